From an optimization exercise on the open Yosys and OpenROAD flow, aimed at small area; shortcuts taken in it are not production practice.
RTL that was checked went through simulation tests only; none was proved equivalent to the original.
The runs stand in the order in which they began. Some may have run side by side, so a run need not build on the results above it, and the first need not be the original design.
Some runs may be left out. An edit can pass the tests and still lose a function that they never use.
Only the layout flow was run in runs 2 to 7; the RTL was not checked for function there.
Power and IR drop assume default switching activity.

===== flow/config.mk =====
export PLATFORM = sky130hd
export DESIGN_NAME = regfile_scoreboard
export DESIGN_NICKNAME = regfile_scoreboard
export VERILOG_FILES = /design/flow/design.v
export SDC_FILE = /design/flow/constraint.sdc
export NUM_CORES = 4
export LEC_CHECK = 0
export CAP_MARGIN = 20
export CORE_MARGIN = 2
export CORE_UTILIZATION = 40
export SETUP_SLACK_MARGIN = 0.3
export SLEW_MARGIN = 20
export SYNTH_HIERARCHICAL = 1
export SYNTH_MINIMUM_KEEP_SIZE = 0

===== flow/constraint.sdc =====
create_clock -name core_clock -period 4.2 [get_ports {clk}]
set_input_delay 0.8400 -clock core_clock [delete_from_list [all_inputs] [get_ports {clk}]]
set_output_delay 0.8400 -clock core_clock [all_outputs]
set_load 0.01 [all_outputs]

===== flow/design.v =====
package rv_pkg;
    localparam int XLEN_DEF  = 32;
    localparam int NREGS_DEF = 32;
    typedef logic [4:0]          reg_idx_t;
    typedef logic [XLEN_DEF-1:0] xword_t;
endpackage
module rf_wr_bit (
    input  logic q,
    input  logic wd,
    input  logic we,
    input  logic wen,
    output logic d
);
    assign d = (q & wen) | (wd & we);
endmodule
module rf_wr_row
#(
    parameter int XLEN = rv_pkg::XLEN_DEF
) (
    input  logic [XLEN-1:0] q,
    input  logic [XLEN-1:0] wd,
    input  logic            we,
    input  logic            wen,
    output logic [XLEN-1:0] d
);
    for (genvar b = 0; b < XLEN; b++) begin : g_bit
        rf_wr_bit u_bit (.q(q[b]), .wd(wd[b]), .we(we), .wen(wen), .d(d[b]));
    end
endmodule
module rf_aoi3 (
    input  logic [2:0] sel,
    input  logic [2:0] d,
    output logic       yn
);
    assign yn = ~|(sel & d);
endmodule
module rf_aoi2 (
    input  logic [1:0] sel,
    input  logic [1:0] d,
    output logic       yn
);
    assign yn = ~|(sel & d);
endmodule
module rf_nand_or
#(
    parameter int N = 11
) (
    input  logic [N-1:0] yn,
    output logic         y
);
    assign y = ~&yn;
endmodule
module rf_rd_bit (
    input  logic [31:0] sel,
    input  logic [31:0] d,
    output logic        y
);
    logic [10:0] w_yn;
    for (genvar k = 0; k < 10; k++) begin : g_aoi
        rf_aoi3 u_aoi (.sel(sel[3*k +: 3]), .d(d[3*k +: 3]), .yn(w_yn[k]));
    end
    rf_aoi2 u_aoi2 (.sel(sel[31:30]), .d(d[31:30]), .yn(w_yn[10]));
    rf_nand_or #(.N(11)) u_or (.yn(w_yn), .y(y));
endmodule
module regfile_scoreboard
#(
    parameter int XLEN   = rv_pkg::XLEN_DEF,
    parameter int NREGS  = rv_pkg::NREGS_DEF,
    parameter int NUM_RD = 2,
    parameter bit BYPASS = 1'b1
) (
    input  logic                            clk,
    input  logic                            rst_n,
    input  logic [NUM_RD*$clog2(NREGS)-1:0] rs_addr,
    output logic [NUM_RD*XLEN-1:0]          rs_data,
    output logic [NUM_RD-1:0]               rs_busy,
    input  logic                            issue_valid,
    input  logic [$clog2(NREGS)-1:0]        issue_rd,
    input  logic                            wb_valid,
    input  logic [$clog2(NREGS)-1:0]        wb_rd,
    input  logic [XLEN-1:0]                 wb_data,
    input  logic                            flush,
    output logic [NREGS-1:0]                busy_vec
);
    localparam int AW = $clog2(NREGS);
    logic [XLEN-1:0]  w_q [NREGS];
    logic [NREGS-1:0] r_valid;
    logic [NREGS-1:0] r_pend;
    logic [NREGS-1:0] w_we;
    logic [NREGS-1:0] w_iss;
    logic [NREGS-1:0] w_ok;
    always_comb begin
        w_we  = '0;
        w_iss = '0;
        for (int r = 1; r < NREGS; r++) begin
            w_we[r]  = wb_valid && (wb_rd == AW'(r));
            w_iss[r] = issue_valid && (issue_rd == AW'(r));
        end
    end
    always_ff @(posedge clk or negedge rst_n) begin
        if (!rst_n) begin
            r_pend <= '0;
        end else begin
            r_pend <= {NREGS{~flush}} & (w_iss | (r_pend & ~w_we));
        end
    end
    assign busy_vec = r_pend;
    always_ff @(posedge clk or negedge rst_n) begin
        if (!rst_n) begin
            r_valid <= '0;
        end else begin
            r_valid <= r_valid | w_we;
        end
    end
    assign w_q[0] = '0;
    for (genvar r = 1; r < NREGS; r++) begin : g_reg
        logic [XLEN-1:0] r_q;
        logic [XLEN-1:0] w_d;
        rf_wr_row #(.XLEN(XLEN)) u_wr (
            .q   (r_q),
            .wd  (wb_data),
            .we  (w_we[r]),
            .wen (~w_we[r]),
            .d   (w_d)
        );
        always_ff @(posedge clk) begin
            r_q <= w_d;
        end
        assign w_q[r] = r_q;
    end
    assign w_ok = r_valid & ~w_we;
    for (genvar g = 0; g < NUM_RD; g++) begin : g_rd
        logic [AW-1:0]    w_addr;
        logic [NREGS-1:0] w_dec;
        logic [NREGS-1:0] w_sel;
        logic             w_hit;
        assign w_addr = rs_addr[g*AW +: AW];
        always_comb begin
            w_dec = '0;
            for (int r = 1; r < NREGS; r++) begin
                w_dec[r] = (w_addr == AW'(r));
            end
        end
        assign w_hit = BYPASS && rst_n && |(w_dec & w_we);
        assign w_sel = {w_dec[NREGS-1:1] & w_ok[NREGS-1:1], w_hit};
        for (genvar b = 0; b < XLEN; b++) begin : g_bit
            logic [NREGS-1:0] w_col;
            for (genvar r = 1; r < NREGS; r++) begin : g_col
                assign w_col[r] = w_q[r][b];
            end
            assign w_col[0] = wb_data[b];
            rf_rd_bit u_rd (
                .sel (w_sel),
                .d   (w_col),
                .y   (rs_data[g*XLEN + b])
            );
        end
        assign rs_busy[g] = |(w_dec & ~w_we & r_pend);
    end
endmodule

===== flow/run.sh =====
#!/bin/bash
# synth_recipe.tcl (not shown) runs the flow's synth.tcl, then flattens the netlist and writes it again
# the make line also repeats each setting of config.mk as NAME=value (left out here)
make -C /OpenROAD-flow-scripts/flow DESIGN_CONFIG=/design/flow/config.mk WORK_HOME=/design/flow/orfs CLKGATE_MAP_FILE= SYNTH_SCRIPT=/design/flow/synth_recipe.tcl finish

==> metrics.yaml, run 1 <==
status: "finished with violations"
so_faults: "setup timing"
slowest_stage: "nand4_1"
layout_common_cells: "a22o_1, dfxtp_1, buf_4, a222oi_1, nand4_1"
dp_cells: 5850
yosysTopAreaCellShare_pct: 47.17
slew_headroom_pct: 16.35
die_w_um: 328.4
synth-compound-area-share_pct: 40.01
skew_ns: 0
cts_tree: "done"
power_density_mw_per_mm2: 477.7
critPathArrivalTime_ns: 4.33
critPathMaxFanout: 7
synthSimpleGateAreaFrac_pct: 8.119
worst_setup_path_start_kind: "primary input"
synth_comb_area_leader: "compound AO/OA/AOI/OAI gates"
dpl.hpwl_um: 144400
leakagePower_nw: 23.16
initial_utilization_pct: 40.17
antenna_found_initial: 10
rsz0062_at_grt: "yes"
cts_buffer_depth: 3
irDropWorstVdd_mv: 0.3865
row_count: 119
hp-class: "in2async"
grt_pass1_vias: 42836
finalSetupTns_ns: -47.07
worst_hold_slack_ns: 0.06137
routed_wl_um: 221500
stdcell_area_mm2: 0.05875
nets: 4720
cts_buffers: 112
period_minus_slack_ns: 5.171
ys_types: 58
holdBufCountCts: 0
yosysWarnings: 8
maxCapViolations: 0
crit_chain: "buf_8 > buf_6 > and4bb_4 > buf_12 > nand2_8 > buf_6 > o22a_1 > nand4_1 > o41a_4 > buf_6 > a222oi_1 > nand4_1 > buf_4 > or3_4 > buf_6"
yosysSeqAreaShare_pct: 50.91
tightest_slew_ns: 1.251
clk_latency_ns: 0.71
core_mm2: 0.1048
final_hold_viol_count: 0
place.gp.congestion: 0.9949
ant_nets: 0
post-route-period-util_pct: 123.1
clk_pin_slew_worst_paths_ns: 0.06
syn_area_per_cell_um2: 11.72
cts-root-buf: "clkbuf_16"
path_buf_inv: 7
cp.required_ns: 3.36
worst_slack_ns: -0.9706
max_stage_delay_ns: 0.48
dieArea_mm2: 0.1079
track_usage_pct: 39.18
fp.dieH_um: 328.4
htree_levels: 3
grt_overflow: 0
synth_edf_count: 0
syn_area_mm2: 0.04210
ys_ff_latch: 1055
post_synth_fa_ha_maj_area_fraction_pct: 0
drtIter0Drc: 9646
num_vias: 46084
synthTopCellsByArea: "dfxtp_1, a22o_1, a222oi_1"
area_growth_pct: 39.54
drive_gt1_share_pct: 29.98
firstDrtPassIters: 14
synth_flop_cell: "dfxtp_1"
yosysTopAreaCell: "dfxtp_1"
synth_xor_xnor_area_share_pct: 0.02080
grt_start_max_net_pins: 36
crit_path_end_kind: "output port"
fin_cells: 6146
synthCells: 3591
port_buffers: 154
crit_type: "in2out"
yosys-mux-area-fraction_pct: 0.07132
setup_violations: 66
routed_via_density: 7.498
p_total_w: 0.02807
postSynth.asyncResetShare_pct: 5.972
critPathTopFamily: "simple AND/OR/NAND/NOR gates"
dpl-instance-area_mm2: 0.05342
drcViolationCount: 0
clkSinkCount: 1055
fmax_mhz: 193.4
maxSlewViolCount: 0
grt_pass1_wl_um: 311800
ioPinCount: 155
critPathMostFrequentCell: "buf_6"
routedWlPerCell_um: 36.04
## synth_stat cells (all sizes together) (4+ instances only)
library cell  instances
nand2b               35
a222oi              640
o2111ai              34
inv                  32
a22oi                78
nand3b                7
nand3                70
and3                  7
or3                  67
and3b                 4
buf                  16
nand2                99
and2                  4
nor4                 26
o32ai                 9
dfxtp               992
a22o                992
or3b                  6
a21oi                24
nand4               132
nor3                 59
or2                  16
nor3b                 6
o21ai                23
nor2                 45
dfrtp                63
o31ai                 5
nor2b                10
a2111oi               4
clkbuf               45
## cell type report
| type | instances | area [um2] |
|---|---|---|
| Fill cell | 8956 | 46070 |
| Multi-Input combinational cell | 2448 | 21960 |
| Sequential cell | 1055 | 21440 |
| Timing Repair Buffer | 1014 | 9711 |
| Clock buffer | 173 | 3418 |
| Tap cell | 1391 | 1740 |
| Clock inverter | 28 | 297.8 |
| Inverter | 32 | 180.2 |
| Antenna cell | 5 | 12.51 |
## per-module statistics from Yosys (local to each module, per instance), excerpt
module | cell area (um2) | times used | cells inside
regfile_scoreboard | 24690 | 1 | 1639
rf_aoi2 | 12.51 | 64 | 1
rf_aoi3 | 10.01 | 640 | 1
rf_wr_bit | 8.758 | 992 | 1
## state kept, by name (all words and copies together), names as in the netlist
register and count:
g.r_q 992, r_pend 32, r_valid 31
## path summary, 6_finish.rpt
path                                            start  cells after the start                     to  slack [ns]
worst max register to register    r_pend[7]$_DFF_PN0_                      5    r_pend[7]$_DFF_PN0_        3.16
min in group core_clock         r_valid[25]$_DFF_PN0_                      1  r_valid[25]$_DFF_PN0_        0.47
max in group asynchronous                       rst_n                      3   r_valid[9]$_DFF_PN0_        2.82
worst min register to register  r_valid[25]$_DFF_PN0_                      1  r_valid[25]$_DFF_PN0_        0.47
worst min-delay path                            rst_n                      1   r_valid[6]$_DFF_PN0_        0.06
worst max-delay path                         wb_valid                     15             rs_data[7]       -0.97
## where the power goes
part	switching (W)	internal [W]	leakage, nW
sequential	0.00159	0.0120	9.06
clock	0.00430	0.00582	1.84
combinational	0.00184	0.00253	12.3
## stage by stage
| step | util (%) | setup WS, ns |
|---|---|---|
| 2_1_floorplan | - | -0.3997 |
| 3_3_place_gp | 50.90 | -1.908 |
| 3_5_place_dp | 50.96 | -1.917 |
| 4_1_cts | 55.52 | -0.9090 |
| 5_1_grt | 56.04 | -1.002 |
| 6_report | 56.05 | -0.9706 |
## worst reg2reg max path: stages (launching register included)
cell and delay [ns]:
dfrtp_1 0.40, o21ai_4 0.08, buf_4 0.13, buf_4 0.12, buf_4 0.12, a21oi_1 0.11
## per-layer routing
metal	wire length [um]	GRT usage (%)	part of all wire, %
met4	13230	20.62	6.0
met3	32680	12.55	15
met1	82650	51.44	37
met5	28	0	0.013
met2	92900	57.25	42
## timing repair
action	CTS	global route
gates resized for setup	423	91
setup buffers	51	22
pin swaps	156	129
endpoints found under the setup margin	66	66
gates cloned	12	0
## cell families (layout without fill, tap and decap cells)
group                     after synthesis  in the layout
buffers and inverters                  93           1247
AOI/OAI and AO/OA                    1827           1829
xor gates and xnor gates                1              1
DFF                                  1055           1055
and+or+nand+nor                       612            615
other                                   0              5
muxes                                   3              3
==> run 2: changes to the inputs <==
--- a/flow/design.v
+++ b/flow/design.v
@@ -62,6 +62,60 @@
     rf_aoi2 u_aoi2 (.sel(sel[31:30]), .d(d[31:30]), .yn(w_yn[10]));
     rf_nand_or #(.N(11)) u_or (.yn(w_yn), .y(y));
 endmodule
+module rf_dec
+#(
+    parameter int NREGS = rv_pkg::NREGS_DEF
+) (
+    input  logic                     en,
+    input  logic [$clog2(NREGS)-1:0] a,
+    output logic [NREGS-1:0]         y,
+    output logic [NREGS-1:0]         yn
+);
+    always_comb begin
+        y = '0;
+        for (int r = 1; r < NREGS; r++) begin
+            y[r] = en && (a == $clog2(NREGS)'(r));
+        end
+    end
+    assign yn = ~y;
+endmodule
+module rf_rd_sel
+#(
+    parameter int NREGS = rv_pkg::NREGS_DEF
+) (
+    input  logic [$clog2(NREGS)-1:0] a,
+    input  logic [NREGS-1:0]         ok,
+    output logic [NREGS-1:0]         sel
+);
+    always_comb begin
+        sel = '0;
+        for (int r = 1; r < NREGS; r++) begin
+            sel[r] = ok[r] && (a == $clog2(NREGS)'(r));
+        end
+    end
+endmodule
+module rf_hit
+#(
+    parameter int AW = 5
+) (
+    input  logic          rst_n,
+    input  logic          wb_valid,
+    input  logic [AW-1:0] wb_rd,
+    input  logic [AW-1:0] a,
+    output logic          hit
+);
+    assign hit = rst_n && wb_valid && (wb_rd == a) && (a != '0);
+endmodule
+module rf_busy_rd
+#(
+    parameter int NREGS = rv_pkg::NREGS_DEF
+) (
+    input  logic [$clog2(NREGS)-1:0] a,
+    input  logic [NREGS-1:0]         pm,
+    output logic                     busy
+);
+    assign busy = pm[a];
+endmodule
 module regfile_scoreboard
 #(
     parameter int XLEN   = rv_pkg::XLEN_DEF,
@@ -87,31 +141,40 @@
     logic [NREGS-1:0] r_valid;
     logic [NREGS-1:0] r_pend;
     logic [NREGS-1:0] w_we;
+    logic [NREGS-1:0] w_wen;
     logic [NREGS-1:0] w_iss;
+    logic [NREGS-1:0] w_issn;
     logic [NREGS-1:0] w_ok;
-    always_comb begin
-        w_we  = '0;
-        w_iss = '0;
-        for (int r = 1; r < NREGS; r++) begin
-            w_we[r]  = wb_valid && (wb_rd == AW'(r));
-            w_iss[r] = issue_valid && (issue_rd == AW'(r));
-        end
-    end
+    logic [NREGS-1:0] w_pm;
+    rf_dec #(.NREGS(NREGS)) u_wdec (
+        .en (wb_valid),
+        .a  (wb_rd),
+        .y  (w_we),
+        .yn (w_wen)
+    );
+    rf_dec #(.NREGS(NREGS)) u_idec (
+        .en (issue_valid),
+        .a  (issue_rd),
+        .y  (w_iss),
+        .yn (w_issn)
+    );
     always_ff @(posedge clk or negedge rst_n) begin
         if (!rst_n) begin
-            r_pend <= '0;
+            r_pend[NREGS-1:1] <= '0;
         end else begin
-            r_pend <= {NREGS{~flush}} & (w_iss | (r_pend & ~w_we));
-        end
-    end
+            r_pend[NREGS-1:1] <= {(NREGS-1){~flush}} & (w_iss[NREGS-1:1] | (r_pend[NREGS-1:1] & w_wen[NREGS-1:1]));
+        end
+    end
+    assign r_pend[0] = 1'b0;
     assign busy_vec = r_pend;
     always_ff @(posedge clk or negedge rst_n) begin
         if (!rst_n) begin
-            r_valid <= '0;
+            r_valid[NREGS-1:1] <= '0;
         end else begin
-            r_valid <= r_valid | w_we;
-        end
-    end
+            r_valid[NREGS-1:1] <= r_valid[NREGS-1:1] | w_we[NREGS-1:1];
+        end
+    end
+    assign r_valid[0] = 1'b0;
     assign w_q[0] = '0;
     for (genvar r = 1; r < NREGS; r++) begin : g_reg
         logic [XLEN-1:0] r_q;
@@ -120,7 +183,7 @@
             .q   (r_q),
             .wd  (wb_data),
             .we  (w_we[r]),
-            .wen (~w_we[r]),
+            .wen (w_wen[r]),
             .d   (w_d)
         );
         always_ff @(posedge clk) begin
@@ -128,21 +191,27 @@
         end
         assign w_q[r] = r_q;
     end
-    assign w_ok = r_valid & ~w_we;
+    assign w_ok = r_valid & w_wen;
+    assign w_pm = r_pend & w_wen;
     for (genvar g = 0; g < NUM_RD; g++) begin : g_rd
         logic [AW-1:0]    w_addr;
-        logic [NREGS-1:0] w_dec;
+        logic [NREGS-1:0] w_rsel;
         logic [NREGS-1:0] w_sel;
         logic             w_hit;
         assign w_addr = rs_addr[g*AW +: AW];
-        always_comb begin
-            w_dec = '0;
-            for (int r = 1; r < NREGS; r++) begin
-                w_dec[r] = (w_addr == AW'(r));
-            end
-        end
-        assign w_hit = BYPASS && rst_n && |(w_dec & w_we);
-        assign w_sel = {w_dec[NREGS-1:1] & w_ok[NREGS-1:1], w_hit};
+        rf_rd_sel #(.NREGS(NREGS)) u_sel (
+            .a   (w_addr),
+            .ok  (w_ok),
+            .sel (w_rsel)
+        );
+        rf_hit #(.AW(AW)) u_hit (
+            .rst_n    (rst_n),
+            .wb_valid (BYPASS && wb_valid),
+            .wb_rd    (wb_rd),
+            .a        (w_addr),
+            .hit      (w_hit)
+        );
+        assign w_sel = {w_rsel[NREGS-1:1], w_hit};
         for (genvar b = 0; b < XLEN; b++) begin : g_bit
             logic [NREGS-1:0] w_col;
             for (genvar r = 1; r < NREGS; r++) begin : g_col
@@ -155,6 +224,10 @@
                 .y   (rs_data[g*XLEN + b])
             );
         end
-        assign rs_busy[g] = |(w_dec & ~w_we & r_pend);
-    end
-endmodule
+        rf_busy_rd #(.NREGS(NREGS)) u_busy (
+            .a    (w_addr),
+            .pm   (w_pm),
+            .busy (rs_busy[g])
+        );
+    end
+endmodule
--- a/flow/config.mk
+++ b/flow/config.mk
@@ -8,7 +8,7 @@
 export CAP_MARGIN = 20
 export CORE_MARGIN = 2
 export CORE_UTILIZATION = 40
-export SETUP_SLACK_MARGIN = 0.3
+export SETUP_SLACK_MARGIN = 0
 export SLEW_MARGIN = 20
 export SYNTH_HIERARCHICAL = 1
 export SYNTH_MINIMUM_KEEP_SIZE = 0
==> metrics.yaml, run 2 <==
ioPinCount: 155
fin_cells: 5908
dp_cells: 5545
dpl.hpwl_um: 136500
yosysWarnings: 12
drive_gt1_share_pct: 28.03
grt_overflow: 0
die_w_um: 327.7
cts-root-buf: "clkbuf_16"
crit_type: "in2out"
fmax_mhz: 205.1
tightest_slew_ns: 0.9343
top_regs: "g.r_q x992, r_pend x31, r_valid x31"
firstDrtPassIters: 15
r2r_start: "r_valid[18]$_DFF_PN0_"
num_vias: 45647
clk_pin_slew_worst_paths_ns: 0.06
area_growth_pct: 38.47
status: "finished with violations"
dpl-instance-area_mm2: 0.05091
antenna_found_initial: 7
critPathArrivalTime_ns: 4.04
reg2reg_depth: 1
cp.required_ns: 3.36
core_mm2: 0.1036
crit_chain: "buf_8 > buf_6 > and4b_2 > nand2_2 > and2_4 > and3_4 > buf_12 > buf_6 > a222oi_1 > nand4_1 > or3_4 > buf_6"
stdcell_area_mm2: 0.05803
htree_levels: 3
row_count: 118
worst_slack_ns: -0.6769
worst_setup_path_start_kind: "primary input"
r2r_end: "r_valid[18]$_DFF_PN0_"
port_buffers: 153
holdBufCountCts: 0
syn_area_per_cell_um2: 11.95
routed_via_density: 7.726
dieArea_mm2: 0.1074
finalSetupTns_ns: -18.95
fp.dieH_um: 327.7
ant_nets: 0
routedWlPerCell_um: 38.80
cts_tree: "done"
so_faults: "setup timing"
post-route-period-util_pct: 116.1
irDropWorstVdd_mv: 0.3653
synthCells: 3508
clkSinkCount: 1054
syn_area_mm2: 0.04191
grt_pass1_vias: 42415
nets: 4492
layout_common_cells: "a22o_1, dfxtp_1, a222oi_1, buf_4, buf_6"
routed_wl_um: 229300
drtIter0Drc: 10608
critPathMostFrequentCell: "buf_6"
regMostFlops: "g.r_q"
reg2reg_setup_slack_ns: 3.38
hp-class: "in2async"
cts_buffers: 111
max_stage_delay_ns: 0.71
grt_start_max_net_pins: 42
maxSlewViolCount: 0
grt_pass1_wl_um: 316000
leakagePower_nw: 22.72
crit_path_end_kind: "output port"
power_density_mw_per_mm2: 486.1
slowest_stage: "nand4_1"
final_hold_viol_count: 0
period_minus_slack_ns: 4.877
initial_utilization_pct: 40.43
rsz0062_at_grt: "yes"
largest_reg_flops: 992
slew_headroom_pct: 37.71
maxCapViolations: 0
setup_violations: 64
track_usage_pct: 40.42
clk_latency_ns: 0.71
cts_buffer_depth: 3
critPathMaxFanout: 5
drcViolationCount: 0
skew_ns: 0
worst_hold_slack_ns: 0.1136
place.gp.congestion: 0.9807
place_ws_ns: -1.317
[run 2: final cells by class]
cell class                      instances  area [um2]
Sequential cell                      1054       21410
Clock buffer                          156        3209
Antenna cell                            8       20.02
Clock inverter                         42       560.5
Inverter                                2       7.507
Timing Repair Buffer                  834        9689
Multi-Input combinational cell       2432       21410
Fill cell                            8743       45620
Tap cell                             1380        1727
[run 2: repair_timing]
item                       CTS  global route
gates cloned                36             7
pin swaps                  381           195
setup buffers               75            56
resized for setup          618           103
setup endpoints to repair   66            65
[run 2: critical path, delay by kind of cell]
| family | cells | cell delay [ns] |
|---|---|---|
| and+or+nand+nor | 6 | 2.06 |
| AOI/OAI and AO/OA | 1 | 0.50 |
| buffers and inverters | 5 | 0.62 |
[run 2: power breakdown]
| group | internal, W | switching (W) | total (W) |
|---|---|---|---|
| Combinational | 0.00255 | 0.00174 | 0.00429 |
| Sequential | 0.0120 | 0.00162 | 0.0136 |
| Clock | 0.00594 | 0.00439 | 0.0103 |
| Total | 0.0205 | 0.00775 | 0.0282 |
[run 2: through the flow]
| step | total power (W) | utilization, % |
|---|---|---|
| floorplan | 0.01563 | - |
| global placement | 0.01735 | 49.12 |
| detailed placement | 0.01749 | 49.12 |
| CTS | 0.02784 | 55.22 |
| global route | 0.02890 | 55.97 |
| finish | 0.02821 | 55.99 |
[run 2: routing by layer]
layer | vias up | global-route usage, % | wire, um
met5 | - | 0 | 13
met4 | 2 | 27.92 | 18990
met3 | 953 | 15.80 | 37440
met2 | 4568 | 55.09 | 89810
met1 | 22211 | 52.04 | 83000
li1 | 17913 | - | -
[run 2: worst max-delay path by stage]
stage	from	endpoint	slack [ns]	cells past startpoint
finish	wb_rd[0]	rs_data[14]	-0.68	12
global route	wb_rd[1]	rs_data[14]	-0.57	12
CTS	wb_rd[1]	rs_data[14]	-0.26	12
detailed placement	wb_rd[4]	rs_data[8]	-1.32	12
global placement	wb_rd[4]	rs_data[8]	-1.32	12
floorplan	wb_rd[4]	rs_data[0]	0.005	7
==> run 3: changes to the inputs <==
--- a/flow/design.v
+++ b/flow/design.v
@@ -115,6 +115,26 @@
     output logic                     busy
 );
     assign busy = pm[a];
+endmodule
+module rf_rd_mask
+#(
+    parameter int NREGS = rv_pkg::NREGS_DEF
+) (
+    input  logic                     wb_valid,
+    input  logic [$clog2(NREGS)-1:0] wb_rd,
+    input  logic [NREGS-1:0]         valid,
+    input  logic [NREGS-1:0]         pend,
+    output logic [NREGS-1:0]         ok,
+    output logic [NREGS-1:0]         pm
+);
+    always_comb begin
+        ok = '0;
+        pm = '0;
+        for (int r = 1; r < NREGS; r++) begin
+            ok[r] = valid[r] && !(wb_valid && (wb_rd == $clog2(NREGS)'(r)));
+            pm[r] = pend[r]  && !(wb_valid && (wb_rd == $clog2(NREGS)'(r)));
+        end
+    end
 endmodule
 module regfile_scoreboard
 #(
@@ -191,8 +211,14 @@
         end
         assign w_q[r] = r_q;
     end
-    assign w_ok = r_valid & w_wen;
-    assign w_pm = r_pend & w_wen;
+    rf_rd_mask #(.NREGS(NREGS)) u_mask (
+        .wb_valid (wb_valid),
+        .wb_rd    (wb_rd),
+        .valid    (r_valid),
+        .pend     (r_pend),
+        .ok       (w_ok),
+        .pm       (w_pm)
+    );
     for (genvar g = 0; g < NUM_RD; g++) begin : g_rd
         logic [AW-1:0]    w_addr;
         logic [NREGS-1:0] w_rsel;
--- a/flow/config.mk
+++ b/flow/config.mk
@@ -7,7 +7,8 @@
 export LEC_CHECK = 0
 export CAP_MARGIN = 20
 export CORE_MARGIN = 2
-export CORE_UTILIZATION = 40
+export CORE_UTILIZATION = 65
+export CTS_BUF_LIST = sky130_fd_sc_hd__clkbuf_4 sky130_fd_sc_hd__clkbuf_8
 export SETUP_SLACK_MARGIN = 0
 export SLEW_MARGIN = 20
 export SYNTH_HIERARCHICAL = 1
==> metrics.yaml, run 3 <==
status: "aborted with a tool error"
haltStage: "5_1_grt"
error: "[ERROR GRT-0232] Routing congestion too high. Check the congestion heatmap in the GUI."
dp_cells: 4971
yosysWarnings: 13
port_buffers: 153
grt_overflow: 37
clkSinkCount: 1054
place.gp.congestion: 1.060
syn_area_per_cell_um2: 11.98
initial_utilization_pct: 65.74
row_count: 93
syn_area_mm2: 0.04230
dpl-instance-area_mm2: 0.04966
fp.dieH_um: 259.1
grt_start_max_net_pins: 61
htree_levels: 4
place_ws_ns: -0.9235
cts_buffer_depth: 3
dpl.hpwl_um: 125300
cts_buffers: 163
cts-root-buf: "clkbuf_8"
die_w_um: 259.1
ioPinCount: 155
synthCells: 3530
track_usage_pct: 84.67
## run 3: per-stage QoR
step | hold WS [ns] | TNS [ns]
after CTS | 0.2664 | -0.1751
after detailed placement | 0.4418 | -52.33
after global placement | 0.4421 | -49.47
after floorplan | 0.4286 | 0
## run 3: what timing repair did
action	4_1_cts
gates resized for setup	548
setup buffers	79
hold buffers	1
cloned	46
endpoints found under the hold margin	2
pin swaps	362
endpoints found under the setup margin	66
## run 3: worst min path at each step
stage                     startpoint                    end  slack, ns  cells past startpoint
2_1_floorplan  r_valid[12]$_DFF_PN0_  r_valid[12]$_DFF_PN0_       0.43                      1
3_3_place_gp   r_valid[16]$_DFF_PN0_  r_valid[16]$_DFF_PN0_       0.44                      1
4_1_cts                        rst_n   r_pend[18]$_DFF_PN0_       0.27                      2
3_5_place_dp   r_valid[13]$_DFF_PN0_  r_valid[13]$_DFF_PN0_       0.44                      1
## run 3: power groups by stage
stage	Clock [W]	Combinational, W	Sequential, W
global placement	0	0.00372	0.0135
floorplan	0	0.00242	0.0132
detailed placement	0	0.00389	0.0137
CTS	0.00947	0.00408	0.0136
## run 3: layer usage
layer / GRT usage (%) / GRT overflow
met1: 85.13 / 2
met2: 93.78 / 9
met3: 76.53 / 2
met4: 82.37 / 24
met5: 61.54 / 0
==> run 4: changes to the inputs <==
--- a/flow/design.v
+++ b/flow/design.v
@@ -34,33 +34,45 @@
 );
     assign yn = ~|(sel & d);
 endmodule
-module rf_aoi2 (
-    input  logic [1:0] sel,
-    input  logic [1:0] d,
-    output logic       yn
-);
-    assign yn = ~|(sel & d);
-endmodule
-module rf_nand_or
+module rf_nand2 (
+    input  logic sel,
+    input  logic d,
+    output logic yn
+);
+    assign yn = ~(sel & d);
+endmodule
+module rf_and_n
 #(
     parameter int N = 11
 ) (
     input  logic [N-1:0] yn,
     output logic         y
 );
-    assign y = ~&yn;
+    assign y = &yn;
+endmodule
+module rf_byp_mux (
+    input  logic hit,
+    input  logic wdn,
+    input  logic none,
+    output logic y
+);
+    assign y = ~(hit ? wdn : none);
 endmodule
 module rf_rd_bit (
-    input  logic [31:0] sel,
-    input  logic [31:0] d,
+    input  logic [31:1] sel,
+    input  logic [31:1] d,
+    input  logic        hit,
+    input  logic        wdn,
     output logic        y
 );
     logic [10:0] w_yn;
+    logic        w_none;
     for (genvar k = 0; k < 10; k++) begin : g_aoi
-        rf_aoi3 u_aoi (.sel(sel[3*k +: 3]), .d(d[3*k +: 3]), .yn(w_yn[k]));
-    end
-    rf_aoi2 u_aoi2 (.sel(sel[31:30]), .d(d[31:30]), .yn(w_yn[10]));
-    rf_nand_or #(.N(11)) u_or (.yn(w_yn), .y(y));
+        rf_aoi3 u_aoi (.sel(sel[3*k+1 +: 3]), .d(d[3*k+1 +: 3]), .yn(w_yn[k]));
+    end
+    rf_nand2 u_nand (.sel(sel[31]), .d(d[31]), .yn(w_yn[10]));
+    rf_and_n #(.N(11)) u_and (.yn(w_yn), .y(w_none));
+    rf_byp_mux u_mux (.hit(hit), .wdn(wdn), .none(w_none), .y(y));
 endmodule
 module rf_dec
 #(
@@ -111,30 +123,11 @@
     parameter int NREGS = rv_pkg::NREGS_DEF
 ) (
     input  logic [$clog2(NREGS)-1:0] a,
-    input  logic [NREGS-1:0]         pm,
+    input  logic [NREGS-1:0]         pend,
+    input  logic                     hit,
     output logic                     busy
 );
-    assign busy = pm[a];
-endmodule
-module rf_rd_mask
-#(
-    parameter int NREGS = rv_pkg::NREGS_DEF
-) (
-    input  logic                     wb_valid,
-    input  logic [$clog2(NREGS)-1:0] wb_rd,
-    input  logic [NREGS-1:0]         valid,
-    input  logic [NREGS-1:0]         pend,
-    output logic [NREGS-1:0]         ok,
-    output logic [NREGS-1:0]         pm
-);
-    always_comb begin
-        ok = '0;
-        pm = '0;
-        for (int r = 1; r < NREGS; r++) begin
-            ok[r] = valid[r] && !(wb_valid && (wb_rd == $clog2(NREGS)'(r)));
-            pm[r] = pend[r]  && !(wb_valid && (wb_rd == $clog2(NREGS)'(r)));
-        end
-    end
+    assign busy = pend[a] && !hit;
 endmodule
 module regfile_scoreboard
 #(
@@ -164,8 +157,7 @@
     logic [NREGS-1:0] w_wen;
     logic [NREGS-1:0] w_iss;
     logic [NREGS-1:0] w_issn;
-    logic [NREGS-1:0] w_ok;
-    logic [NREGS-1:0] w_pm;
+    logic [XLEN-1:0]  w_wdn;
     rf_dec #(.NREGS(NREGS)) u_wdec (
         .en (wb_valid),
         .a  (wb_rd),
@@ -211,24 +203,16 @@
         end
         assign w_q[r] = r_q;
     end
-    rf_rd_mask #(.NREGS(NREGS)) u_mask (
-        .wb_valid (wb_valid),
-        .wb_rd    (wb_rd),
-        .valid    (r_valid),
-        .pend     (r_pend),
-        .ok       (w_ok),
-        .pm       (w_pm)
-    );
+    assign w_wdn = ~wb_data;
     for (genvar g = 0; g < NUM_RD; g++) begin : g_rd
         logic [AW-1:0]    w_addr;
-        logic [NREGS-1:0] w_rsel;
         logic [NREGS-1:0] w_sel;
         logic             w_hit;
         assign w_addr = rs_addr[g*AW +: AW];
         rf_rd_sel #(.NREGS(NREGS)) u_sel (
             .a   (w_addr),
-            .ok  (w_ok),
-            .sel (w_rsel)
+            .ok  (r_valid),
+            .sel (w_sel)
         );
         rf_hit #(.AW(AW)) u_hit (
             .rst_n    (rst_n),
@@ -237,22 +221,23 @@
             .a        (w_addr),
             .hit      (w_hit)
         );
-        assign w_sel = {w_rsel[NREGS-1:1], w_hit};
         for (genvar b = 0; b < XLEN; b++) begin : g_bit
-            logic [NREGS-1:0] w_col;
+            logic [NREGS-1:1] w_col;
             for (genvar r = 1; r < NREGS; r++) begin : g_col
                 assign w_col[r] = w_q[r][b];
             end
-            assign w_col[0] = wb_data[b];
             rf_rd_bit u_rd (
-                .sel (w_sel),
+                .sel (w_sel[NREGS-1:1]),
                 .d   (w_col),
+                .hit (w_hit),
+                .wdn (w_wdn[b]),
                 .y   (rs_data[g*XLEN + b])
             );
         end
         rf_busy_rd #(.NREGS(NREGS)) u_busy (
             .a    (w_addr),
-            .pm   (w_pm),
+            .pend (r_pend),
+            .hit  (w_hit),
             .busy (rs_busy[g])
         );
     end
--- a/flow/config.mk
+++ b/flow/config.mk
@@ -7,7 +7,7 @@
 export LEC_CHECK = 0
 export CAP_MARGIN = 20
 export CORE_MARGIN = 2
-export CORE_UTILIZATION = 65
+export CORE_UTILIZATION = 50
 export CTS_BUF_LIST = sky130_fd_sc_hd__clkbuf_4 sky130_fd_sc_hd__clkbuf_8
 export SETUP_SLACK_MARGIN = 0
 export SLEW_MARGIN = 20
==> metrics.yaml, run 4 <==
status: "finished with violations"
so_faults: "setup timing"
multi_input_area_mm2: 0.02084
syn_area_mm2: 0.04193
ioPinCount: 155
grt_pass1_wl_um: 304600
track_usage_pct: 48.20
skew_ns: 0
routedWlPerCell_um: 38.53
cts-root-buf: "clkbuf_8"
syn_area_per_cell_um2: 11.96
regMostFlops: "g.r_q"
synthCells: 3506
maxSlewViolCount: 0
die_w_um: 293.6
p_total_w: 0.02735
fmax_mhz: 235.3
power_density_mw_per_mm2: 495.1
dpl.hpwl_um: 133100
layout_common_cells: "a22o_1, dfxtp_1, a222oi_1, buf_4, clkbuf_8"
htree_levels: 4
grt_start_max_net_pins: 51
slew_headroom_pct: 33.29
routed_wl_um: 215800
grt_overflow: 0
clk_pin_slew_worst_paths_ns: 0.06
critPathArrivalTime_ns: 3.41
irDropWorstVdd_mv: 0.3467
initial_utilization_pct: 50.34
maxCapViolations: 0
firstDrtPassIters: 17
drcViolationCount: 0
crit_path_end_kind: "output port"
routed_via_density: 8.052
rsz0062_at_grt: "yes"
fp.dieH_um: 293.6
fin_cells: 5600
crit_type: "in2out"
place.gp.congestion: 1.008
area_growth_pct: 31.77
row_count: 106
top_regs: "g.r_q x992, r_pend x31, r_valid x31"
core_mm2: 0.08329
final_util_pct: 66.34
antenna_found_initial: 9
leakagePower_nw: 21.96
period_minus_slack_ns: 4.250
nets: 4441
tightest_slew_ns: 0.9972
num_vias: 45090
post-route-period-util_pct: 101.2
finalSetupTns_ns: -0.07151
ant_nets: 0
cts_tree: "done"
drtIter0Drc: 10928
worst_setup_path_start_kind: "primary input"
clk_latency_ns: 0.87
grt_pass1_vias: 43891
setup_violations: 4
dieArea_mm2: 0.08619
regArea_mm2: 0.02141
drive_gt1_share_pct: 25.08
clkSinkCount: 1054
hp-class: "in2reg"
cts_buffer_depth: 3
final_hold_viol_count: 0
cp.required_ns: 3.36
critPathMaxFanout: 13
largest_reg_flops: 992
dp_cells: 5244
yosysWarnings: 12
port_buffers: 153
worst_slack_ns: -0.04977
nFillCells: 6351
place_ws_ns: -0.6734
cts_buffers: 173
[run 4: stage by stage]
step / hold slack, ns / cell area (um2)
2_1_floorplan: 0.4427 / 41950
3_3_place_gp: 0.4572 / 50470
3_5_place_dp: 0.4620 / 50470
4_1_cts: 0.4795 / 55100
5_1_grt: 0.4833 / 55240
6_report: 0.4704 / 55250
[run 4: report_power, final]
group / total [W] / internal [W] / switching [W]
Combinational: 0.00406 / 0.00233 / 0.00172
Sequential: 0.0136 / 0.0120 / 0.00163
Clock: 0.00970 / 0.00538 / 0.00432
Total: 0.0274 / 0.0197 / 0.00767
[run 4: path summary, 6_finish.rpt]
check | cells after the start | end | startpoint | slack [ns]
max | 11 | rs_data[58] | rs_addr[6] | -0.05
min | 2 | r_pend[8]$_DFF_PN0_ | flush | 0.47
max reg2reg | 1 | r_valid[28]$_DFF_PN0_ | r_valid[28]$_DFF_PN0_ | 3.36
min reg2reg | 1 | r_valid[2]$_DFF_PN0_ | r_valid[2]$_DFF_PN0_ | 0.48
max in group asynchronous | 3 | r_valid[10]$_DFF_PN0_ | rst_n | 2.95
min in group asynchronous | 3 | r_valid[30]$_DFF_PN0_ | rst_n | 0.56
[run 4: worst max-delay path, cell delays in order]
cell and delay, ns:
buf_2 0.13, buf_6 0.14, and3b_2 0.25, and3_4 0.19
buf_12 0.15, a222oi_1 0.52, nand4_1 0.45, buf_4 0.31
nor3_4 0.19, mux2i_1 0.10, buf_2 0.14
[run 4: layout make-up]
class,instances,area share (%)
flip-flops and latches,1054,38.75
well taps,1080,2.446
multi-input cells,2391,37.72
diodes,7,0.03170
inverters,36,0.2446
clock buffers,271,6.218
repair buffers,728,14.07
clock inverters,33,0.5276
[run 4: layer usage]
| metal | global-route usage (%) | share of wire [%] | vias to the layer above |
|---|---|---|---|
| li1 | - | - | 17742 |
| met1 | 58.58 | 35 | 21850 |
| met2 | 69.19 | 41 | 4383 |
| met3 | 18.43 | 16 | 1107 |
| met4 | 35.85 | 8.8 | 8 |
| met5 | 0 | 0.067 | - |
[run 4: what timing repair did]
item	in CTS	in global routing
setup buffers	14	10
gates cloned	23	2
endpoints found under the hold margin	12	0
hold buffers	1	0
endpoints found under the setup margin	66	59
pin swaps	161	74
resized for setup	260	61
==> run 5: changes to the inputs <==
--- a/flow/config.mk
+++ b/flow/config.mk
@@ -9,6 +9,7 @@
 export CORE_MARGIN = 2
 export CORE_UTILIZATION = 50
 export CTS_BUF_LIST = sky130_fd_sc_hd__clkbuf_4 sky130_fd_sc_hd__clkbuf_8
+export GPL_TIMING_DRIVEN = 0
 export SETUP_SLACK_MARGIN = 0
 export SLEW_MARGIN = 20
 export SYNTH_HIERARCHICAL = 1
==> metrics.yaml, run 5 <==
layout_common_cells: "a22o_1, dfxtp_1, a222oi_1, clkbuf_8, nand4_1"
post-route-period-util_pct: 105.0
row_count: 106
cts_buffers: 174
htree_levels: 4
worst_hold_slack_ns: 0.03854
maxCapViolations: 0
fmax_mhz: 226.9
critPathArrivalTime_ns: 3.57
final_hold_viol_count: 0
critPathMaxFanout: 14
hp-class: "in2async"
ioPinCount: 155
reg2reg_depth: 1
place.gp.congestion: 0.9362
setup_violations: 18
fp.dieH_um: 293.6
die_w_um: 293.6
leakagePower_nw: 20.93
maxSlewViolCount: 0
num_vias: 43859
firstDrtPassIters: 13
cts_buffer_depth: 3
track_usage_pct: 47.76
irDropWorstVdd_mv: 0.3792
worst_slack_ns: -0.2081
multi_input_area_mm2: 0.02092
clkSinkCount: 1054
clk_pin_slew_worst_paths_ns: 0.05
rsz0062_at_grt: "yes"
period_minus_slack_ns: 4.408
largest_reg_flops: 992
slew_headroom_pct: 30.11
grt_pass1_wl_um: 299800
drtIter0Drc: 9677
initial_utilization_pct: 50.34
syn_area_mm2: 0.04193
worst_setup_path_start_kind: "primary input"
clk_latency_ns: 0.87
skew_ns: 0
dp_cells: 4891
status: "finished with violations"
regMostFlops: "g.r_q"
cts-root-buf: "clkbuf_8"
antenna_found_initial: 10
drive_gt1_share_pct: 21.85
crit_path_end_kind: "output port"
dpl.hpwl_um: 136100
regArea_mm2: 0.02141
grt_overflow: 0
dieArea_mm2: 0.08619
synthCells: 3506
crit_type: "in2out"
fin_cells: 5309
so_faults: "setup timing"
yosysWarnings: 12
core_mm2: 0.08329
port_buffers: 153
nets: 4140
drcViolationCount: 0
grt_start_max_net_pins: 33
routed_wl_um: 214000
syn_area_per_cell_um2: 11.96
power_density_mw_per_mm2: 510.5
cts_tree: "done"
grt_pass1_vias: 43182
tightest_slew_ns: 1.048
routed_via_density: 8.261
nFillCells: 6282
cp.required_ns: 3.36
area_growth_pct: 28.12
routedWlPerCell_um: 40.31
top_regs: "g.r_q x992, r_pend x31, r_valid x31"
ant_nets: 0
-- run 5: cell count changes in the layout (fill, tap and decap cells not counted), moves of 18 or more --
cell,delta
buf_2,+24
and3_1,-28
nand2_2,+23
buf_16,+69
buf_6,-20
nand2_1,-23
buf_12,-33
clkdlybuf4s50_1,-35
nor3_2,+18
buf_4,-322
-- run 5: report_power, final --
group | total [W] | switching, W | internal, W
logic | 0.00386 | 0.00169 | 0.00217
registers | 0.0136 | 0.00158 | 0.0120
clock network | 0.0100 | 0.00447 | 0.00554
total | 0.0274 | 0.00774 | 0.0197
-- run 5: final timing paths --
path / slack, ns / end / from
worst max-delay path: -0.21 / rs_data[26] / rs_addr[1]
worst min-delay path: 0.04 / r_valid[20]$_DFF_PN0_ / rst_n
worst max register to register: 3.33 / r_valid[14]$_DFF_PN0_ / r_valid[14]$_DFF_PN0_
worst min register to register: 0.49 / r_valid[27]$_DFF_PN0_ / r_valid[27]$_DFF_PN0_
max in group asynchronous: 2.99 / r_pend[21]$_DFF_PN0_ / rst_n
min in group core_clock: 0.41 / g_reg[13].r_q[14]$_DFF_P_ / wb_data[14]
-- run 5: area by class of cell --
class                   count  area share (%)
diodes                      5         0.02329
plain buffers              27          0.3354
clock buffers             277           6.410
clock inverters            40          0.7640
inverters                  36          0.2516
multi-input cells        2392           38.95
flip-flops and latches   1054           39.86
well taps                1080           2.516
repair buffers            398           10.89
-- run 5: critical path, cell delays in order --
cell and delay [ns]:
buf_6 0.13, nor2_1 0.64, and3_4 0.37, buf_4 0.30, a222oi_1 0.13, nand4_1 0.33
nor3_2 0.08, mux2i_1 0.37, dlygate4sd2_1 0.34
-- run 5: metrics by stage --
stage	total power (W)	setup TNS, ns	cell area [um2]	setup slack (ns)	util, %
final	0.02742	-0.8539	53720	-0.2081	64.50
after global routing	0.02825	-2.176	53710	-0.2395	64.49
after CTS	0.02713	0	53360	0.0002931	64.07
after detailed placement	0.01733	-58.58	48530	-1.120	58.27
after global placement	0.01684	-1176.48	44830	-4.448	53.83
after floorplan	0.01563	0	41950	0.5385	-
-- run 5: layer usage --
layer	share of wire, %	wire, um	global-route usage (%)	up-vias
met4	9.3	19880	38.55	10
met5	0.080	172	0.2836	-
met3	16	33490	19.94	1211
met2	42	89130	69.02	4253
met1	33	71310	55.37	21267
li1	-	-	-	17118
-- run 5: timing repair --
item                       in CTS  in global routing
pin swaps                     194                153
setup buffers                  68                 22
hold buffers                    2                  0
setup endpoints to repair      66                 52
hold endpoints to repair       19                  0
gates cloned                    1                  3
gates resized for setup       188                 96
==> run 6: changes to the inputs <==
==> flow/flow/run.sh (new file) <==
#!/bin/bash
# Standard ORFS layout with two changes: ports buffered with buf_2 cells
# instead of delay cells, and CTS without dummy loads. Each step's output
# goes to its own log here.
set -euo pipefail
bash standard.sh synth > synth.log 2>&1
bash standard.sh \
  'BUFFER_PORTS_ARGS=-buffer_cell sky130_fd_sc_hd__buf_2' \
  'CTS_ARGS=-sink_clustering_enable -repair_clock_nets -dont_use_dummy_load -sink_clustering_size 16 -sink_clustering_max_diameter 50 -buf_list {sky130_fd_sc_hd__clkbuf_8}' \
  finish > layout.log 2>&1
==> flow/standard.sh (new file) <==
#!/bin/bash
# synth_recipe.tcl (not shown) runs the flow's synth.tcl, then flattens the netlist and writes it again
# the make line also repeats each setting of config.mk as NAME=value (left out here)
make -C /OpenROAD-flow-scripts/flow DESIGN_CONFIG=/design/flow/config.mk WORK_HOME=/design/flow/orfs CLKGATE_MAP_FILE= SYNTH_SCRIPT=/design/flow/synth_recipe.tcl "${@:-finish}"
--- a/flow/config.mk
+++ b/flow/config.mk
@@ -8,9 +8,7 @@
 export CAP_MARGIN = 20
 export CORE_MARGIN = 2
 export CORE_UTILIZATION = 50
-export CTS_BUF_LIST = sky130_fd_sc_hd__clkbuf_4 sky130_fd_sc_hd__clkbuf_8
-export GPL_TIMING_DRIVEN = 0
-export SETUP_SLACK_MARGIN = 0
+export SETUP_SLACK_MARGIN = 0.2
 export SLEW_MARGIN = 20
 export SYNTH_HIERARCHICAL = 1
 export SYNTH_MINIMUM_KEEP_SIZE = 0
removed: flow/run.sh
==> metrics.yaml, run 6 <==
top_regs: "g.r_q x992, r_pend x31, r_valid x31"
cts-root-buf: "clkbuf_8"
setup_violations: 0
routedWlPerCell_um: 43.23
clk_pin_slew_worst_paths_ns: 0.10
syn_area_per_cell_um2: 11.96
grt_pass1_vias: 41651
port_buffers: 153
clkSinkCount: 1054
worst_setup_path_start_kind: "primary input"
fmax_mhz: 245.2
status: "no timing/DRC/antenna violations"
slew_headroom_pct: 17.44
critPathArrivalTime_ns: 3.24
routed_via_density: 8.545
power_density_mw_per_mm2: 470.7
tightest_slew_ns: 1.238
worst_slack_ns: 0.1224
worst_hold_slack_ns: 0.2958
grt_pass1_wl_um: 293800
regMostFlops: "g.r_q"
cts_buffer_depth: 3
grt_overflow: 0
reg2reg_setup_slack_ns: 3.23
fin_cells: 5105
p_total_w: 0.02337
area_growth_pct: 18.40
r2r_start: "r_valid[1]$_DFF_PN0_"
htree_levels: 3
synthCells: 3506
drcViolationCount: 0
rsz0062_at_grt: "yes"
cts_buffers: 118
syn_area_mm2: 0.04193
dp_cells: 4924
track_usage_pct: 46.54
fp.dieH_um: 293.6
num_vias: 43621
post-route-period-util_pct: 97.09
yosysWarnings: 12
cts_tree: "done"
routed_wl_um: 220700
grt_start_max_net_pins: 56
initial_utilization_pct: 50.34
period_minus_slack_ns: 4.078
hp-class: "in2async"
ant_nets: 0
place.gp.congestion: 0.9297
dieArea_mm2: 0.08619
critPathMaxFanout: 8
maxCapViolations: 0
crit_path_end_kind: "output port"
crit_type: "in2out"
r2r_end: "r_valid[1]$_DFF_PN0_"
maxSlewViolCount: 0
die_w_um: 293.6
clk_latency_ns: 0.75
ioPinCount: 155
irDropWorstVdd_mv: 0.3499
layout_common_cells: "a22o_1, dfxtp_1, a222oi_1, buf_4, buf_2"
largest_reg_flops: 992
reg2reg_depth: 2
antenna_found_initial: 7
nets: 4080
firstDrtPassIters: 17
dpl.hpwl_um: 121100
place_ws_ns: 0.1089
cp.required_ns: 3.36
core_mm2: 0.08329
skew_ns: 0
leakagePower_nw: 19.10
drtIter0Drc: 9931
drive_gt1_share_pct: 19.30
final_hold_viol_count: 0
row_count: 106
finalSetupTns_ns: 0
## run 6: final cells by class
cell class                 instances  area [um2]
antenna                            4       10.01
clock buffer                     118        1624
fill                            6827       33650
inverter                          36       135.1
multi-input combinational       2391       20790
sequential                      1054       21410
tap                             1080        1351
timing repair buffer             422        4317
## run 6: repair_timing
action,4_1_cts,5_1_grt
endpoints found under the setup margin,18,54
hold buffers,1,0
pin swaps,16,126
hold endpoints to repair,7,0
cloned,1,30
setup buffers,0,26
gates resized for setup,11,104
## run 6: worst max-delay path by stage
stage / from / to / slack (ns)
6_report: rs_addr[0] / rs_data[19] / 0.12
3_5_place_dp: rs_addr[4] / rs_data[0] / 0.11
5_1_grt: rs_addr[4] / rs_data[2] / 0.11
3_3_place_gp: rs_addr[1] / rs_data[8] / 0.14
2_1_floorplan: wb_rd[1] / rs_data[0] / 0.54
4_1_cts: rs_addr[4] / rs_data[4] / 0.16
## run 6: worst max-delay path, cell delays in order
cell and delay [ns]:
buf_6 0.11, buf_6 0.12, and3b_2 0.24, and3_4 0.25
buf_12 0.17, a222oi_1 0.37, nand4_1 0.52, nor3_2 0.34
mux2i_1 0.10, buf_2 0.15
## run 6: per-stage QoR
stage	util (%)	instance area (um2)
2_1_floorplan	-	41950
3_3_place_gp	55.89	46550
3_5_place_dp	55.89	46550
4_1_cts	57.93	48250
5_1_grt	59.60	49640
6_report	59.60	49640
## run 6: report_power, final
part / total [W] / internal, W / switching [W] / leakage [nW]
sequential: 0.0135 / 0.0120 / 0.00157 / 9.04
combinational: 0.00380 / 0.00211 / 0.00169 / 9.21
clock: 0.00604 / 0.00247 / 0.00357 / 0.848
## run 6: metal layers
| layer | up-vias | part of all wire [%] | track usage (%) |
|---|---|---|---|
| met1 | 21255 | 34 | 57.56 |
| met2 | 4365 | 40 | 66.06 |
| met3 | 1168 | 17 | 17.04 |
| met5 | - | 0.055 | 1.191 |
| li1 | 16831 | - | - |
| met4 | 2 | 9.1 | 34.59 |
==> run 7: changes to the inputs <==
--- a/flow/design.v
+++ b/flow/design.v
@@ -206,14 +206,16 @@
     assign w_wdn = ~wb_data;
     for (genvar g = 0; g < NUM_RD; g++) begin : g_rd
         logic [AW-1:0]    w_addr;
-        logic [NREGS-1:0] w_sel;
+        logic [NREGS-1:0] w_sel [2];
         logic             w_hit;
         assign w_addr = rs_addr[g*AW +: AW];
-        rf_rd_sel #(.NREGS(NREGS)) u_sel (
-            .a   (w_addr),
-            .ok  (r_valid),
-            .sel (w_sel)
-        );
+        for (genvar h = 0; h < 2; h++) begin : g_half
+            rf_rd_sel #(.NREGS(NREGS)) u_sel (
+                .a   (w_addr),
+                .ok  (r_valid),
+                .sel (w_sel[h])
+            );
+        end
         rf_hit #(.AW(AW)) u_hit (
             .rst_n    (rst_n),
             .wb_valid (BYPASS && wb_valid),
@@ -227,7 +229,7 @@
                 assign w_col[r] = w_q[r][b];
             end
             rf_rd_bit u_rd (
-                .sel (w_sel[NREGS-1:1]),
+                .sel (w_sel[b / (XLEN / 2)][NREGS-1:1]),
                 .d   (w_col),
                 .hit (w_hit),
                 .wdn (w_wdn[b]),
==> metrics.yaml, run 7 <==
setup_violations: 0
wl_met2_um: 83800
core_mm2: 0.08475
track_usage_pct: 44.98
crit_type: "in2out"
nets: 4231
dp_cells: 5202
slew_headroom_pct: 16.21
period_minus_slack_ns: 4.073
num_vias: 44139
grt_pass1_wl_um: 288400
fp.dieH_um: 295.8
post-route-period-util_pct: 96.96
htree_levels: 3
largest_reg_flops: 992
routed_via_density: 8.294
routed_wl_um: 206900
maxSlewViolCount: 0
skew_ns: 0
cts_buffer_depth: 3
fin_cells: 5322
ioPinCount: 155
tightest_slew_ns: 1.252
routedWlPerCell_um: 38.87
place_ws_ns: -0.07463
irDropWorstVdd_mv: 0.3000
status: "no timing/DRC/antenna violations"
multi_input_area_mm2: 0.02125
cp.required_ns: 3.36
port_buffers: 153
antenna_found_initial: 9
grt_start_max_net_pins: 54
dieArea_mm2: 0.08748
nFillCells: 7116
final_util_pct: 58.68
clk_latency_ns: 0.75
area_growth_pct: 16.83
syn_area_mm2: 0.04256
worst_slack_ns: 0.1275
die_w_um: 295.8
drtIter0Drc: 10130
cts_tree: "done"
critPathMaxFanout: 19
regArea_mm2: 0.02141
fmax_mhz: 245.5
power_density_mw_per_mm2: 467.4
critPathArrivalTime_ns: 3.23
final_hold_viol_count: 0
wl_met1_um: 76300
place.gp.congestion: 1.034
yosysWarnings: 17
reg2reg_depth: 1
hold_depth: 1
dpl.hpwl_um: 128000
row_count: 107
maxCapViolations: 0
worst_hold_slack_ns: 0.5122
grt_pass1_vias: 41466
firstDrtPassIters: 13
clk_pin_slew_worst_paths_ns: 0.05
initial_utilization_pct: 50.23
leakagePower_nw: 19.58
crit_path_end_kind: "output port"
top_regs: "g.r_q x992, r_pend x31, r_valid x31"
drive_gt1_share_pct: 19.87
synthCells: 3600
route.met3.wl_um: 35210
cts_buffers: 112
ant_nets: 0
drcViolationCount: 0
clkSinkCount: 1054
maxUsedRoutingLayer: "met5"
rsz0062_at_grt: "yes"
cts-root-buf: "clkbuf_8"
post_cts_buffers: 0
layout_common_cells: "a22o_1, dfxtp_1, a222oi_1, buf_4, buf_2"
grt_overflow: 0
syn_area_per_cell_um2: 11.82
regMostFlops: "g.r_q"
worst_setup_path_start_kind: "primary input"
hp-class: "reg2reg"
run 7: where the power goes:
| part | switching (W) | leakage, nW | internal, W |
|---|---|---|---|
| combinational | 0.00164 | 9.73 | 0.00213 |
| sequential | 0.00172 | 9.04 | 0.0120 |
| clock | 0.00345 | 0.805 | 0.00235 |
| total | 0.00681 | 19.6 | 0.0164 |
run 7: metrics by stage:
step | cell area, um2 | power, W | setup TNS, ns
2_1_floorplan | 42580 | 0.01567 | 0
5_1_grt | 49720 | 0.02397 | 0
6_report | 49730 | 0.02325 | 0
4_1_cts | 49560 | 0.02300 | 0
3_3_place_gp | 47920 | 0.01712 | -0.07332
3_5_place_dp | 47920 | 0.01738 | -0.4196
run 7: per-layer routing:
layer	vias up	track usage, %
li1	17294	-
met2	4329	63.18
met4	14	20.79
met3	909	20.15
met5	-	1.608
met1	21593	58.68
run 7: area by class of cell:
cell class	instances	area share [%]
well taps	1144	2.878
clock buffers	112	3.100
inverters	36	0.2717
flip-flops and latches	1054	43.06
repair buffers	485	7.926
multi-input cells	2485	42.74
diodes	6	0.03019
run 7: final timing paths:
kind	end	slack [ns]	from
setup / recovery	rs_data[12]	0.13	rs_addr[0]
hold / removal	g_reg[11].r_q[25]$_DFF_P_	0.51	g_reg[11].r_q[25]$_DFF_P_
setup reg to reg	r_valid[6]$_DFF_PN0_	3.26	r_valid[6]$_DFF_PN0_
hold reg to reg	g_reg[11].r_q[25]$_DFF_P_	0.51	g_reg[11].r_q[25]$_DFF_P_
max in group asynchronous	r_valid[4]$_DFF_PN0_	2.59	rst_n
min in group asynchronous	r_valid[2]$_DFF_PN0_	0.53	rst_n
run 7: repair_timing:
| item | in CTS | in global routing |
|---|---|---|
| hold buffers | 2 | 0 |
| endpoints found under the hold margin | 7 | 0 |
| pin swaps | 16 | 50 |
| gates resized for setup | 32 | 55 |
| setup endpoints to repair | 61 | 54 |
run 7: worst max-delay path: stages:
cell	delay, ns
buf_6	0.15
nor2b_1	0.20
buf_4	0.15
and3_1	0.38
buf_4	0.30
a222oi_1	0.35
nand4_1	0.30
nor3_2	0.29
mux2i_1	0.10
buf_2	0.15
==> run 8: changes to the inputs <==
--- a/flow/design.v
+++ b/flow/design.v
@@ -151,8 +151,10 @@
 );
     localparam int AW = $clog2(NREGS);
     logic [XLEN-1:0]  w_q [NREGS];
-    logic [NREGS-1:0] r_valid;
-    logic [NREGS-1:0] r_pend;
+    logic [NREGS-1:1] r_valid;
+    logic [NREGS-1:1] r_pend;
+    logic [NREGS-1:0] w_valid;
+    logic [NREGS-1:0] w_pend;
     logic [NREGS-1:0] w_we;
     logic [NREGS-1:0] w_wen;
     logic [NREGS-1:0] w_iss;
@@ -172,21 +174,21 @@
     );
     always_ff @(posedge clk or negedge rst_n) begin
         if (!rst_n) begin
-            r_pend[NREGS-1:1] <= '0;
+            r_pend <= '0;
         end else begin
-            r_pend[NREGS-1:1] <= {(NREGS-1){~flush}} & (w_iss[NREGS-1:1] | (r_pend[NREGS-1:1] & w_wen[NREGS-1:1]));
-        end
-    end
-    assign r_pend[0] = 1'b0;
-    assign busy_vec = r_pend;
+            r_pend <= {(NREGS-1){~flush}} & (w_iss[NREGS-1:1] | (r_pend & w_wen[NREGS-1:1]));
+        end
+    end
+    assign w_pend = {r_pend, 1'b0};
+    assign busy_vec = w_pend;
     always_ff @(posedge clk or negedge rst_n) begin
         if (!rst_n) begin
-            r_valid[NREGS-1:1] <= '0;
+            r_valid <= '0;
         end else begin
-            r_valid[NREGS-1:1] <= r_valid[NREGS-1:1] | w_we[NREGS-1:1];
-        end
-    end
-    assign r_valid[0] = 1'b0;
+            r_valid <= r_valid | w_we[NREGS-1:1];
+        end
+    end
+    assign w_valid = {r_valid, 1'b0};
     assign w_q[0] = '0;
     for (genvar r = 1; r < NREGS; r++) begin : g_reg
         logic [XLEN-1:0] r_q;
@@ -206,16 +208,14 @@
     assign w_wdn = ~wb_data;
     for (genvar g = 0; g < NUM_RD; g++) begin : g_rd
         logic [AW-1:0]    w_addr;
-        logic [NREGS-1:0] w_sel [2];
+        logic [NREGS-1:0] w_sel;
         logic             w_hit;
         assign w_addr = rs_addr[g*AW +: AW];
-        for (genvar h = 0; h < 2; h++) begin : g_half
-            rf_rd_sel #(.NREGS(NREGS)) u_sel (
-                .a   (w_addr),
-                .ok  (r_valid),
-                .sel (w_sel[h])
-            );
-        end
+        rf_rd_sel #(.NREGS(NREGS)) u_sel (
+            .a   (w_addr),
+            .ok  (w_valid),
+            .sel (w_sel)
+        );
         rf_hit #(.AW(AW)) u_hit (
             .rst_n    (rst_n),
             .wb_valid (BYPASS && wb_valid),
@@ -229,7 +229,7 @@
                 assign w_col[r] = w_q[r][b];
             end
             rf_rd_bit u_rd (
-                .sel (w_sel[b / (XLEN / 2)][NREGS-1:1]),
+                .sel (w_sel[NREGS-1:1]),
                 .d   (w_col),
                 .hit (w_hit),
                 .wdn (w_wdn[b]),
@@ -238,7 +238,7 @@
         end
         rf_busy_rd #(.NREGS(NREGS)) u_busy (
             .a    (w_addr),
-            .pend (r_pend),
+            .pend (w_pend),
             .hit  (w_hit),
             .busy (rs_busy[g])
         );
==> metrics.yaml, run 8 <==
rsz0062_at_grt: "yes"
routed_wl_um: 220700
yosysWarnings: 10
synthCells: 3506
slew_headroom_pct: 17.44
top_regs: "g.r_q x992, r_pend x31, r_valid x31"
routed_via_density: 8.545
crit_type: "in2out"
crit_path_end_kind: "output port"
dieArea_mm2: 0.08619
place.gp.congestion: 0.9297
port_buffers: 153
grt_overflow: 0
critPathMaxFanout: 8
path_buf_inv: 4
clk_latency_ns: 0.75
leakagePower_nw: 19.10
irDropWorstVdd_mv: 0.3499
layout_common_cells: "a22o_1, dfxtp_1, a222oi_1, buf_4, buf_2"
status: "no timing/DRC/antenna violations"
ant_nets: 0
firstDrtPassIters: 17
worst_setup_path_start_kind: "primary input"
tightest_slew_ns: 1.238
antenna_found_initial: 7
maxCapViolations: 0
grt_pass1_vias: 41651
cts_buffer_depth: 3
routedWlPerCell_um: 43.23
critPathMostFrequentCell: "buf_6"
fp.dieH_um: 293.6
clkSinkCount: 1054
core_mm2: 0.08329
num_vias: 43621
regArea_mm2: 0.02141
cts_buffers: 118
crit_chain: "buf_6 > buf_6 > and3b_2 > and3_4 > buf_12 > a222oi_1 > nand4_1 > nor3_2 > mux2i_1 > buf_2"
finalSetupTns_ns: 0
critPathArrivalTime_ns: 3.24
skew_ns: 0
largest_reg_flops: 992
cts_tree: "done"
stdcell_area_mm2: 0.04964
initial_utilization_pct: 50.34
cts-root-buf: "clkbuf_8"
fmax_mhz: 245.2
period_minus_slack_ns: 4.078
drtIter0Drc: 9931
grt_pass1_wl_um: 293800
maxSlewViolCount: 0
max_stage_delay_ns: 0.52
hp-class: "in2async"
multi_input_area_mm2: 0.02079
dpl.hpwl_um: 121100
drive_gt1_share_pct: 19.30
nFillCells: 6827
htree_levels: 3
area_growth_pct: 18.40
dpl-instance-area_mm2: 0.04655
row_count: 106
p_total_w: 0.02337
post-route-period-util_pct: 97.09
track_usage_pct: 46.54
power_density_mw_per_mm2: 470.7
cp.required_ns: 3.36
critPathTopFamily: "simple AND/OR/NAND/NOR gates"
ioPinCount: 155
final_util_pct: 59.60
nets: 4080
clk_pin_slew_worst_paths_ns: 0.10
slowest_stage: "nand4_1"
regMostFlops: "g.r_q"
grt_start_max_net_pins: 56
syn_area_per_cell_um2: 11.96
final_hold_viol_count: 0
die_w_um: 293.6
drcViolationCount: 0
syn_area_mm2: 0.04193
setup_violations: 0
==> run 8: final timing paths <==
kind                                        from  depth (start not counted)  slack (ns)                  endpoint
min                                        rst_n                          2        0.30      r_pend[26]$_DFF_PN0_
max reg2reg                 r_valid[1]$_DFF_PN0_                          2        3.23      r_valid[1]$_DFF_PN0_
min reg2reg                r_valid[20]$_DFF_PN0_                          1        0.48     r_valid[20]$_DFF_PN0_
min in group core_clock              wb_data[26]                          2        0.46  g_reg[4].r_q[26]$_DFF_P_
max                                   rs_addr[0]                         10        0.12               rs_data[19]
max in group asynchronous                  rst_n                          2        3.23     r_valid[20]$_DFF_PN0_
==> run 8: area by class of cell <==
cell class | count | area share [%]
well taps | 1080 | 2.722
clock buffers | 118 | 3.272
inverters | 36 | 0.2722
repair buffers | 422 | 8.695
flip-flops and latches | 1054 | 43.13
multi-input cells | 2391 | 41.89
diodes | 4 | 0.02016
==> run 8: timing repair <==
item                       4_1_cts  5_1_grt
hold endpoints to repair         7        0
setup endpoints to repair       18       54
pin swaps                       16      126
hold buffers                     1        0
setup buffers                    0       26
resized for setup               11      104
cloned                           1       30
==> run 8: power by group <==
group          total [W]  switching [W]  internal (W)
sequential        0.0135        0.00157        0.0120
combinational    0.00380        0.00169       0.00211
clock            0.00604        0.00357       0.00247
==> run 8: worst register-to-register path, stage by stage, from the launching register on <==
cell and delay [ns]:
dfrtp_1 0.44, buf_4 0.16, or2_2 0.26
==> run 8: metal layers <==
layer,track usage [%],wire [um],up-vias
met4,34.59,20040,2
met1,57.56,74990,21255
met2,66.06,87640,4365
met3,17.04,37880,1168
li1,-,-,16831
met5,1.191,122,-
==> run 8: per-stage QoR <==
stage          cells  setup WS (ns)  hold slack, ns
2_1_floorplan   3508         0.5385          0.4427
5_1_grt         5103         0.1110          0.3269
3_5_place_dp    4924         0.1089          0.4588
6_report        5105         0.1224          0.2958
4_1_cts         5044         0.1572          0.2697
3_3_place_gp    4924         0.1436          0.4574
==> run 9: changes to the inputs <==
==> flow/flow/run.sh (replaced) <==
#!/bin/bash
# Standard ORFS layout with two changes: ports buffered with buf_2 cells
# instead of delay cells, and CTS without dummy loads. Each step's output
# goes to its own log here.
set -euo pipefail
bash standard.sh synth > synth.log 2>&1
bash standard.sh \
  'BUFFER_PORTS_ARGS=-buffer_cell sky130_fd_sc_hd__buf_2' \
  'CTS_ARGS=-sink_clustering_enable -repair_clock_nets -dont_use_dummy_load -sink_clustering_size 18 -sink_clustering_max_diameter 60 -buf_list {sky130_fd_sc_hd__clkbuf_8}' \
  finish > layout.log 2>&1
--- a/flow/config.mk
+++ b/flow/config.mk
@@ -7,8 +7,8 @@
 export LEC_CHECK = 0
 export CAP_MARGIN = 20
 export CORE_MARGIN = 2
-export CORE_UTILIZATION = 50
-export SETUP_SLACK_MARGIN = 0.2
+export CORE_UTILIZATION = 55
+export SETUP_SLACK_MARGIN = 0.15
 export SLEW_MARGIN = 20
 export SYNTH_HIERARCHICAL = 1
 export SYNTH_MINIMUM_KEEP_SIZE = 0
==> metrics.yaml, run 9 <==
drive_gt1_share_pct: 15.69
cts_buffers: 80
port_buffers: 153
hp-class: "in2async"
grt_start_max_net_pins: 63
leakagePower_nw: 18.14
grt_use_met3_pct: 17.54
gr-usage-met2_pct: 68.53
cp.required_ns: 3.36
syn_area_mm2: 0.04193
ioPinCount: 155
post-route-period-util_pct: 98.29
clkSinkCount: 1054
dieArea_mm2: 0.07846
place.gp.congestion: 0.9580
firstDrtPassIters: 13
crit_chain: "clkbuf_4 > and3_2 > and3_4 > buf_12 > a222oi_1 > nand4_1 > nor3_2 > mux2i_1 > buf_2"
max_stage_delay_ns: 0.61
rsz0062_at_grt: "yes"
dpl-instance-area_mm2: 0.04605
critPathArrivalTime_ns: 3.29
clk_pin_slew_worst_paths_ns: 0.10
area_growth_pct: 13.43
htree_levels: 3
maxSlewViolCount: 0
startpoint: "rs_addr[7]"
track_usage_pct: 48.85
regMostFlops: "g.r_q"
grt_overflow: 0
use_met1_pct: 62.10
num_vias: 42691
p_total_w: 0.02221
stdcell_area_mm2: 0.04756
drcViolationCount: 0
cts_tree: "done"
critPathMaxFanout: 16
routed_via_density: 8.781
skew_ns: 0
yosysWarnings: 10
top_regs: "g.r_q x992, r_pend x31, r_valid x31"
drtIter0Drc: 10001
core_mm2: 0.07570
r2r_end: "r_valid[6]$_DFF_PN0_"
final_util_pct: 62.83
r2r_start: "r_valid[6]$_DFF_PN0_"
status: "no timing/DRC/antenna violations"
finalSetupTns_ns: 0
dpl.hpwl_um: 116200
grt_pass1_wl_um: 282200
fp.dieH_um: 280.1
worst_setup_path_start_kind: "primary input"
fmax_mhz: 242.2
syn_area_per_cell_um2: 11.96
clk_latency_ns: 0.77
power_density_mw_per_mm2: 467.1
setup_violations: 0
busiest_layer: "met2"
reg2reg_setup_slack_ns: 3.35
initial_utilization_pct: 55.39
reg2reg_depth: 1
nets: 3940
slew_headroom_pct: 14.20
ant_nets: 0
antenna_found_initial: 4
worst_hold_slack_ns: 0.3886
die_w_um: 280.1
maxCapViolations: 0
irDropWorstVdd_mv: 0.4146
nFillCells: 6083
largest_reg_flops: 992
synthCells: 3506
final_hold_viol_count: 0
routedWlPerCell_um: 41.90
period_minus_slack_ns: 4.128
tightest_slew_ns: 1.287
endpoint: "rs_data[57]"
slowest_stage: "nand4_1"
grt_pass1_vias: 41032
routed_wl_um: 203700
cts_buffer_depth: 3
crit_type: "in2out"
row_count: 101
crit_path_end_kind: "output port"
cts-root-buf: "clkbuf_8"
layout_common_cells: "a22o_1, dfxtp_1, a222oi_1, buf_2, nand4_1"
==> run 9: layout make-up <==
cell class | count | area (um2) | share of cell area (%)
antenna | 3 | 7.507 | 0.01578
clock buffer | 80 | 1101 | 2.315
inverter | 36 | 135.1 | 0.2841
multi-input combinational | 2391 | 20620 | 43.37
sequential | 1054 | 21410 | 45.02
tap | 978 | 1224 | 2.573
timing repair buffer | 320 | 3058 | 6.430
==> run 9: worst max-delay path: cells and delay by family <==
| kind | cells | cell delay (ns) |
|---|---|---|
| mux | 1 | 0.11 |
| compound gates | 1 | 0.37 |
| buf+inv | 3 | 0.52 |
| simple gates | 4 | 1.44 |
==> run 9: what timing repair did <==
item | in CTS | in global routing
endpoints found under the setup margin | 3 | 27
hold endpoints to repair | 0 | 0
resized for setup | 2 | 43
cloned | 0 | 10
pin swaps | 1 | 52
hold buffers | 0 | 0
setup buffers | 0 | 1
==> run 9: worst min-delay path by stage <==
stage	slack [ns]	end
floorplan	0.44	r_valid[10]$_DFF_PN0_
global placement	0.46	r_valid[4]$_DFF_PN0_
detailed placement	0.46	r_valid[18]$_DFF_PN0_
CTS	0.40	r_pend[31]$_DFF_PN0_
global route	0.44	r_pend[18]$_DFF_PN0_
finish	0.39	r_pend[1]$_DFF_PN0_
==> run 9: per-layer routing <==
metal,up-vias,part of all wire (%)
met5,-,0.026
met4,4,8.6
met3,1072,17
met2,4450,40
met1,20635,34
li1,16530,-
==> run 9: power breakdown <==
part / switching, W / internal [W] / total (W) / leakage [nW]
combinational: 0.00164 / 0.00203 / 0.00367 / 8.52
clock: 0.00331 / 0.00171 / 0.00502 / 0.575
sequential: 0.00158 / 0.0119 / 0.0135 / 9.04
total: 0.00652 / 0.0157 / 0.0222 / 18.1
==> run 9: through the flow <==
stage / cells / setup slack (ns)
after global placement: 4767 / 0.1938
final: 4862 / 0.07202
after detailed placement: 4767 / 0.1298
after floorplan: 3508 / 0.5385
after global routing: 4861 / 0.1041
after CTS: 4847 / 0.1517
==> run 10: changes to the inputs <==
--- a/flow/config.mk
+++ b/flow/config.mk
@@ -7,7 +7,7 @@
 export LEC_CHECK = 0
 export CAP_MARGIN = 20
 export CORE_MARGIN = 2
-export CORE_UTILIZATION = 55
+export CORE_UTILIZATION = 60
 export SETUP_SLACK_MARGIN = 0.15
 export SLEW_MARGIN = 20
 export SYNTH_HIERARCHICAL = 1
==> metrics.yaml, run 10 <==
status: "finished with violations"
so_faults: "setup timing"
routedWlPerCell_um: 42.99
ant_nets: 0
hp-class: "in2async"
area_growth_pct: 13.76
cp.required_ns: 3.36
rsz0062_at_grt: "yes"
crit_type: "in2out"
maxSlewViolCount: 0
crit_chain: "buf_4 > nor2b_1 > and3_1 > buf_12 > a222oi_1 > nand4_1 > nor3_2 > mux2i_1 > buf_2"
synthCells: 3506
num_vias: 44191
syn_area_per_cell_um2: 11.96
crit_path_end_kind: "output port"
leakagePower_nw: 18.26
post-route-period-util_pct: 101.7
antenna_found_initial: 7
maxCapViolations: 0
worst_setup_path_start_kind: "primary input"
clk_pin_slew_worst_paths_ns: 0.11
worst_slack_ns: -0.07269
setup_violations: 2
ioPinCount: 155
p_total_w: 0.02208
htree_levels: 3
period_minus_slack_ns: 4.273
nFillCells: 5248
critPathArrivalTime_ns: 3.43
drtIter0Drc: 12726
skew_ns: 0
place.gp.congestion: 1.051
grt_start_max_net_pins: 63
reg2reg_setup_slack_ns: 3.33
dieArea_mm2: 0.07201
firstDrtPassIters: 14
largest_reg_flops: 992
cts_buffer_depth: 3
fp.dieH_um: 268.4
top_regs: "g.r_q x992, r_pend x31, r_valid x31"
drcViolationCount: 0
core_mm2: 0.06895
initial_utilization_pct: 60.81
cts_tree: "done"
layout_common_cells: "a22o_1, dfxtp_1, a222oi_1, buf_2, buf_4"
power_density_mw_per_mm2: 462.9
grt_pass1_vias: 42336
clkSinkCount: 1054
final_util_pct: 69.18
syn_area_mm2: 0.04193
grt_overflow: 0
place_ws_ns: 0.09676
cts-root-buf: "clkbuf_8"
slowest_stage: "nand4_1"
die_w_um: 268.4
routed_via_density: 9.098
slew_headroom_pct: 34.77
critPathMaxFanout: 32
drive_gt1_share_pct: 15.84
routed_wl_um: 208800
finalSetupTns_ns: -0.07580
critPathTopFamily: "simple AND/OR/NAND/NOR gates"
regMostFlops: "g.r_q"
row_count: 96
nets: 3979
cts_buffers: 74
max_stage_delay_ns: 0.63
grt_pass1_wl_um: 287600
holdBufCountCts: 0
path_buf_inv: 3
track_usage_pct: 54.52
worst_hold_slack_ns: 0.3648
port_buffers: 153
clk_latency_ns: 0.71
dpl.hpwl_um: 115000
final_hold_viol_count: 0
yosysWarnings: 10
irDropWorstVdd_mv: 0.3675
fmax_mhz: 234.0
tightest_slew_ns: 0.9785
-- run 10: area by class of cell --
| cell class | count | area, um2 | area share [%] |
|---|---|---|---|
| sequential | 1054 | 21410 | 44.89 |
| multi-input combinational | 2391 | 20570 | 43.13 |
| timing repair buffer | 365 | 3385 | 7.095 |
| tap | 931 | 1165 | 2.442 |
| clock buffer | 74 | 1018 | 2.135 |
| inverter | 36 | 135.1 | 0.2833 |
| antenna | 6 | 15.01 | 0.03148 |
-- run 10: metrics by stage --
step | std cells | area, um2
5_1_grt | 4852 | 47690
3_3_place_gp | 4754 | 46110
6_report | 4857 | 47700
4_1_cts | 4828 | 47130
2_1_floorplan | 3508 | 41950
3_5_place_dp | 4754 | 46110
-- run 10: layer usage --
layer	global-route usage, %	share of wire (%)	vias to the layer above
met5	4.932	0.18	-
li1	-	-	16634
met2	74.70	39	5101
met3	26.40	19	1515
met1	64.39	32	20923
met4	43.15	10	18
-- run 10: path summary, 6_finish.rpt --
path,endpoint,cells past startpoint,start
worst min register to register,r_valid[16]$_DFF_PN0_,1,r_valid[16]$_DFF_PN0_
worst max-delay path,rs_data[7],9,rs_addr[0]
min in group core_clock,r_valid[16]$_DFF_PN0_,1,r_valid[16]$_DFF_PN0_
worst min-delay path,r_valid[26]$_DFF_PN0_,2,rst_n
max in group asynchronous,r_pend[25]$_DFF_PN0_,2,rst_n
worst max register to register,r_pend[11]$_DFF_PN0_,2,r_pend[11]$_DFF_PN0_
-- run 10: worst register-to-register path, stage by stage, from the launching register on --
cell and delay [ns]:
dfrtp_1 0.48, a21oi_1 0.20, nor2_1 0.05
-- run 10: repair_timing --
item | CTS | global route
resized for setup | 1 | 66
cloned | 0 | 11
endpoints found under the setup margin | 4 | 36
pin swaps | 4 | 47
setup buffers | 0 | 11
-- run 10: power breakdown --
part / leakage (nW) / internal (W) / switching (W)
Sequential: 9.04 / 0.0119 / 0.00159
Combinational: 8.68 / 0.00205 / 0.00165
Clock: 0.532 / 0.00159 / 0.00325
==> run 11: changes to the inputs <==
--- a/flow/design.v
+++ b/flow/design.v
@@ -41,38 +41,51 @@
 );
     assign yn = ~(sel & d);
 endmodule
-module rf_and_n
-#(
-    parameter int N = 11
+module rf_any
+#(
+    parameter int N = 4
 ) (
     input  logic [N-1:0] yn,
     output logic         y
 );
-    assign y = &yn;
-endmodule
-module rf_byp_mux (
-    input  logic hit,
-    input  logic wdn,
-    input  logic none,
+    assign y = ~&yn;
+endmodule
+module rf_or_gate (
+    input  logic [2:0] any,
+    input  logic       nhit,
+    output logic       yn
+);
+    assign yn = ~((|any) & nhit);
+endmodule
+module rf_nand2g (
+    input  logic a,
+    input  logic b,
     output logic y
 );
-    assign y = ~(hit ? wdn : none);
+    assign y = ~(a & b);
 endmodule
 module rf_rd_bit (
     input  logic [31:1] sel,
     input  logic [31:1] d,
     input  logic        hit,
-    input  logic        wdn,
+    input  logic        nhit,
+    input  logic        wd,
     output logic        y
 );
     logic [10:0] w_yn;
-    logic        w_none;
+    logic [2:0]  w_any;
+    logic        w_rdn;
+    logic        w_byn;
     for (genvar k = 0; k < 10; k++) begin : g_aoi
         rf_aoi3 u_aoi (.sel(sel[3*k+1 +: 3]), .d(d[3*k+1 +: 3]), .yn(w_yn[k]));
     end
     rf_nand2 u_nand (.sel(sel[31]), .d(d[31]), .yn(w_yn[10]));
-    rf_and_n #(.N(11)) u_and (.yn(w_yn), .y(w_none));
-    rf_byp_mux u_mux (.hit(hit), .wdn(wdn), .none(w_none), .y(y));
+    rf_any #(.N(4)) u_any0 (.yn(w_yn[3:0]), .y(w_any[0]));
+    rf_any #(.N(4)) u_any1 (.yn(w_yn[7:4]), .y(w_any[1]));
+    rf_any #(.N(3)) u_any2 (.yn(w_yn[10:8]), .y(w_any[2]));
+    rf_or_gate u_rd (.any(w_any), .nhit(nhit), .yn(w_rdn));
+    rf_nand2g u_byp (.a(hit), .b(wd), .y(w_byn));
+    rf_nand2g u_out (.a(w_rdn), .b(w_byn), .y(y));
 endmodule
 module rf_dec
 #(
@@ -159,7 +172,6 @@
     logic [NREGS-1:0] w_wen;
     logic [NREGS-1:0] w_iss;
     logic [NREGS-1:0] w_issn;
-    logic [XLEN-1:0]  w_wdn;
     rf_dec #(.NREGS(NREGS)) u_wdec (
         .en (wb_valid),
         .a  (wb_rd),
@@ -205,7 +217,6 @@
         end
         assign w_q[r] = r_q;
     end
-    assign w_wdn = ~wb_data;
     for (genvar g = 0; g < NUM_RD; g++) begin : g_rd
         logic [AW-1:0]    w_addr;
         logic [NREGS-1:0] w_sel;
@@ -231,8 +242,9 @@
             rf_rd_bit u_rd (
                 .sel (w_sel[NREGS-1:1]),
                 .d   (w_col),
-                .hit (w_hit),
-                .wdn (w_wdn[b]),
+                .hit  (w_hit),
+                .nhit (~w_hit),
+                .wd   (wb_data[b]),
                 .y   (rs_data[g*XLEN + b])
             );
         end
--- a/flow/config.mk
+++ b/flow/config.mk
@@ -7,7 +7,7 @@
 export LEC_CHECK = 0
 export CAP_MARGIN = 20
 export CORE_MARGIN = 2
-export CORE_UTILIZATION = 60
+export CORE_UTILIZATION = 55
 export SETUP_SLACK_MARGIN = 0.15
 export SLEW_MARGIN = 20
 export SYNTH_HIERARCHICAL = 1
==> metrics.yaml, run 11 <==
status: "finished with violations"
so_faults: "setup timing"
top_regs: "g.r_q x992, r_pend x31, r_valid x31"
core_mm2: 0.07557
crit_path_end_kind: "output port"
wl_met1_um: 70490
tightest_slew_ns: 1.219
ant_nets: 0
grt_start_max_net_pins: 49
firstDrtPassIters: 16
clkSinkCount: 1054
crit_type: "in2out"
track_usage_pct: 50.35
dpl.hpwl_um: 120500
reg2reg_setup_slack_ns: 3.34
power_density_mw_per_mm2: 465.3
cts_buffers: 81
irDropWorstVdd_mv: 0.3623
area_growth_pct: 14.68
post-route-period-util_pct: 102.1
r2r_end: "r_pend[14]$_DFF_PN0_"
fmax_mhz: 233.3
hp-class: "in2async"
worst_setup_path_start_kind: "primary input"
startpoint: "rs_addr[6]"
cts_buffer_depth: 3
grt_pass1_vias: 41562
num_vias: 43772
place_ws_ns: 0.1061
largest_reg_flops: 992
synthCells: 3540
layout_common_cells: "a22o_1, dfxtp_1, a222oi_1, nand2_1, buf_4"
grt_pass1_wl_um: 288900
nets: 4057
place.gp.congestion: 1.009
slowest_stage: "a222oi_1"
period_minus_slack_ns: 4.287
die_w_um: 279.7
yosysWarnings: 10
htree_levels: 3
drtIter0Drc: 10484
routed_via_density: 8.791
worst_slack_ns: -0.08679
rsz0062_at_grt: "yes"
finalSetupTns_ns: -0.08679
drive_gt1_share_pct: 17.46
final_hold_viol_count: 0
maxUsedRoutingLayer: "met5"
syn_area_mm2: 0.04182
fp.dieH_um: 279.7
setup_violations: 1
cts_tree: "done"
grt_overflow: 0
clk_latency_ns: 0.75
critPathArrivalTime_ns: 3.45
wl_met2_um: 82260
drcViolationCount: 0
row_count: 101
syn_area_per_cell_um2: 11.81
initial_utilization_pct: 55.33
cts-root-buf: "clkbuf_8"
slew_headroom_pct: 18.42
routedWlPerCell_um: 42.03
ioPinCount: 155
port_buffers: 153
maxSlewViolCount: 0
leakagePower_nw: 18.66
r2r_start: "r_pend[14]$_DFF_PN0_"
max_stage_delay_ns: 0.58
crit_chain: "clkbuf_4 > and3b_2 > and3_4 > buf_12 > a222oi_1 > nand4_1 > o31ai_4 > nand2_1 > buf_2"
cp.required_ns: 3.36
reg2reg_depth: 2
antenna_found_initial: 4
dieArea_mm2: 0.07825
regMostFlops: "g.r_q"
critPathMaxFanout: 16
route.met3.wl_um: 37330
routed_wl_um: 209300
clk_pin_slew_worst_paths_ns: 0.07
maxCapViolations: 0
endpoint: "rs_data[53]"
skew_ns: 0
[run 11: cell types whose count changed in the layout (fill, tap and decap cells not counted), moves of 8 or more]
cell     change
nand2_2     +22
inv_1       -32
o31ai_2     +61
buf_4       +42
nor3_2      -64
mux2i_1     -63
and3_1       -8
nand2_1    +106
[run 11: layer usage]
layer	global-route usage (%)	up-vias
met3	22.92	1248
li1	-	16851
met2	69.42	4597
met4	35.49	6
met1	61.80	21070
met5	2.627	-
[run 11: how the worst min path moves through the flow]
| stage | end | cells after the start |
|---|---|---|
| floorplan | r_valid[10]$_DFF_PN0_ | 1 |
| global placement | r_valid[6]$_DFF_PN0_ | 1 |
| detailed placement | r_valid[6]$_DFF_PN0_ | 1 |
| CTS | r_valid[1]$_DFF_PN0_ | 2 |
| global route | r_valid[1]$_DFF_PN0_ | 2 |
| finish | r_valid[1]$_DFF_PN0_ | 2 |
[run 11: final cells by class]
class / count / area [um2]
Fill cell: 6002 / 27620
Sequential cell: 1054 / 21410
Multi-Input combinational cell: 2455 / 20650
Timing Repair Buffer: 402 / 3522
Tap cell: 978 / 1224
Clock buffer: 81 / 1115
Inverter: 6 / 22.52
Antenna cell: 3 / 7.507
[run 11: where the power goes]
group	leakage (nW)	switching, W	internal [W]
sequential	9.04	0.00157	0.0119
combinational	9.04	0.00165	0.00207
clock	0.582	0.00333	0.00173
total	18.7	0.00656	0.0158
[run 11: timing repair]
item / CTS / global route
gates cloned: 0 / 9
setup buffers: 0 / 10
pin swaps: 1 / 83
resized for setup: 4 / 67
hold buffers: 0 / 0
endpoints found under the setup margin: 3 / 52
hold endpoints to repair: 0 / 0
[run 11: through the flow]
stage	hold slack, ns	cells	cell area [um2]	power, W	util, %
5_1_grt	0.2314	4977	47950	0.02293	63.45
6_report	0.2333	4979	47950	0.02231	63.46
2_1_floorplan	0.4427	3542	41840	0.01563	-
3_5_place_dp	0.4593	4876	46330	0.01718	61.31
3_3_place_gp	0.4571	4876	46330	0.01690	61.31
4_1_cts	0.2011	4957	47470	0.02199	62.81
[run 11: critical path: cells and delay by family]
kind / cells / cell delay (ns)
AO/OA/AOI/OAI: 2 / 1.06
AND/OR/NAND/NOR: 4 / 1.06
buffers and inverters: 3 / 0.47

-- re-timing with driven ports --
The results above use ideal ports. As a check the final layouts listed here were re-extracted and re-timed, cells and wires unchanged. Step 1: set_driving_cell puts a clkbuf_16 on clk and a buf_2 on each other input, an assumption about the parent block. Step 2 also shifts input and output timing later by t, the mid clock arrival at the registers, as if the neighbouring blocks saw the same clock. a / b / c = ideal ports / drivers / drivers and shift; a / b = the first two.
run	t, ns	setup slack, ns	worst register clock-pin slew, ns	worst slew at a driven data input, ns	cell pins on the clock port's net
run 1	0.775	-0.971 / -1.017 / -1.017	0.07 / 0.07	0.18	1
run 2	0.803	-0.677 / -0.724 / -0.724	0.07 / 0.07	0.11	1
run 4	0.918	-0.050 / -0.082 / -0.082	0.07 / 0.07	0.20	1
run 5	0.940	-0.208 / -0.242 / -0.242	0.07 / 0.07	0.06	1
run 6	0.838	0.122 / 0.078 / 0.078	0.10 / 0.10	0.19	1
run 7	0.818	0.127 / -0.014 / -0.014	0.10 / 0.10	0.15	1
run 8	0.838	0.122 / 0.078 / 0.078	0.10 / 0.10	0.19	1
run 9	0.783	0.072 / 0.050 / 0.050	0.12 / 0.12	0.14	1
run 10	0.771	-0.073 / -0.103 / -0.103	0.12 / 0.12	0.12	1
run 11	0.811	-0.087 / -0.112 / -0.112	0.12 / 0.12	0.16	1
Met with ideal ports but missed after step 2: setup timing in run 7. For run 7, which loses most, drivers alone change the setup slack by -0.141 ns; drivers and shift together by -0.141 ns.
